What follows belongs to an exercise in optimizing a design on an open flow for small area; a production flow would make more cautious choices.
The RTL was checked by simulation tests, not by an equivalence proof against the original design.
Runs are listed by start time; runs that overlapped did not see each other's results, and the first one shown may already differ from the original design.
The series may have gaps, and a smaller design here may also do less where the tests do not look.
Power figures rest on the tool's default switching activity, not on a simulated workload.

## design/flow/config.mk

```make
export PLATFORM = sky130hd
export DESIGN_NAME = ld_dma_top
export DESIGN_NICKNAME = ld_dma_top
export VERILOG_FILES = /design/flow/design.v
export SDC_FILE = /design/flow/constraint.sdc
export NUM_CORES = 4
export LEC_CHECK = 0
export CAP_MARGIN = 20
export CORE_MARGIN = 2
export CORE_UTILIZATION = 40
export SLEW_MARGIN = 20
```

## design/flow/constraint.sdc

```tcl
create_clock -name core_clock -period 10.0 [get_ports {clk}]
set_input_delay 2.0000 -clock core_clock [delete_from_list [all_inputs] [get_ports {clk}]]
set_output_delay 2.0000 -clock core_clock [all_outputs]
set_load 0.01 [all_outputs]
```

## design/flow/design.v

```verilog
package ld_dma_pkg;
    localparam int GLB_ADDR_WIDTH      = 16;
    localparam int CGRA_DATA_WIDTH     = 16;
    localparam int BANK_DATA_WIDTH     = 64;
    localparam int WORD_BYTE_SHIFT     = 1;
    localparam int ROW_BYTE_SHIFT      = 3;
    localparam int MAX_NUM_WORDS_WIDTH = 12;
    localparam int QUEUE_DEPTH = 2;
    localparam int LOOP_LEVEL  = 2;
    localparam int BANK_READ_LATENCY = 4;
    localparam int DONE_PULSE_WIDTH  = 4;
    localparam logic [1:0] OFF       = 2'b00;
    localparam logic [1:0] NORMAL    = 2'b01;
    localparam logic [1:0] AUTO_INCR = 2'b10;
    localparam int LOOP_WIDTH = 2 * MAX_NUM_WORDS_WIDTH;
    localparam int HDR_ITER_LSB     = 0;
    localparam int HDR_INACTIVE_LSB = LOOP_LEVEL * LOOP_WIDTH;
    localparam int HDR_ACTIVE_LSB   = HDR_INACTIVE_LSB + MAX_NUM_WORDS_WIDTH;
    localparam int HDR_START_LSB    = HDR_ACTIVE_LSB + MAX_NUM_WORDS_WIDTH;
    localparam int HDR_VALID_BIT    = HDR_START_LSB + GLB_ADDR_WIDTH;
    localparam int HEADER_WIDTH     = HDR_VALID_BIT + 1;
    localparam int RDRQ_WIDTH = 1 + GLB_ADDR_WIDTH;
    localparam int RDRS_WIDTH = 1 + BANK_DATA_WIDTH;
endpackage
`timescale 1ns/100ps
module ld_dma_top (
    input  logic                                                  clk,
    input  logic                                                  reset,
    input  logic [1:0]                                            cfg_ld_dma_mode,
    input  logic [ld_dma_pkg::QUEUE_DEPTH*ld_dma_pkg::HEADER_WIDTH-1:0] cfg_ld_dma_header,
    input  logic                                                  strm_start_pulse,
    output logic [ld_dma_pkg::RDRQ_WIDTH-1:0]                     rdrq_packet,
    input  logic [ld_dma_pkg::RDRS_WIDTH-1:0]                     rdrs_packet,
    output logic [ld_dma_pkg::CGRA_DATA_WIDTH-1:0]                stream_data_g2f,
    output logic                                                  stream_data_valid_g2f,
    output logic                                                  stream_g2f_done_pulse,
    output logic [ld_dma_pkg::QUEUE_DEPTH-1:0]                    cfg_load_dma_invalidate_pulse
);
    localparam int HW = ld_dma_pkg::HEADER_WIDTH;
    localparam int VB = ld_dma_pkg::HDR_VALID_BIT;
    localparam int CW = ld_dma_pkg::MAX_NUM_WORDS_WIDTH;
    logic [1:0]      valid_d1;
    logic [1:0]      hv;
    logic [1:0]      loaded;
    logic [VB-1:0]   hd0, hd1;
    logic            q_sel;
    logic [1:0]      valid_rise;
    logic [VB-1:0]   cur;
    logic            cur_valid;
    logic start_pulse;
    logic done_pulse;
    assign valid_rise[0] = cfg_ld_dma_header[VB]      & ~valid_d1[0];
    assign valid_rise[1] = cfg_ld_dma_header[HW + VB] & ~valid_d1[1];
    assign cfg_load_dma_invalidate_pulse[0] = start_pulse & ~q_sel;
    assign cfg_load_dma_invalidate_pulse[1] = start_pulse &  q_sel;
    always_ff @(posedge clk or posedge reset) begin
        if (reset) begin
            valid_d1 <= '0;
            hv       <= '0;
            loaded   <= '0;
        end else begin
            valid_d1 <= {cfg_ld_dma_header[HW + VB], cfg_ld_dma_header[VB]};
            for (int i = 0; i < 2; i++) begin
                if (valid_rise[i]) begin
                    hv[i]     <= 1'b1;
                    loaded[i] <= 1'b1;
                end else if (cfg_load_dma_invalidate_pulse[i]) begin
                    hv[i] <= 1'b0;
                end
            end
        end
    end
    always_ff @(posedge clk) begin
        if (valid_rise[0]) hd0 <= cfg_ld_dma_header[VB-1:0];
        if (valid_rise[1]) hd1 <= cfg_ld_dma_header[HW +: VB];
    end
    always_ff @(posedge clk or posedge reset) begin
        if (reset) begin
            q_sel <= 1'b0;
        end else if (cfg_ld_dma_mode == ld_dma_pkg::AUTO_INCR) begin
            if (done_pulse) q_sel <= ~q_sel;
        end else begin
            q_sel <= 1'b0;
        end
    end
    assign cur = ({VB{~q_sel & loaded[0]}} & hd0) | ({VB{q_sel & loaded[1]}} & hd1);
    assign cur_valid = q_sel ? hv[1] : hv[0];
    logic [15:0]   cur_start;
    logic [CW-1:0] cur_active, cur_inactive, cur_r1, cur_s1, cur_r0, cur_s0;
    assign cur_start    = cur[ld_dma_pkg::HDR_START_LSB    +: 16];
    assign cur_active   = cur[ld_dma_pkg::HDR_ACTIVE_LSB   +: CW];
    assign cur_inactive = cur[ld_dma_pkg::HDR_INACTIVE_LSB +: CW];
    assign cur_r1       = cur[36 +: CW];
    assign cur_s1       = cur[24 +: CW];
    assign cur_r0       = cur[12 +: CW];
    assign cur_s0       = cur[0  +: CW];
    logic run_state;
    logic word_active;
    logic first;           
    logic start_next;
    logic [CW-1:0] cnt;    
    logic cnt_le1;
    logic last_word;
    always_comb begin
        case (cfg_ld_dma_mode)
            ld_dma_pkg::NORMAL:    start_next = ~run_state & strm_start_pulse;
            ld_dma_pkg::AUTO_INCR: start_next = ~run_state & (strm_start_pulse | cur_valid);
            default:               start_next = 1'b0;
        endcase
    end
    assign done_pulse = last_word & word_active;
    assign cnt_le1    = (cnt[CW-1:1] == '0);
    always_ff @(posedge clk or posedge reset) begin
        if (reset) begin
            start_pulse <= 1'b0;
            run_state   <= 1'b0;
            word_active <= 1'b0;
            first       <= 1'b0;
        end else begin
            start_pulse <= ~start_pulse & start_next;
            first       <= start_pulse;
            if (start_pulse)     run_state <= 1'b1;
            else if (done_pulse) run_state <= 1'b0;
            if (start_pulse) begin
                word_active <= 1'b1;
            end else if (run_state && !done_pulse) begin
                if (cur_inactive == '0) word_active <= 1'b1;
                else if (cnt_le1)       word_active <= ~word_active;
            end else begin
                word_active <= 1'b0;
            end
        end
    end
    always_ff @(posedge clk) begin
        if (start_pulse) begin
            cnt <= cur_active;
        end else if (run_state && !done_pulse) begin
            if (cur_inactive == '0) begin
                if (!word_active) cnt <= '0;
            end else if (cnt_le1) begin
                cnt <= word_active ? cur_inactive : cur_active;
            end else begin
                cnt <= cnt - 1'b1;
            end
        end
    end
    logic [CW-1:0] r0_q, s0_q, s1_q, c0, c1;
    logic [15:1]   base;       
    logic [15:0]   req_addr;   
    logic          use_base;   
    logic          at_end0, at_end1;
    logic [15:1]   add_a;
    logic [CW-1:0] add_b;
    logic [15:1]   next_addr;
    logic          rd_en_q;
    assign at_end0   = (c0[CW-1:1] == '0);
    assign at_end1   = (c1[CW-1:1] == '0);
    assign last_word = at_end0 & at_end1;
    assign add_a     = use_base ? base : req_addr[15:1];
    assign add_b     = use_base ? s1_q : s0_q;
    assign next_addr = add_a + 15'(add_b);
    always_ff @(posedge clk) begin
        if (start_pulse) begin
            r0_q <= cur_r0;
            s0_q <= cur_s0;
            s1_q <= cur_s1;
            c0   <= cur_r0;
            c1   <= cur_r1;
            base <= cur_start[15:1];
            req_addr <= cur_start;
        end else if (word_active) begin
            c0 <= at_end0 ? r0_q : c0 - 1'b1;
            if (at_end0) c1 <= c1 - 1'b1;
            use_base <= at_end0;
            if (!first) begin
                req_addr[15:1] <= next_addr;
                if (use_base) base <= next_addr;
            end
        end
    end
    logic [5:0]  vpipe;
    logic [9:0]  done_dly;
    logic [4:0][1:0] sel_dly;
    logic [63:0] row_cache;
    always_ff @(posedge clk or posedge reset) begin
        if (reset) begin
            rd_en_q  <= 1'b0;
            vpipe    <= '0;
            done_dly <= '0;
        end else begin
            rd_en_q  <= word_active & (first | (next_addr[15:3] != req_addr[15:3]));
            vpipe    <= {vpipe[4:0], word_active};
            done_dly <= {done_dly[8:0], done_pulse};
        end
    end
    always_ff @(posedge clk) begin
        sel_dly <= {sel_dly[3:0], req_addr[2:1]};
        if (rdrs_packet[64]) row_cache <= rdrs_packet[63:0];
    end
    assign rdrq_packet           = {rd_en_q, req_addr};
    assign stream_data_valid_g2f = vpipe[5];
    assign stream_data_g2f       = row_cache[sel_dly[4]*16 +: 16];
    assign stream_g2f_done_pulse = |done_dly[9:6];
endmodule
```

## design/flow/run.sh

```bash
#!/bin/bash
# synth_recipe.tcl (not shown) runs the flow's synth.tcl, then flattens the netlist and writes it again
# the make line also repeats each setting of config.mk as NAME=value (left out here)
make -C /OpenROAD-flow-scripts/flow DESIGN_CONFIG=/design/flow/config.mk WORK_HOME=/design/flow/orfs CLKGATE_MAP_FILE= SYNTH_SCRIPT=/design/flow/synth_recipe.tcl finish
```

==> flow_summary_export.csv, run 1 <==
group,metric,value,unit
status,status,"timing/DRC/antenna clean",
place,dpl-instance-area,18700,µm²
clock_network,clkTransAtPathRegs,0.05,ns
place,dp_hpwl,24.1,mm
synthesis,synth_warnings,1,
timing,max_freq,233,MHz
finish,multiInputGateArea,3870,µm²
setup_path,crit_required,8.00,ns
global_routing,overflow,0,
setup_path,crit_family,"flip-flops",
synthesis,synth_top_cell_area_share,67.1,%
clock_network,clkLatencyLatePin,0.55,ns
place,numPlacedInstances,1698,
setup_path,arrival,2.30,ns
detailed_routing,drc,0,
synthesis,syn_area,15400,µm²
setup_path,worstSetupPathType,"reg2out",
detailed_routing,drtAntennaViolNets,0,
setup_path,path_buf_inv,1,
setup_path,cp-start-kind,"flip-flop",
synthesis,synth_cell_type_count,64,
clock_network,clockRootBuffer,"clkbuf_16",
pwr,peakVddDrop,0.127,mV
synthesis,synthTopCellsByArea,"edfxtp_1 67%, dfrtp_1 4.6%, a22o_1 3.5%",
floorplanning,die_y,200,µm
global_routing,grt_pass1_wl,54.0,mm
synthesis,syn_nets,1208,
setup_path,endpoint_kind,"primary output",
global_routing,grt_use_total,17.3,%
timing,slew_violations,0,
clock_network,cts_buffer_depth,3,
finish,nets,1496,
setup_path,cp_cell_sequence,"mux4_2 -> clkdlybuf4s50_1",
pwr,power_density,244,nW/µm²
global_routing,antenna_found_initial,1,
synthesis,ys_ff_latch,382,
clock_network,htreeDepth,2,
clock_network,cts_tree,"done",
timing,tns,0,ns
finish,fillCellCount,3117,
timing,max_slew_margin,40.8,%
detailed_routing,wl_per_cell,19.6,µm
finish,drive_above_1_share,11.0,%
global_routing,grt_pass1_vias,9432,
finish,fin_area,20000,µm²
finish,area_growth,30.2,%
place,gp_congestion,0.821,
pwr,power.leakage,7.08,nW
synthesis,async_flop_share,7.33,%
setup_path,r2r_start,"use_base",
clock_network,cts_buffers,42,
synthesis,synth-edff-count,344,
floorplanning,ios,285,
timing,tightestPinTransition,0.888,ns
setup_path,ff2ff_setup_slack,6.49,ns
timing,finalCritPeriodShare,43.0,%
synthesis,synth_area_per_cell,16.3,µm²
timing,rsz0062_at_grt,"false",
detailed_routing,drt_wl_total,34.7,mm
finish,regArea,11200,µm²
timing,hold_viol_final,0,
setup_path,cp_num_cells,2,
global_routing,grt_max_degree,80,
detailed_routing,detail_route.iter0.violations,490,
synthesis,yosysSeqAreaShare,73.0,%
floorplanning,core,37800,µm²
synthesis,ys.flop_type,"edfxtp_1",
flow_run,cap_viol_max_count,0,
timing,finalSetupViolations,0,
clock_network,clock_sinks,382,
setup_path,startpoint,"sel_dly[8]",
finish,fin_cells,1773,
synthesis,yosys.area.top_type,"edfxtp_1",
floorplanning,die_w,200,µm
timing,min_period,4.30,ns
floorplanning,rows,71,
setup_path,r2r_cells,11,
detailed_routing,viasPerCell,5.14,
clock_network,post_cts_buffers,0,
setup_path,max_stage_delay,0.68,ns
floorplanning,dieArea,40100,µm²
floorplanning,initial_core_util,40.8,%
setup_path,r2r_end,"rd_en_q",
place,port_buffers,284,
setup_path,slowest_stage,"dfxtp_2",
setup_path,cp-endpoint,"stream_data_g2f[0]",
timing,whs,0.328,ns
detailed_routing,firstDrtPassIters,4,
setup_path,cp_max_fo,16,
clock_network,cts_resized,0,
detailed_routing,dr_total_vias,9115,
worst_hold_path,holdCritPathClass,"reg2reg",
clock_network,holdBufCountCts,0,
timing,skew,0.0159,ns
synthesis,syn_inst,943,
## logic make-up after synthesis
kind of cell	share of synthesized area (%)
multiplexers	4.69
AO/OA/AOI/OAI	10.6
adder cells (fa/ha/maj)	1.43
AND/OR/NAND/NOR	5.29
flip-flops	73.0
buffers and inverters	1.98
XOR/XNOR	3.06
## sequential cells by signal (all words and copies together), names as in the netlist, 2 cells and up
signal / cells
valid_d1: 2
r0_q: 12
row_cache: 64
c1: 12
hd1: 88
s1_q: 12
c0: 12
base: 15
cnt: 12
req_addr: 16
done_dly: 10
hv: 2
vpipe: 6
loaded: 2
s0_q: 12
sel_dly: 10
hd0: 88
## cell type report
cell class	instances	share of cell area (%)
Sequential cell	382	56.1
Multi-Input combinational cell	491	19.3
Timing Repair Buffer	296	14.6
Clock buffer	57	5.89
Tap cell	511	3.19
Clock inverter	17	0.581
Inverter	18	0.350
Antenna cell	1	0.0125
## metrics by stage
step | setup slack, ns | utilization [%] | total power, mW
floorplan | 3.54 | - | 3.01
finish | 5.70 | 53.1 | 4.89
global placement | 5.87 | 49.6 | 3.47
detailed placement | 5.81 | 49.6 | 3.48
global route | 5.56 | 53.1 | 5.16
CTS | 5.26 | 53.1 | 4.95
## synth_stat cells (all sizes together) (4+ instances only)
cell type  number
or3             5
mux2           25
mux2i           8
o31ai           4
buf            19
nor2           46
dfrtp          28
nor3           12
mux4           16
inv            18
ha             16
dfxtp          10
nand2b          6
nor4           17
nor2b           4
a22oi           8
nand2          33
a21oi          50
o21ai          35
nand3           5
a31oi           4
a221o          10
xnor2          33
and2            5
clkbuf         33
o211ai         11
a21o            7
or2             6
xor2           13
a221oi         19
a22o           62
edfxtp        344
## cells in the final DEF (no fill, tap or decap), drive strengths merged, types with 8 or more instances in the layout
master         instances
a21oi                 50
a221o                 10
a221oi                19
a22o                  62
a22oi                  8
buf                   13
clkbuf                57
clkdlybuf4s50        283
clkinv                13
dfrtp                 28
dfxtp                 10
edfxtp               344
ha                    16
inv                   19
mux2                  25
mux2i                  8
mux4                  16
nand2                 33
nor2                  46
nor3                  12
nor4                  17
o211ai                11
o21ai                 35
xnor2                 33
xor2                  13
## where the power goes
part,total (mW),switching [mW],internal [mW]
combinational,1.25,0.604,0.645
clock,1.45,0.597,0.853
sequential,2.19,0.151,2.04
## metal layers
metal	share of wire [%]	global-route usage, %	up-vias
li1	-	-	4311
met1	44	23.1	4472
met2	47	27.9	283
met3	6.0	3.86	49
met4	2.4	6.21	0
met5	0	0	-
## how the worst min path moves through the flow
stage	start	end	slack, ns	cells past startpoint
3_3_place_gp	sel_dly[4]	sel_dly[6]	0.31	0
4_1_cts	sel_dly[1]	sel_dly[3]	0.33	0
5_1_grt	sel_dly[3]	sel_dly[5]	0.33	0
3_5_place_dp	sel_dly[4]	sel_dly[6]	0.31	0
2_1_floorplan	sel_dly[0]	sel_dly[2]	0.31	0
6_report	sel_dly[3]	sel_dly[5]	0.33	0
## worst register-to-register path, stage by stage, from the launching register on
cell and delay, ns:
edfxtp_1 0.32, buf_4 0.37, mux2_2 0.42, ha_1 0.24, fa_1 0.49, a211oi_1 0.36, o21ai_0 0.18, a31oi_1 0.24
xnor2_1 0.19, xor2_1 0.10, nor4_1 0.25, a41oi_1 0.19
==> run 2: changes to the inputs <==
--- a/design/flow/config.mk
+++ b/design/flow/config.mk
@@ -7,2 +7,3 @@
 export LEC_CHECK = 0
+export ABC_AREA = 1
 export CAP_MARGIN = 20
@@ -10,2 +11,3 @@
 export CORE_UTILIZATION = 40
+export CTS_BUF_LIST = sky130_fd_sc_hd__clkbuf_4
 export SLEW_MARGIN = 20
==> run 2 against run 1 <==
  * Critical path depth rose by 2
  * Combinational power fell by 9%
  * Sequential power fell by 4%
  * Via count rose by 30%
  * Clock skew rose by 0.019 ns
  * Clock-buffer cell count rose by 81
  * Non-clock buffer count rose by 2
  * Core utilization fell by 1.2 points
  * Final area rose by 3.1%
  * First-iteration DRC count rose by 120%
  * Flip-flop and latch count did not move
  * Critical path type unchanged
==> flow_summary_export.csv, run 2 <==
group,metric,value,unit
detailed_routing,drt_wl_total,42.3,mm
timing,finalCritPeriodShare,49.2,%
pwr,power_density,219,nW/µm²
floorplanning,core,39800,µm²
detailed_routing,drtAntennaViolNets,0,
clock_network,cts_buffer_depth,3,
finish,area_growth,27.8,%
floorplanning,ios,285,
clock_network,clkLatencyLatePin,0.76,ns
detailed_routing,wl_per_cell,18.1,µm
clock_network,holdBufCountCts,0,
synthesis,async_flop_share,7.33,%
clock_network,clock_sinks,382,
detailed_routing,drc,0,
synthesis,syn_inst,1423,
synthesis,synth_top_cell_area_share,63.9,%
setup_path,max_stage_delay,0.72,ns
finish,largest_registers,"hd0 (88), hd1 (88), row_cache (64)",
floorplanning,dieArea,42000,µm²
clock_network,post_cts_buffers,0,
clock_network,htreeDepth,3,
timing,tightestPinTransition,1.10,ns
synthesis,yosys-top-cells-count,"344 x edfxtp_1, 284 x nand2_1, 219 x nand3_1",
clock_network,clockRootBuffer,"clkbuf_4",
setup_path,crit_required,8.00,ns
floorplanning,initial_core_util,40.6,%
setup_path,slowest_stage,"dfrtp_4",
finish,multiInputGateArea,4230,µm²
timing,max_slew_margin,26.7,%
global_routing,overflow,0,
timing,finalSetupViolations,0,
pwr,power.leakage,8.02,nW
finish,nets,2014,
synthesis,ys.flop_type,"edfxtp_1",
setup_path,endpoint_kind,"primary output",
clock_network,cts_resized,0,
detailed_routing,firstDrtPassIters,7,
synthesis,ys_ff_latch,382,
detailed_routing,dr_total_vias,11849,
worst_hold_path,min_from,"sel_dly[5]",
detailed_routing,viasPerCell,5.07,
synthesis,yosysSeqAreaShare,69.5,%
synthesis,synthTopCellsByArea,"edfxtp_1 64%, nand3_1 6.8%, nand2_1 6.6%",
timing,rsz0062_at_grt,"false",
finish,drive_above_1_share,10.0,%
floorplanning,rows,73,
synthesis,synth_area_per_cell,11.4,µm²
pwr,peakVddDrop,0.101,mV
worst_hold_path,holdCritPathClass,"reg2reg",
global_routing,grt_use_total,20.3,%
clock_network,clkTransAtPathRegs,0.06,ns
status,status,"timing/DRC/antenna clean",
clock_network,cts_buffers,97,
synthesis,yosysMostFrequentCell,"edfxtp_1",
place,gp_congestion,0.916,
timing,whs,0.324,ns
setup_path,cp_cell_sequence,"buf_4 -> nand2_1 -> inv_1 -> clkdlybuf4s50_1",
setup_path,r2r_start,"use_base",
place,port_buffers,284,
clock_network,cts_tree,"done",
setup_path,arrival,2.92,ns
synthesis,yosys.area.top_type,"edfxtp_1",
setup_path,startpoint,"q_sel",
timing,slew_violations,0,
synthesis,synth_warnings,1,
timing,max_freq,203,MHz
global_routing,grt_max_degree,90,
synthesis,synth_cell_type_count,41,
floorplanning,die_w,205,µm
finish,fillCellCount,3572,
global_routing,grt_pass1_wl,65.4,mm
global_routing,grt_pass1_vias,11938,
setup_path,cp-start-kind,"flip-flop",
synthesis,syn_nets,1688,
synthesis,syn_area,16200,µm²
timing,hold_viol_final,0,
setup_path,cp_max_fo,53,
finish,regArea,11200,µm²
global_routing,antenna_found_initial,3,
flow_run,cap_viol_max_count,0,
timing,skew,0.0349,ns
setup_path,worstSetupPathType,"reg2out",
place,dp_hpwl,28.7,mm
finish,final_cell_mix,"344 x edfxtp_1, 284 x nand2_1, 283 x clkdlybuf4s50_1, 219 x nand3_1, 138 x clkbuf_4",
timing,tns,0,ns
finish,final_common_cell,"edfxtp_1",
synthesis,synth-edff-count,344,
timing,min_period,4.92,ns
detailed_routing,detail_route.iter0.violations,1076,
floorplanning,die_y,205,µm
## run 2: cell count changes after synthesis, moves of 16 or more
| cell | delta |
|---|---|
| a22o_1 | -62 |
| mux2_2 | -25 |
| o21ai_0 | +60 |
| a221oi_1 | -19 |
| nand2_1 | +251 |
| nor2_1 | +69 |
| a31oi_1 | +22 |
| a21oi_1 | -26 |
| inv_1 | +83 |
| mux4_2 | -16 |
| nand3_1 | +214 |
| o22ai_1 | +29 |
| xnor2_1 | -28 |
## run 2: metal layers
layer	vias to the layer above	GRT usage, %	wire length, µm
met5	-	0	23
li1	5749	-	-
met4	4	6.94	813
met2	461	31.2	19100
met1	5573	28.0	18800
met3	62	5.50	3560
## run 2: metrics by stage
stage          power [mW]  instance area [µm²]  std cells  util [%]  setup WS (ns)
5_1_grt              4.82                20700       2339      51.9           4.81
3_3_place_gp         3.25                19500       2175      48.9           5.76
2_1_floorplan        2.80                16200       1423         -           3.68
6_report             4.53                20700       2339      51.9           5.08
3_5_place_dp         3.27                19500       2175      48.9           5.70
4_1_cts              4.58                20700       2338      51.9           4.99
## run 2: kinds of logic (layout without fill, tap and decap cells)
kind of cell	after synthesis	in the layout	synth area share (%)
fa+ha+maj	17	17	1.36
buf+inv	175	565	4.43
other cells	0	1	0
compound gates	184	184	6.36
xor+xnor	14	14	0.844
flops	382	382	69.5
simple gates	649	649	17.4
mux	2	2	0.124
## run 2: final cells by class
cell class	instances	share of cell area, %
Clock inverter	25	0.757
Antenna cell	1	0.0121
Multi-Input combinational cell	866	20.5
Tap cell	525	3.18
Inverter	104	1.89
Sequential cell	382	54.4
Clock buffer	138	5.01
Timing Repair Buffer	298	14.2
## run 2: path summary, 6_finish.rpt
check | slack [ns] | depth (start not counted) | end
setup / recovery | 5.08 | 4 | cfg_load_dma_invalidate_pulse[1]
hold / removal | 0.32 | 0 | sel_dly[7]
setup reg to reg | 6.55 | 18 | rd_en_q
hold reg to reg | 0.32 | 0 | sel_dly[7]
max in group asynchronous | 7.91 | 2 | q_sel
min in group asynchronous | 1.64 | 2 | done_dly[8]
## run 2: power breakdown
part | switching, mW | leakage (nW) | total, mW | internal (mW)
sequential | 0.112 | 3.68 | 2.11 | 2.00
clock | 0.606 | 0.701 | 1.29 | 0.681
combinational | 0.651 | 3.64 | 1.14 | 0.485
total | 1.37 | 8.02 | 4.53 | 3.16
## run 2: worst max-delay path, delay by kind of cell, from the launching register on
kind / cells / cell delay (ns)
buffers and inverters: 3 / 1.26
DFF: 1 / 0.72
and+or+nand+nor: 1 / 0.16
==> run 3: changes to the inputs <==
--- a/design/flow/config.mk
+++ b/design/flow/config.mk
@@ -11,3 +11,2 @@
 export CORE_UTILIZATION = 40
-export CTS_BUF_LIST = sky130_fd_sc_hd__clkbuf_4
 export SLEW_MARGIN = 20
==> run 3 against run 2 <==
  * Still clean
  * Worst setup slack improved by 0.16 ns
  * Combinational power barely moved
  * Clock skew shrank 0.017 ns
  * First-iteration DRC count shrank 11%
  * Sequential share of layout area down 0.44 points
  * Synthesized cell count is the same
  * Via count is 1.8% lower
  * Worst hold slack improved by 0.00082 ns
  * Largest cell class unchanged
  * Largest power group unchanged
==> flow_summary_export.csv, run 3 <==
group,metric,value,unit
pwr,seqPwrFrac,44.2,%
synthesis,synthTopCellsByArea,"edfxtp_1 64%, nand3_1 6.8%, nand2_1 6.6%",
global_routing,grt_max_degree,90,
pwr,power_density,230,nW/µm²
finish,fin_cells,2249,
synthesis,yosys-top-cells-count,"344 x edfxtp_1, 284 x nand2_1, 219 x nand3_1",
timing,min_period,4.76,ns
place,post-place-ws,5.70,ns
worst_hold_path,holdCritPathClass,"reg2reg",
floorplanning,die_w,205,µm
synthesis,yosysSeqAreaShare,69.5,%
setup_path,cp_max_fo,53,
timing,max_freq,210,MHz
pwr,p_int,3.41,mW
global_routing,grt_pass1_vias,11567,
place,port_buffers,284,
clock_network,cts_buffers,42,
synthesis,yosysMostFrequentCell,"edfxtp_1",
timing,skew,0.0179,ns
clock_network,cts_tree,"done",
synthesis,synth_compound_area_share,6.36,%
floorplanning,dieArea,42000,µm²
timing,finalSetupViolations,0,
synthesis,ys.flop_type,"edfxtp_1",
detailed_routing,drtAntennaViolNets,0,
finish,final_common_cell,"edfxtp_1",
floorplanning,ios,285,
global_routing,overflow,0,
synthesis,synth-adder-area-share,1.36,%
synthesis,ys_ff_latch,382,
synthesis,async_flop_share,7.33,%
place,gp_congestion,0.916,
status,status,"timing/DRC/antenna clean",
finish,final_cell_mix,"344 x edfxtp_1, 284 x nand2_1, 283 x clkdlybuf4s50_1, 219 x nand3_1, 111 x nor2_1",
clock_network,clkTransAtPathRegs,0.06,ns
synthesis,synth_area_per_cell,11.4,µm²
floorplanning,initial_core_util,40.6,%
global_routing,grt_pass1_wl,64.6,mm
synthesis,synth_cell_type_count,41,
timing,max_slew_margin,23.9,%
clock_network,cts_buffer_depth,3,
floorplanning,core,39800,µm²
finish,utilization,52.3,%
timing,tns,0,ns
setup_path,crit_required,8.00,ns
clock_network,clock_sinks,382,
synthesis,synth-edff-count,344,
finish,fillCellCount,3517,
pwr,pwr-share-clk,32.1,%
detailed_routing,drc,0,
finish,nets,1959,
clock_network,clockRootBuffer,"clkbuf_16",
synthesis,yosys.area.top_type,"edfxtp_1",
global_routing,antenna_found_initial,3,
synthesis,syn_area,16200,µm²
pwr,p_switching,1.38,mW
setup_path,endpoint_kind,"primary output",
place,dp_hpwl,28.7,mm
global_routing,grt_use_total,20.1,%
flow_run,cap_viol_max_count,0,
timing,rsz0062_at_grt,"false",
synthesis,synth_comb_area_leader,"simple AND/OR/NAND/NOR gates",
setup_path,worstSetupPathType,"reg2out",
pwr,power.leakage,7.99,nW
timing,whs,0.325,ns
detailed_routing,viasPerCell,5.17,
clock_network,post_cts_buffers,0,
detailed_routing,wl_per_cell,18.7,µm
place,numPlacedInstances,2175,
setup_path,cp-start-kind,"flip-flop",
timing,hold_viol_final,0,
pwr,combPwrFrac,23.8,%
clock_network,holdBufCountCts,0,
floorplanning,die_y,205,µm
setup_path,arrival,2.76,ns
clock_network,htreeDepth,2,
synthesis,synth.area.mux_share,0.124,%
timing,finalCritPeriodShare,47.6,%
detailed_routing,dr_total_vias,11633,
timing,tightestPinTransition,1.14,ns
clock_network,clkLatencyLatePin,0.56,ns
pwr,peakVddDrop,0.139,mV
finish,largest_registers,"hd0 (88), hd1 (88), row_cache (64)",
clock_network,cts_resized,0,
synthesis,synth_warnings,1,
synthesis,syn_inst,1423,
detailed_routing,firstDrtPassIters,8,
pwr,swShare,28.8,%
timing,finalWorstSetupSlack,5.24,ns
synthesis,synth_xor_xnor_area_share,0.844,%
floorplanning,rows,73,
timing,slew_violations,0,
synthesis,yosys.area_share.simple,17.4,%
finish,diodes,0,
synthesis,synth_top_cell_area_share,63.9,%
finish,area_growth,28.9,%
detailed_routing,detail_route.iter0.violations,955,
finish,drive_above_1_share,5.57,%
detailed_routing,drt_wl_total,42.0,mm
synthesis,syn_nets,1688,
-- run 3: kinds of logic after synthesis --
group,Yosys count
flops,382
fa+ha+maj,17
mux,2
compound gates,184
simple gates,649
xor+xnor,14
buf+inv,175
-- run 3: worst paths after layout --
| kind | start | endpoint | slack, ns | depth (start not counted) |
|---|---|---|---|---|
| max in group asynchronous | reset | start_pulse | 7.72 | 2 |
| worst max register to register | use_base | rd_en_q | 6.56 | 18 |
| min in group asynchronous | reset | done_dly[7] | 1.84 | 2 |
| worst max-delay path | q_sel | cfg_load_dma_invalidate_pulse[1] | 5.24 | 4 |
| worst min register to register | sel_dly[0] | sel_dly[2] | 0.33 | 0 |
| worst min-delay path | sel_dly[0] | sel_dly[2] | 0.33 | 0 |
-- run 3: metrics by stage --
stage / instance area [µm²] / total power [mW]
after floorplan: 16200 / 2.80
after global placement: 19500 / 3.25
after detailed placement: 19500 / 3.27
after CTS: 20800 / 4.82
after global routing: 20800 / 5.04
final: 20800 / 4.78
-- run 3: worst max-delay path, cell delays in order, from the launching register on --
cell and delay, ns:
dfrtp_4 0.73, buf_4 0.61, nand2_1 0.17, inv_1 0.08, clkdlybuf4s50_1 0.57
-- run 3: power by group through the flow --
stage	logic (mW)	registers [mW]	clock network [mW]
after floorplan	0.691	2.11	0
after global placement	1.11	2.14	0
after detailed placement	1.13	2.15	0
after CTS	1.13	2.11	1.57
after global routing	1.27	2.13	1.63
final	1.14	2.11	1.53
-- run 3: final cells by class --
type | instances | area, µm² | area share (%)
timing repair buffer | 298 | 2940 | 14.1
tap | 525 | 657 | 3.15
clock inverter | 20 | 248 | 1.19
sequential | 382 | 11200 | 54.0
multi-input combinational | 866 | 4230 | 20.3
clock buffer | 54 | 1120 | 5.36
inverter | 104 | 390 | 1.87
-- run 3: routing by layer --
metal  global-route usage (%)  share of wire (%)  vias up
li1                         -                  -     5582
met1                     27.7                 44     5497
met2                     30.7                 44      458
met3                     4.87                8.6       90
met4                     7.89                3.2        6
met5                        0              0.086        -
==> run 4: changes to the inputs <==
==> design/flow/flow/run.sh (new file) <==
#!/bin/bash
set -euo pipefail
export BUFFER_PORTS_ARGS="-buffer_cell sky130_fd_sc_hd__buf_1"
export CTS_ARGS="-sink_clustering_enable -repair_clock_nets -buf_list sky130_fd_sc_hd__clkbuf_4 -dont_use_dummy_load"
bash standard.sh > flow_make.log 2>&1
==> design/flow/standard.sh (new file) <==
#!/bin/bash
# synth_recipe.tcl (not shown) runs the flow's synth.tcl, then flattens the netlist and writes it again
# the make line also repeats each setting of config.mk as NAME=value (left out here)
make -C /OpenROAD-flow-scripts/flow DESIGN_CONFIG=/design/flow/config.mk WORK_HOME=/design/flow/orfs CLKGATE_MAP_FILE= SYNTH_SCRIPT=/design/flow/synth_recipe.tcl "${@:-finish}"
--- a/design/flow/config.mk
+++ b/design/flow/config.mk
@@ -7,3 +7,2 @@
 export LEC_CHECK = 0
-export ABC_AREA = 1
 export CAP_MARGIN = 20
removed: design/flow/run.sh
==> run 4 against run 3 <==
  * Die area is 4.7% lower
  * Flip-flop and latch count unchanged
  * Global-route usage is 3.3 points lower
  * Clock skew is 0.092 ns higher
  * Synthesized cell count fell by 34%
  * Cell count shrank 20%
  * Register-to-register slack got worse by 0.08 ns
  * Routed wire length down 20%
  * Worst hold slack worse by 0.00093 ns
==> flow_summary_export.csv, run 4 <==
group,metric,value,unit
status,status,"timing/DRC/antenna clean",
flow_run,cap_viol_max_count,0,
global_routing,antenna_found_initial,4,
clock_network,clkLatencyLatePin,0.78,ns
synthesis,synth-edff-count,344,
setup_path,worstSetupPathType,"reg2out",
detailed_routing,drtAntennaViolNets,0,
synthesis,synth_warnings,1,
synthesis,synth_top_cell_area_share,67.1,%
timing,tightestPinTransition,0.817,ns
detailed_routing,detail_route.iter0.violations,458,
floorplanning,initial_core_util,40.8,%
detailed_routing,drc,0,
detailed_routing,drt_wl_total,33.6,mm
timing,skew,0.110,ns
setup_path,arrival,2.09,ns
finish,fillCellCount,3396,
synthesis,yosys-top-cells-count,"344 x edfxtp_1, 62 x a22o_1, 49 x a21oi_1",
finish,final_cell_mix,"344 x edfxtp_1, 283 x buf_1, 98 x clkbuf_4, 62 x a22o_1, 48 x a21oi_1",
setup_path,max_stage_delay,0.68,ns
clock_network,post_cts_buffers,0,
synthesis,syn_area,15400,µm²
timing,min_period,4.09,ns
timing,tns,0,ns
detailed_routing,viasPerCell,5.14,
clock_network,cts_tree,"done",
floorplanning,dieArea,40100,µm²
floorplanning,ios,285,
floorplanning,rows,71,
clock_network,htreeDepth,3,
place,dpl-instance-area,17000,µm²
setup_path,ff2ff_setup_slack,6.48,ns
setup_path,r2r_cells,11,
finish,largest_registers,"hd0 (88), hd1 (88), row_cache (64)",
floorplanning,die_y,200,µm
place,numPlacedInstances,1699,
detailed_routing,wl_per_cell,18.6,µm
synthesis,synthTopCellsByArea,"edfxtp_1 67%, dfrtp_1 4.6%, a22o_1 3.5%",
worst_hold_path,holdCritPathClass,"reg2reg",
worst_hold_path,hold_end,"sel_dly[3]",
clock_network,cts_resized,0,
synthesis,ys_ff_latch,382,
synthesis,yosysMostFrequentCell,"edfxtp_1",
finish,area_growth,15.3,%
timing,finalSetupViolations,0,
pwr,power.leakage,6.14,nW
place,gp_congestion,0.863,
synthesis,syn_nets,1208,
pwr,peakVddDrop,0.115,mV
finish,drive_above_1_share,14.0,%
finish,fin_cells,1800,
synthesis,ys.flop_type,"edfxtp_1",
synthesis,synth_area_per_cell,16.3,µm²
synthesis,yosys.area.top_type,"edfxtp_1",
clock_network,cts_buffer_depth,3,
clock_network,clockRootBuffer,"clkbuf_4",
detailed_routing,firstDrtPassIters,5,
floorplanning,die_w,200,µm
pwr,power_density,241,nW/µm²
synthesis,yosysSeqAreaShare,73.0,%
place,dp_hpwl,23.2,mm
worst_hold_path,whs_path_depth,0,
finish,final_common_cell,"edfxtp_1",
timing,finalCritPeriodShare,40.9,%
timing,hold_viol_final,0,
clock_network,clkTransAtPathRegs,0.06,ns
synthesis,async_flop_share,7.33,%
global_routing,grt_pass1_wl,52.3,mm
timing,rsz0062_at_grt,"false",
setup_path,cp_cell_sequence,"mux4_2 -> buf_1",
synthesis,synth_cell_type_count,64,
setup_path,crit_required,8.00,ns
timing,max_freq,244,MHz
setup_path,r2r_end,"rd_en_q",
worst_hold_path,min_from,"sel_dly[1]",
global_routing,grt_pass1_vias,9554,
clock_network,holdBufCountCts,0,
global_routing,grt_use_total,16.8,%
floorplanning,core,37800,µm²
setup_path,slowest_stage,"dfxtp_2",
detailed_routing,dr_total_vias,9254,
global_routing,overflow,0,
timing,max_slew_margin,45.3,%
setup_path,cp_max_fo,16,
setup_path,cp-start-kind,"flip-flop",
global_routing,grt_max_degree,75,
clock_network,cts_buffers,98,
timing,slew_violations,0,
setup_path,r2r_start,"use_base",
synthesis,syn_inst,943,
finish,nets,1553,
setup_path,endpoint_kind,"primary output",
finish,fin_area,17700,µm²
clock_network,clock_sinks,382,
place,port_buffers,284,
run 4: cell count changes in the layout (fill, tap and decap cells not counted), sizes merged, moves of 69 or more:
| cell | before | now |
|---|---|---|
| inv | 104 | 18 |
| buf | 15 | 296 |
| clkdlybuf4s50 | 283 | 0 |
| nor2 | 115 | 46 |
| nand3 | 220 | 5 |
| nand2 | 285 | 33 |
run 4: worst max-delay path, delay by kind of cell (launching register included):
family | cells | cell delay (ns)
flip-flops | 1 | 0.68
multiplexers | 1 | 0.58
buffers and inverters | 1 | 0.15
run 4: stage by stage:
stage	setup WS (ns)	utilization, %	power [mW]	hold slack [ns]
floorplan	3.54	-	3.01	0.310
global placement	6.22	45.0	3.32	0.314
detailed placement	6.17	45.0	3.34	0.316
CTS	5.40	47.0	4.34	0.323
global route	5.70	47.0	4.57	0.326
finish	5.91	47.0	4.28	0.324
run 4: report_power, final:
part	switching (mW)	internal, mW
registers	0.142	2.04
clock network	0.526	0.442
logic	0.621	0.502
run 4: final cells by class:
type | instances | area [µm²] | share of cell area (%)
Clock buffer | 98 | 736 | 4.15
Inverter | 18 | 70.1 | 0.395
Sequential cell | 382 | 11200 | 63.3
Tap cell | 511 | 639 | 3.60
Multi-Input combinational cell | 491 | 3870 | 21.8
Timing Repair Buffer | 297 | 1180 | 6.68
Antenna cell | 3 | 7.51 | 0.0423
run 4: worst max-delay path by stage:
stage                           startpoint                 end  slack (ns)  cells after the start
detailed placement              sel_dly[8]  stream_data_g2f[2]        6.17                      2
global route                    sel_dly[8]  stream_data_g2f[2]        5.70                      2
finish                          sel_dly[8]  stream_data_g2f[2]        5.91                      2
global placement                sel_dly[8]  stream_data_g2f[2]        6.22                      2
floorplan           cfg_ld_dma_header[177]           loaded[1]        3.54                      2
CTS                             sel_dly[8]  stream_data_g2f[2]        5.40                      2
run 4: logic make-up (layout without fill, tap and decap cells):
logic type      after synthesis  after routing  share of synthesized area [%]
flops                       382            382                           73.0
compound gates              225            225                           10.6
simple gates                151            151                           5.29
buf+inv                      70            413                           1.98
xor+xnor                     49             49                           3.06
mux                          49             49                           4.69
fa+ha+maj                    17             17                           1.43
other cells                   0              3                              0
run 4: routing by layer:
metal	up-vias	part of all wire, %	GRT usage (%)
li1	4415	-	-
met1	4452	44	22.3
met2	319	47	26.3
met3	66	6.7	5.11
met4	2	2.4	6.00
met5	-	0.039	0
==> run 5: changes to the inputs <==
==> design/flow/flow/run.sh (replaced) <==
#!/bin/bash
set -euo pipefail
export BUFFER_PORTS_ARGS="-buffer_cell sky130_fd_sc_hd__buf_1"
export CTS_ARGS="-sink_clustering_enable -repair_clock_nets -sink_clustering_size 10 -sink_clustering_max_diameter 40 -buf_list sky130_fd_sc_hd__clkbuf_4 -dont_use_dummy_load"
bash standard.sh > flow_make.log 2>&1
==> run 5 against run 4 <==
  * Fmax is 2.5% lower
  * Final area fell by 1.8%
  * Total power is 5.5% lower
  * Register-to-register slack barely moved
  * Clock power down 24%
  * Core utilization fell by 0.83 points
  * Cell count is 2.3% lower
  * Critical path depth unchanged
  * Worst setup slack got worse by 0.10 ns
  * Via count down 2.0%
  * Non-clock buffer count unchanged
  * Combinational power about the same
  * Critical path type unchanged
  * Critical endpoint unchanged
==> flow_summary_export.csv, run 5 <==
group,metric,value,unit
finish,area_growth,13.3,%
finish,final_cell_mix,"344 x edfxtp_1, 283 x buf_1, 62 x a22o_1, 56 x clkbuf_4, 48 x a21oi_1",
synthesis,ys_ff_latch,382,
synthesis,synth-edff-count,344,
finish,multiInputGateArea,3870,µm²
clock_network,clkTransAtPathRegs,0.09,ns
finish,utilization,46.2,%
clock_network,holdBufCountCts,0,
floorplanning,rows,71,
synthesis,synth_compound_area_share,10.6,%
finish,final_common_cell,"edfxtp_1",
global_routing,antenna_found_initial,4,
timing,finalCritPeriodShare,41.9,%
finish,fillCellCount,3417,
detailed_routing,drt_wl_total,33.3,mm
global_routing,grt_pass1_wl,51.7,mm
clock_network,cts_tree,"done",
synthesis,synth_cell_type_count,64,
place,post-place-ws,6.17,ns
floorplanning,initial_core_util,40.8,%
clock_network,cts_buffer_depth,3,
detailed_routing,drc,0,
setup_path,cp-start-kind,"flip-flop",
setup_path,endpoint_kind,"primary output",
floorplanning,die_w,200,µm
detailed_routing,wl_per_cell,18.9,µm
global_routing,use_met1,22.5,%
timing,max_slew_margin,45.3,%
setup_path,worstSetupPathType,"reg2out",
setup_path,crit_required,8.00,ns
synthesis,yosysMostFrequentCell,"edfxtp_1",
global_routing,grt_pass1_vias,9236,
clock_network,clock_sinks,382,
detailed_routing,dr_total_vias,9065,
synthesis,synth_xor_xnor_area_share,3.06,%
synthesis,yosys.area.top_type,"edfxtp_1",
timing,skew,0.0633,ns
synthesis,syn_inst,943,
synthesis,synth_comb_area_leader,"compound AO/OA/AOI/OAI gates",
detailed_routing,firstDrtPassIters,5,
synthesis,async_flop_share,7.33,%
global_routing,grt_max_degree,75,
synthesis,yosysSeqAreaShare,73.0,%
finish,regArea,11200,µm²
setup_path,arrival,2.19,ns
floorplanning,dieArea,40100,µm²
global_routing,grt_use_met3,4.54,%
synthesis,yosys.area_share.simple,5.29,%
floorplanning,die_y,200,µm
synthesis,synth_top_cell_area_share,67.1,%
detailed_routing,drtAntennaViolNets,0,
timing,rsz0062_at_grt,"false",
clock_network,post_cts_buffers,0,
detailed_routing,viasPerCell,5.15,
floorplanning,ios,285,
synthesis,yosys-top-cells-count,"344 x edfxtp_1, 62 x a22o_1, 49 x a21oi_1",
global_routing,grt_use_total,16.6,%
pwr,power_density,232,nW/µm²
finish,fin_cells,1759,
status,status,"timing/DRC/antenna clean",
flow_run,cap_viol_max_count,0,
global_routing,overflow,0,
timing,max_freq,238,MHz
finish,largest_registers,"hd0 (88), hd1 (88), row_cache (64)",
timing,slew_violations,0,
detailed_routing,detail_route.iter0.violations,492,
synthesis,synth_warnings,1,
timing,tightestPinTransition,0.817,ns
place,numPlacedInstances,1699,
clock_network,clkLatencyLatePin,0.77,ns
setup_path,cp_max_fo,16,
place,dp_hpwl,23.2,mm
global_routing,use_met2,26.0,%
synthesis,syn_area,15400,µm²
synthesis,synth.area.mux_share,4.69,%
synthesis,syn_nets,1208,
timing,min_period,4.19,ns
place,gp_congestion,0.863,
place,port_buffers,284,
timing,finalSetupViolations,0,
synthesis,ys.flop_type,"edfxtp_1",
worst_hold_path,holdCritPathClass,"reg2reg",
synthesis,synth-adder-area-share,1.43,%
floorplanning,core,37800,µm²
clock_network,cts_buffers,56,
pwr,power.leakage,5.95,nW
timing,hold_viol_final,0,
timing,finalWorstSetupSlack,5.81,ns
synthesis,synth_area_per_cell,16.3,µm²
finish,drive_above_1_share,11.1,%
clock_network,clockRootBuffer,"clkbuf_4",
pwr,peakVddDrop,0.115,mV
timing,tns,0,ns
finish,nets,1511,
clock_network,cts_resized,0,
synthesis,synthTopCellsByArea,"edfxtp_1 67%, dfrtp_1 4.6%, a22o_1 3.5%",
clock_network,htreeDepth,2,
global_routing,gr-max-usage-layer,"met2",
[run 5: cell counts after synthesis]
No cell type changed its count.
[run 5: kinds of logic (layout without fill, tap and decap cells)]
logic type	Yosys count	count (layout)
other cells	0	4
buf+inv	70	371
xor+xnor	49	49
simple gates	151	151
flops	382	382
fa+ha+maj	17	17
compound gates	225	225
mux	49	49
[run 5: cell type report]
class / instances / area share, %
tap: 511 / 3.67
clock buffer: 56 / 2.41
antenna: 4 / 0.0574
sequential: 382 / 64.4
timing repair buffer: 297 / 6.80
multi-input combinational: 491 / 22.2
inverter: 18 / 0.402
[run 5: per-layer routing]
layer | routed length (µm) | up-vias
li1 | - | 4323
met1 | 14600 | 4377
met2 | 15700 | 302
met3 | 2210 | 61
met4 | 814 | 2
met5 | 13 | -
[run 5: metrics by stage]
stage | hold WS (ns) | area (µm²) | power, mW
2_1_floorplan | 0.310 | 15400 | 3.01
3_3_place_gp | 0.314 | 17000 | 3.32
3_5_place_dp | 0.316 | 17000 | 3.34
4_1_cts | 0.291 | 17400 | 4.10
5_1_grt | 0.278 | 17400 | 4.32
6_report | 0.290 | 17400 | 4.04
[run 5: critical path, cell delays in order (launching register included)]
cell and delay [ns]:
dfxtp_2 0.70, mux4_2 0.58, buf_1 0.15
[run 5: report_power, final]
part	switching, mW	leakage (nW)	total (mW)	internal (mW)
combinational	0.621	2.01	1.12	0.502
sequential	0.143	3.69	2.18	2.04
clock	0.483	0.258	0.738	0.255
total	1.25	5.95	4.04	2.79
[run 5: worst paths after layout]
check	start	depth (start not counted)	to	slack, ns
max	sel_dly[8]	2	stream_data_g2f[2]	5.81
min	sel_dly[2]	0	sel_dly[4]	0.29
max reg2reg	use_base	11	rd_en_q	6.47
min reg2reg	sel_dly[2]	0	sel_dly[4]	0.29
max in group asynchronous	reset	3	q_sel	8.29
min in group asynchronous	reset	2	start_pulse	1.24
==> run 6: changes to the inputs <==
==> design/flow/flow/run.sh (replaced) <==
#!/bin/bash
set -euo pipefail
export BUFFER_PORTS_ARGS="-buffer_cell sky130_fd_sc_hd__buf_1"
export CTS_ARGS="-sink_clustering_enable -repair_clock_nets -sink_clustering_size 16 -sink_clustering_max_diameter 50 -buf_list sky130_fd_sc_hd__clkbuf_8 -dont_use_dummy_load"
bash standard.sh > flow_make.log 2>&1
==> run 6 against run 5 <==
  * Still clean on timing, DRC and antenna
  * First-iteration DRC count rose by 8.1%
  * Die area did not move
  * Total power rose by 1.8%
  * Clock skew fell by 0.0064 ns
  * Cell count fell by 1.3%
  * Clock power rose by 9.6%
  * Fmax rose by 4.5%
  * Via count fell by 1.3%
  * Area after synthesis did not move
  * Critical path type unchanged
  * Critical endpoint unchanged
==> flow_summary_export.csv, run 6 <==
group,metric,value,unit
synthesis,ys.flop_type,"edfxtp_1",
timing,rsz0062_at_grt,"false",
global_routing,grt_max_degree,75,
pwr,pwr-share-clk,19.7,%
floorplanning,initial_core_util,40.8,%
place,post-place-ws,6.17,ns
clock_network,cts_resized,0,
floorplanning,rows,71,
synthesis,yosys-top-cells-count,"344 x edfxtp_1, 62 x a22o_1, 49 x a21oi_1",
timing,slew_violations,0,
finish,drive_above_1_share,9.71,%
pwr,peakVddDrop,0.136,mV
pwr,swShare,30.2,%
timing,min_period,4.01,ns
timing,hold_viol_final,0,
floorplanning,core,37800,µm²
synthesis,syn_nets,1208,
timing,finalWorstSetupSlack,5.99,ns
finish,area_growth,13.8,%
detailed_routing,firstDrtPassIters,5,
setup_path,cp-endpoint,"stream_data_g2f[2]",
status,status,"timing/DRC/antenna clean",
clock_network,clkLatencyLatePin,0.60,ns
clock_network,cts_buffer_depth,3,
finish,largest_registers,"hd0 (88), hd1 (88), row_cache (64)",
detailed_routing,drtAntennaViolNets,0,
clock_network,cts_tree,"done",
synthesis,yosysSeqAreaShare,73.0,%
place,gp_congestion,0.863,
finish,fillCellCount,3389,
synthesis,syn_area,15400,µm²
floorplanning,die_w,200,µm
finish,fin_area,17500,µm²
detailed_routing,drt_wl_total,33.1,mm
floorplanning,ios,285,
clock_network,clock_sinks,382,
detailed_routing,viasPerCell,5.15,
place,dpl-instance-area,17000,µm²
pwr,p_switching,1.24,mW
pwr,power_density,235,nW/µm²
place,dp_hpwl,23.2,mm
place,port_buffers,284,
global_routing,overflow,0,
synthesis,synth_area_per_cell,16.3,µm²
setup_path,cp-start-kind,"flip-flop",
timing,whs,0.312,ns
worst_hold_path,holdCritPathClass,"reg2reg",
clock_network,post_cts_buffers,0,
timing,tns,0,ns
clock_network,holdBufCountCts,0,
finish,utilization,46.4,%
setup_path,r2r_cells,11,
timing,max_slew_margin,43.8,%
clock_network,clkTransAtPathRegs,0.09,ns
detailed_routing,detail_route.iter0.violations,532,
global_routing,grt_pass1_wl,51.4,mm
synthesis,synthTopCellsByArea,"edfxtp_1 67%, dfrtp_1 4.6%, a22o_1 3.5%",
floorplanning,die_y,200,µm
timing,tightestPinTransition,0.839,ns
synthesis,ys_ff_latch,382,
finish,fin_cells,1737,
setup_path,endpoint_kind,"primary output",
synthesis,yosys.area.top_type,"edfxtp_1",
synthesis,synth_cell_type_count,64,
clock_network,clockRootBuffer,"clkbuf_8",
timing,finalCritPeriodShare,40.1,%
finish,final_common_cell,"edfxtp_1",
synthesis,async_flop_share,7.33,%
setup_path,r2r_start,"use_base",
timing,skew,0.0569,ns
place,numPlacedInstances,1699,
synthesis,syn_inst,943,
global_routing,grt_use_total,16.5,%
pwr,seqPwrFrac,53.0,%
pwr,p_int,2.87,mW
floorplanning,dieArea,40100,µm²
detailed_routing,dr_total_vias,8948,
detailed_routing,wl_per_cell,19.0,µm
finish,final_cell_mix,"344 x edfxtp_1, 283 x buf_1, 62 x a22o_1, 48 x a21oi_1, 44 x nor2_1",
clock_network,cts_buffers,37,
pwr,power.leakage,5.96,nW
timing,max_freq,249,MHz
setup_path,crit_required,8.00,ns
clock_network,htreeDepth,2,
setup_path,cp_max_fo,16,
setup_path,arrival,2.01,ns
synthesis,synth_warnings,1,
setup_path,worstSetupPathType,"reg2out",
setup_path,ff2ff_setup_slack,6.50,ns
setup_path,startpoint,"sel_dly[8]",
detailed_routing,drc,0,
global_routing,antenna_found_initial,2,
flow_run,cap_viol_max_count,0,
timing,finalSetupViolations,0,
synthesis,synth_top_cell_area_share,67.1,%
setup_path,r2r_end,"rd_en_q",
synthesis,synth-edff-count,344,
finish,nets,1492,
synthesis,yosysMostFrequentCell,"edfxtp_1",
pwr,combPwrFrac,27.3,%
pwr,finalPower,4.11,mW
global_routing,grt_pass1_vias,9067,
-- run 6: cell count changes in the layout (fill, tap and decap cells not counted) --
cell,change
clkbuf_4,-56
clkbuf_8,+37
diode_2,-3
-- run 6: area by class of cell --
type | instances | area, µm² | share of cell area [%]
tap | 511 | 639 | 3.65
inverter | 18 | 70.1 | 0.400
sequential | 382 | 11200 | 64.1
clock buffer | 37 | 509 | 2.91
timing repair buffer | 297 | 1180 | 6.76
multi-input combinational | 491 | 3870 | 22.1
antenna | 1 | 2.50 | 0.0143
-- run 6: cells by family after synthesis --
group                      count (synthesis)  synth area share, %
AOI/OAI and AO/OA                        225                 10.6
xor gates and xnor gates                  49                 3.06
adders and majority gates                 17                 1.43
buffers and inverters                     70                 1.98
DFF                                      382                 73.0
muxes                                     49                 4.69
and+or+nand+nor                          151                 5.29
-- run 6: critical path: stages, from the launching register on --
cell,delay (ns)
dfxtp_2,0.70
mux4_2,0.58
buf_1,0.15
-- run 6: routing by layer --
metal / routed length, µm / share of wire (%) / vias to the layer above / global-route usage (%)
met5: 13 / 0.039 / - / 0
met4: 1000 / 3.0 / 2 / 5.78
met3: 2380 / 7.2 / 57 / 4.36
met2: 15300 / 46 / 310 / 25.7
met1: 14400 / 44 / 4318 / 22.5
li1: - / - / 4261 / -
-- run 6: how the worst min path moves through the flow --
| stage | startpoint | end | cells after the start |
|---|---|---|---|
| 2_1_floorplan | sel_dly[0] | sel_dly[2] | 0 |
| 3_3_place_gp | sel_dly[1] | sel_dly[3] | 0 |
| 3_5_place_dp | sel_dly[4] | sel_dly[6] | 0 |
| 4_1_cts | sel_dly[5] | sel_dly[7] | 0 |
| 5_1_grt | sel_dly[5] | sel_dly[7] | 0 |
| 6_report | sel_dly[5] | sel_dly[7] | 0 |
-- run 6: power by group through the flow --
stage               clock (mW)  sequential (mW)  combinational [mW]
global route             0.919             2.21                1.26
detailed placement           0             2.22                1.13
global placement             0             2.21                1.11
finish                   0.809             2.18                1.12
CTS                      0.850             2.18                1.13
floorplan                    0             2.18               0.835
==> run 7: changes to the inputs <==
==> design/flow/flow/run.sh (replaced) <==
#!/bin/bash
# Own layout flow: the standard synthesis, then an area-oriented re-mapping of the gates
# between the flip-flops (the flip-flops themselves are kept as synthesized), then the standard flow's
# standard layout with the smallest buffer on every port and a clock tree of small buffers
# without dummy loads. Each tool's full output goes to its own log file in this folder;
# every ORFS step also keeps its own log under orfs/logs/.
set -euo pipefail
export BUFFER_PORTS_ARGS="-buffer_cell sky130_fd_sc_hd__buf_1"
export CTS_ARGS="-sink_clustering_enable -repair_clock_nets -sink_clustering_size 10 -sink_clustering_max_diameter 40 -buf_list sky130_fd_sc_hd__clkbuf_4 -dont_use_dummy_load"
R=orfs/results/${FLOW_PLATFORM:-sky130hd}/ld_dma_top/base
bash standard.sh synth > flow_synth.log 2>&1
cp $R/1_2_yosys.v std_1_2_yosys.v
bash flow/remap.sh std_1_2_yosys.v remapped.v ${FLOW_TOP:-ld_dma_top} > remap.log 2>&1
cp remapped.v $R/1_2_yosys.v
bash standard.sh > flow_make.log 2>&1
==> design/flow/flow/remap.abc (new file) <==
strash
&get -n
&deepsyn -T 60
&dch -f
&nf -R 1000
&put
strash
&get -n
&dch -f
&nf -R 1000
&put
==> design/flow/flow/remap.sh (new file) <==
#!/bin/bash
# usage: remap.sh IN.v OUT.v TOP  (run from the flow folder; needs FLOW_HOME or ORFS yosys on PATH)
set -euo pipefail
HERE=$(cd "$(dirname "$0")" && pwd)
IN=$1; OUT=$2; TOP=$3
PLAT=${FLOW_HOME:-/OpenROAD-flow-scripts/flow}/platforms/sky130hd
LIB=$PLAT/lib/sky130_fd_sc_hd__tt_025C_1v80.lib
DU=""
for c in $(sed -n '/DONT_USE_CELLS/,/^#/p' $PLAT/config.mk | grep -oE 'sky130_fd_sc_hd__[A-Za-z0-9_]+'); do DU="$DU -dont_use $c"; done
YOSYS=$(command -v yosys || echo ${FLOW_HOME:-/OpenROAD-flow-scripts/flow}/../tools/install/yosys/bin/yosys)
sed -e "s|{LIB}|$LIB|g; s|{IN}|$IN|; s|{OUT}|$OUT|; s|{TOP}|$TOP|; s|{DONTUSE}|$DU|; s|{SCRIPT}|$HERE/remap.abc|" $HERE/remap.ys > remap_run.ys
$YOSYS -s remap_run.ys
# the re-mapped netlist must read back cleanly and keep every flip-flop of the standard synthesis
cat > remap_check.ys <<EOC
read_liberty -lib $LIB
read_verilog $OUT
hierarchy -top $TOP
check -assert
EOC
$YOSYS -s remap_check.ys
ffs() { grep -E '^\s*sky130_fd_sc_hd__(df|edf|sdf)[a-z0-9_]+ ' "$1" | awk '{print $1, $2}' | sort; }
if ! diff <(ffs $IN) <(ffs $OUT) > /dev/null; then echo "flip-flops changed by the re-mapping" >&2; exit 1; fi
echo "flip-flops kept: $(ffs $OUT | wc -l)"
==> design/flow/flow/remap.ys (new file) <==
# Area-oriented re-mapping of the combinational logic of the standard synthesis netlist.
# The flip-flops (and tie cells) stay as the instances the standard synthesis made, with
# the same names and cell types; only the gates between them are mapped again by ABC.
read_liberty -wb -ignore_miss_func {LIB}
read_verilog -defer {IN}
hierarchy -top {TOP}
setattr -mod -set keep_hierarchy 1 =sky130_fd_sc_hd__df* =sky130_fd_sc_hd__edf* =sky130_fd_sc_hd__sdf* =sky130_fd_sc_hd__conb*
flatten -wb
blackbox =sky130_fd_sc_hd__df* =sky130_fd_sc_hd__edf* =sky130_fd_sc_hd__sdf* =sky130_fd_sc_hd__conb*
opt -purge
techmap
opt -fast
abc -liberty {LIB} {DONTUSE} -script {SCRIPT}
opt_clean -purge
splitnets
opt_clean -purge
hilomap -singleton -hicell sky130_fd_sc_hd__conb_1 HI -locell sky130_fd_sc_hd__conb_1 LO
insbuf -buf sky130_fd_sc_hd__buf_4 A X
opt_clean -purge
stat -liberty {LIB}
blackbox =sky130_fd_sc_hd__*
write_verilog -noattr -nohex -nodec {OUT}
==> run 7 against run 6 <==
  * Worst hold slack got worse by 0.028 ns
  * Flip-flop and latch count unchanged
  * Via count down 0.53%
  * Clock power fell by 9.8%
  * Cell count fell by 2.8%
  * Sequential share of layout area is 4.0 points higher
==> flow_summary_export.csv, run 7 <==
group,metric,value,unit
clock_network,htreeDepth,2,
setup_path,cp-start-kind,"flip-flop",
flow_run,cap_viol_max_count,0,
finish,area_growth,14.3,%
pwr,power_density,233,nW/µm²
setup_path,endpoint_kind,"flip-flop",
clock_network,clkLatencyLatePin,0.77,ns
timing,slew_violations,0,
place,port_buffers,284,
clock_network,holdBufCountCts,0,
detailed_routing,drc,0,
synthesis,synth_area_per_cell,16.2,µm²
timing,tightestPinTransition,1.02,ns
detailed_routing,dr_total_vias,8901,
global_routing,grt_max_degree,73,
synthesis,synth_warnings,1,
detailed_routing,wl_per_cell,19.8,µm
setup_path,cp_max_fo,42,
setup_path,r2r_cells,25,
timing,whs,0.283,ns
floorplanning,die_y,194,µm
finish,final_cell_mix,"344 x edfxtp_1, 283 x buf_1, 58 x nor2_1, 54 x clkbuf_4, 46 x o21ai_0",
finish,drive_above_1_share,6.29,%
pwr,power.leakage,5.33,nW
floorplanning,dieArea,37600,µm²
global_routing,grt_pass1_vias,9061,
finish,largest_registers,"hd0 (88), hd1 (88), row_cache (64)",
floorplanning,initial_core_util,40.6,%
floorplanning,ios,285,
floorplanning,core,35600,µm²
floorplanning,die_w,194,µm
finish,fin_cells,1688,
setup_path,r2r_start,"use_base",
clock_network,clkTransAtPathRegs,0.11,ns
synthesis,syn_area,14400,µm²
setup_path,startpoint,"use_base",
clock_network,cts_buffers,54,
pwr,finalPower,3.84,mW
clock_network,post_cts_buffers,0,
global_routing,grt_use_total,17.6,%
pwr,peakVddDrop,0.120,mV
timing,skew,0.0794,ns
timing,finalSetupViolations,0,
clock_network,cts_resized,0,
finish,fillCellCount,3212,
detailed_routing,viasPerCell,5.27,
timing,hold_viol_final,0,
finish,final_common_cell,"edfxtp_1",
timing,finalCritPeriodShare,48.5,%
floorplanning,rows,69,
place,dp_hpwl,22.9,mm
clock_network,cts_tree,"done",
place,gp_congestion,0.806,
setup_path,arrival,5.36,ns
synthesis,syn_nets,1138,
global_routing,overflow,0,
synthesis,syn_inst,890,
place,numPlacedInstances,1631,
clock_network,cts_buffer_depth,3,
detailed_routing,firstDrtPassIters,5,
setup_path,crit_required,10.51,ns
timing,min_period,4.85,ns
worst_hold_path,holdCritPathClass,"reg2reg",
timing,rsz0062_at_grt,"false",
timing,max_freq,206,MHz
setup_path,ff2ff_setup_slack,5.15,ns
status,status,"timing/DRC/antenna clean",
detailed_routing,detail_route.iter0.violations,478,
finish,nets,1474,
global_routing,grt_pass1_wl,51.1,mm
setup_path,r2r_end,"req_addr[15]",
setup_path,worstSetupPathType,"reg2reg",
timing,max_slew_margin,32.0,%
clock_network,clock_sinks,382,
global_routing,antenna_found_initial,4,
clock_network,clockRootBuffer,"clkbuf_4",
detailed_routing,drtAntennaViolNets,0,
setup_path,cp-endpoint,"req_addr[15]",
detailed_routing,drt_wl_total,33.5,mm
timing,tns,0,ns
## run 7: area by class of cell
type                            count  area, µm²  area share [%]
Inverter                           12       48.8           0.296
Clock buffer                       54        405            2.46
Tap cell                          461        577            3.50
Timing Repair Buffer              296       1160            7.02
Multi-Input combinational cell    480       3060            18.6
Antenna cell                        3       7.51          0.0455
Sequential cell                   382      11200            68.1
## run 7: how the worst min path moves through the flow
stage                           from    endpoint  slack [ns]  cells after the start
final                       vpipe[1]    vpipe[2]        0.28                      0
after global routing        vpipe[1]    vpipe[2]        0.29                      0
after CTS                   vpipe[1]    vpipe[2]        0.29                      0
after detailed placement  sel_dly[3]  sel_dly[5]        0.31                      0
after global placement    sel_dly[7]  sel_dly[9]        0.31                      0
after floorplan           sel_dly[0]  sel_dly[2]        0.31                      0
## run 7: worst max-delay path, cell delays in order, from the launching register on
cell	delay, ns
edfxtp_1	0.33
buf_4	0.37
a21boi_0	0.26
nor2_1	0.10
a21oi_1	0.27
clkinv_1	0.11
a22o_1	0.24
a21oi_1	0.23
nor2_1	0.08
nor2_1	0.16
nor2b_1	0.08
o21ai_0	0.15
nand2b_1	0.12
a21oi_1	0.22
nor2b_1	0.16
a21oi_1	0.07
o22ai_1	0.28
a21oi_1	0.13
o21a_1	0.25
nor2_1	0.20
nor2_1	0.12
nand2_1	0.10
o21ai_0	0.07
a21oi_1	0.14
nor3_1	0.05
a221o_1	0.30
## run 7: power by group
part,switching (mW),internal (mW)
logic,0.560,0.349
registers,0.147,2.05
clock network,0.483,0.246
total,1.19,2.65
## run 7: layer usage
metal / wire, µm / part of all wire [%] / track usage, %
met1: 14900 / 44 / 24.1
met2: 15300 / 46 / 27.6
met3: 2600 / 7.8 / 5.22
met4: 676 / 2.0 / 4.85
met5: 13 / 0.039 / 0
## run 7: metrics by stage
step	util, %	area [µm²]	setup WS (ns)
after floorplan	-	14400	3.56
after global placement	45.2	16100	5.31
after detailed placement	45.2	16100	5.22
after CTS	46.3	16500	5.15
after global routing	46.4	16500	4.67
final	46.4	16500	5.15
==> run 8: changes to the inputs <==
--- a/design/flow/config.mk
+++ b/design/flow/config.mk
@@ -7,5 +7,5 @@
 export LEC_CHECK = 0
-export CAP_MARGIN = 20
+export CAP_MARGIN = 10
 export CORE_MARGIN = 2
-export CORE_UTILIZATION = 40
-export SLEW_MARGIN = 20
+export CORE_UTILIZATION = 65
+export SLEW_MARGIN = 10
==> run 8 against run 7 <==
  * Clock-buffer cell count shrank 7
  * Clock power shrank 8.4%
  * Area after synthesis is the same
  * Register-to-register slack is essentially flat
  * Critical path depth unchanged
  * Clock skew down 0.016 ns
  * Non-clock buffer count down 1
  * Combinational power shrank 2%
  * Fmax up 0.20%
  * Global-route usage grew 7.9 points
  * Total power down 2.1%
  * Synthesized cell count did not move
  * Largest power group unchanged
  * Highest routed layer unchanged
==> flow_summary_export.csv, run 8 <==
group,metric,value,unit
status,status,"timing/DRC/antenna clean",
setup_path,ff2ff_setup_slack,5.16,ns
setup_path,cp_max_fo,42,
timing,min_period,4.84,ns
timing,slew_violations,0,
clock_network,holdBufCountCts,0,
synthesis,syn_inst,890,
synthesis,syn_nets,1138,
detailed_routing,detail_route.iter0.violations,663,
setup_path,r2r_start,"use_base",
finish,largest_registers,"hd0 (88), hd1 (88), row_cache (64)",
detailed_routing,firstDrtPassIters,5,
flow_run,cap_viol_max_count,0,
worst_hold_path,whs_path_depth,0,
clock_network,cts_buffers,47,
global_routing,use_met2,40.5,%
clock_network,clock_sinks,382,
setup_path,endpoint_kind,"flip-flop",
place,numPlacedInstances,1449,
worst_hold_path,holdCritPathClass,"reg2reg",
floorplanning,die_w,153,µm
setup_path,arrival,5.22,ns
setup_path,worstSetupPathType,"reg2reg",
setup_path,crit_required,10.37,ns
clock_network,post_cts_buffers,0,
detailed_routing,drt_wl_total,29.9,mm
global_routing,grt_use_met3,4.68,%
global_routing,use_met1,36.3,%
floorplanning,dieArea,23400,µm²
finish,final_common_cell,"edfxtp_1",
clock_network,cts_resized,0,
clock_network,clkTransAtPathRegs,0.11,ns
finish,utilization,74.2,%
global_routing,antenna_found_initial,2,
detailed_routing,drtAntennaViolNets,0,
pwr,power.leakage,5.29,nW
synthesis,synth_warnings,1,
global_routing,grt_max_degree,89,
detailed_routing,dr_total_vias,8968,
global_routing,grt_pass1_vias,8877,
setup_path,r2r_end,"base[15]",
clock_network,clkLatencyLatePin,0.67,ns
pwr,peakVddDrop,0.132,mV
finish,fillCellCount,1434,
finish,fin_cells,1497,
clock_network,htreeDepth,2,
clock_network,cts_tree,"done",
place,dp_hpwl,19.9,mm
setup_path,cp-start-kind,"flip-flop",
timing,max_freq,206,MHz
finish,final_cell_mix,"344 x edfxtp_1, 283 x buf_1, 58 x nor2_1, 47 x clkbuf_4, 46 x o21ai_0",
floorplanning,core,21800,µm²
timing,hold_viol_final,0,
floorplanning,rows,54,
timing,finalCritPeriodShare,48.4,%
floorplanning,initial_core_util,66.1,%
detailed_routing,drc,0,
place,gp_congestion,0.851,
worst_hold_path,hold_end,"sel_dly[9]",
timing,finalSetupViolations,0,
timing,rsz0062_at_grt,"false",
pwr,power_density,232,nW/µm²
clock_network,cts_buffer_depth,3,
timing,tightestPinTransition,1.17,ns
global_routing,grt_use_total,25.6,%
detailed_routing,wl_per_cell,20.0,µm
synthesis,synth_area_per_cell,16.2,µm²
pwr,finalPower,3.76,mW
global_routing,gr-max-usage-layer,"met2",
clock_network,clockRootBuffer,"clkbuf_4",
timing,tns,0,ns
finish,drive_above_1_share,5.59,%
global_routing,grt_pass1_wl,46.7,mm
floorplanning,die_y,153,µm
worst_hold_path,min_from,"sel_dly[7]",
synthesis,syn_area,14400,µm²
global_routing,overflow,0,
finish,nets,1466,
finish,area_growth,12.3,%
floorplanning,ios,285,
place,port_buffers,284,
detailed_routing,viasPerCell,5.99,
setup_path,r2r_cells,25,
timing,skew,0.0636,ns
timing,max_slew_margin,22.1,%
==> run 8: cell types whose count changed in the layout (fill, tap and decap cells not counted), sizes merged <==
| cell | delta |
|---|---|
| clkbuf | -7 |
| buf | -1 |
| diode | -2 |
==> run 8: power by group <==
group / switching [mW] / internal, mW / total, mW
Sequential: 0.144 / 2.05 / 2.20
Combinational: 0.544 / 0.349 / 0.893
Clock: 0.453 / 0.216 / 0.669
Total: 1.14 / 2.62 / 3.76
==> run 8: worst max path at each step <==
stage                                 from        to  slack [ns]  cells past startpoint
floorplan           cfg_ld_dma_header[177]    hd1[0]        3.56                      1
global placement                  use_base  base[15]        5.46                     25
detailed placement                use_base  base[15]        5.30                     25
CTS                               use_base  base[15]        5.19                     25
global route                      use_base  base[15]        4.67                     25
finish                            use_base  base[15]        5.16                     25
==> run 8: worst max-delay path: stages (launching register included) <==
cell and delay (ns):
edfxtp_1 0.35, buf_4 0.36, a21boi_0 0.28, nor2_1 0.12, a21oi_1 0.26, clkinv_1 0.10
a22o_1 0.23, a21oi_1 0.20, nor2_1 0.07, nor2_1 0.16, nor2b_1 0.09, o21ai_0 0.15
nand2b_1 0.11, a21oi_1 0.25, nor2b_1 0.17, a21oi_1 0.07, o22ai_1 0.24, a21oi_1 0.12
o21a_1 0.23, nor2_1 0.18, nor2_1 0.12, nand2_1 0.10, o21ai_0 0.08, a21oi_1 0.14
nor3_1 0.06, a221o_1 0.32
==> run 8: metrics by stage <==
stage	hold WS [ns]	instance area, µm²	worst slack (ns)
final	0.337	16200	5.16
after global routing	0.347	16200	4.67
after CTS	0.339	16200	5.19
after detailed placement	0.313	15800	5.30
after global placement	0.313	15800	5.46
after floorplan	0.310	14400	3.56
==> run 8: final cells by class <==
| cell class | instances | area (µm²) | share of cell area [%] |
|---|---|---|---|
| clock buffers | 47 | 353 | 2.18 |
| well taps | 280 | 350 | 2.16 |
| flip-flops and latches | 382 | 11200 | 69.4 |
| inverters | 12 | 47.5 | 0.294 |
| diodes | 1 | 2.50 | 0.0154 |
| multi-input cells | 480 | 3060 | 18.9 |
| repair buffers | 295 | 1150 | 7.10 |
==> run 8: metal layers <==
layer / share of wire (%) / routed length (µm)
met1: 41 / 12200
met2: 48 / 14300
met3: 8.4 / 2500
met4: 3.1 / 935
met5: 0.047 / 14
==> run 9: changes to the inputs <==
--- a/design/flow/design.v
+++ b/design/flow/design.v
@@ -117,6 +117,4 @@
             word_active <= 1'b0;
-            first       <= 1'b0;
         end else begin
             start_pulse <= ~start_pulse & start_next;
-            first       <= start_pulse;
             if (start_pulse)     run_state <= 1'b1;
@@ -133,2 +131,3 @@
     end
+    always_ff @(posedge clk) first <= start_pulse;
     always_ff @(posedge clk) begin
@@ -181,3 +180,4 @@
     logic [5:0]  vpipe;
-    logic [9:0]  done_dly;
+    logic [5:0]  done_dly;
+    logic [2:0]  done_left;   
     logic [4:0][1:0] sel_dly;
@@ -189,2 +189,3 @@
             done_dly <= '0;
+            done_left <= '0;
         end else begin
@@ -192,3 +193,5 @@
             vpipe    <= {vpipe[4:0], word_active};
-            done_dly <= {done_dly[8:0], done_pulse};
+            done_dly <= {done_dly[4:0], done_pulse};
+            if (done_dly[5])            done_left <= 3'd4;
+            else if (done_left != '0)   done_left <= done_left - 1'b1;
         end
@@ -202,3 +205,3 @@
     assign stream_data_g2f       = row_cache[sel_dly[4]*16 +: 16];
-    assign stream_g2f_done_pulse = |done_dly[9:6];
+    assign stream_g2f_done_pulse = (done_left != '0);
 endmodule
--- a/design/flow/flow/remap.ys
+++ b/design/flow/flow/remap.ys
@@ -8,2 +8,3 @@
 flatten -wb
+rename -hide w:_*_.*
 blackbox =sky130_fd_sc_hd__df* =sky130_fd_sc_hd__edf* =sky130_fd_sc_hd__sdf* =sky130_fd_sc_hd__conb*
@@ -17,3 +18,3 @@
 hilomap -singleton -hicell sky130_fd_sc_hd__conb_1 HI -locell sky130_fd_sc_hd__conb_1 LO
-insbuf -buf sky130_fd_sc_hd__buf_4 A X
+insbuf -buf sky130_fd_sc_hd__buf_1 A X
 opt_clean -purge
==> run 9 against run 8 <==
  * Flip-flop and latch count shrank 1
  * Worst hold slack lost 0.021 ns
  * Synthesized cell count is the same
  * Clock skew shrank 0.0090 ns
  * Total power shrank 1.9%
  * Register-to-register slack gained 0.24 ns
  * Non-clock buffer count is the same
  * Critical endpoint is now rd_en_q
  * Largest cell class unchanged
  * Highest routed layer is now met4
  * Die area shrank 0.82%
  * Cell count grew 1.1%
==> flow_summary_export.csv, run 9 <==
group,metric,value,unit
synthesis,syn_nets,1138,
pwr,power.leakage,5.46,nW
timing,max_slew_margin,21.4,%
global_routing,grt_max_degree,89,
finish,nets,1481,
worst_hold_path,holdCritPathClass,"reg2reg",
finish,fin_area,16200,µm²
finish,final_common_cell,"edfxtp_1",
setup_path,arrival,5.12,ns
synthesis,synth_warnings,1,
floorplanning,dieArea,23200,µm²
worst_hold_path,min_from,"sel_dly[1]",
synthesis,synth_area_per_cell,16.1,µm²
clock_network,clkTransAtPathRegs,0.10,ns
detailed_routing,firstDrtPassIters,6,
floorplanning,initial_core_util,66.0,%
timing,finalSetupViolations,0,
clock_network,cts_buffer_depth,3,
clock_network,cts_tree,"done",
finish,multiInputGateArea,3090,µm²
global_routing,grt_pass1_wl,46.7,mm
global_routing,grt_pass1_vias,9019,
detailed_routing,dr_total_vias,8998,
detailed_routing,drt_wl_total,29.8,mm
clock_network,htreeDepth,2,
clock_network,clock_sinks,381,
setup_path,startpoint,"use_base",
floorplanning,core,21700,µm²
detailed_routing,drc,0,
floorplanning,die_w,152,µm
timing,max_freq,217,MHz
place,dpl-instance-area,15800,µm²
pwr,peakVddDrop,0.127,mV
timing,tns,0,ns
place,gp_congestion,0.880,
timing,min_period,4.61,ns
detailed_routing,detail_route.iter0.violations,979,
setup_path,endpoint_kind,"flip-flop",
clock_network,clkLatencyLatePin,0.67,ns
floorplanning,die_y,152,µm
timing,finalCritPeriodShare,46.1,%
timing,skew,0.0546,ns
global_routing,grt_use_total,25.5,%
timing,tightestPinTransition,1.18,ns
floorplanning,ios,285,
floorplanning,rows,54,
timing,rsz0062_at_grt,"false",
timing,slew_violations,0,
finish,drive_above_1_share,5.44,%
synthesis,syn_area,14300,µm²
clock_network,clockRootBuffer,"clkbuf_4",
global_routing,overflow,0,
finish,largest_registers,"hd0 (88), hd1 (88), row_cache (64)",
place,port_buffers,284,
setup_path,cp_max_fo,40,
clock_network,holdBufCountCts,0,
global_routing,antenna_found_initial,3,
pwr,finalPower,3.69,mW
finish,area_growth,13.3,%
clock_network,cts_resized,0,
clock_network,cts_buffers,47,
setup_path,worstSetupPathType,"reg2reg",
finish,regArea,11200,µm²
place,dp_hpwl,20.0,mm
finish,fin_cells,1514,
pwr,power_density,227,nW/µm²
synthesis,syn_inst,890,
detailed_routing,wl_per_cell,19.7,µm
detailed_routing,drtAntennaViolNets,0,
timing,hold_viol_final,0,
setup_path,ff2ff_setup_slack,5.39,ns
detailed_routing,viasPerCell,5.94,
finish,fillCellCount,1373,
setup_path,crit_required,10.51,ns
finish,final_cell_mix,"344 x edfxtp_1, 283 x buf_1, 81 x nand2_1, 58 x o21ai_0, 47 x clkbuf_4",
setup_path,r2r_start,"use_base",
place,numPlacedInstances,1464,
clock_network,post_cts_buffers,0,
status,status,"timing/DRC/antenna clean",
setup_path,cp-start-kind,"flip-flop",
flow_run,cap_viol_max_count,0,
[run 9: final cells by class]
cell class,instances,area share [%]
clock buffer,47,2.18
inverter,12,0.293
timing repair buffer,295,7.10
antenna,3,0.0463
tap,280,2.16
multi-input combinational,496,19.1
sequential,381,69.1
[run 9: worst paths after layout]
check / to / depth (start not counted)
worst min register to register: sel_dly[3] / 0
min in group asynchronous: valid_d1[1] / 2
max in group asynchronous: start_pulse / 2
worst max register to register: rd_en_q / 20
worst min-delay path: sel_dly[3] / 0
worst max-delay path: rd_en_q / 20
[run 9: critical path, cell delays in order (launching register included)]
cell and delay (ns):
edfxtp_1 0.34, buf_4 0.36, a21boi_0 0.26, nor2_1 0.10, and2_0 0.19, nor3_1 0.20, a21oi_1 0.11, or2_0 0.28
a31oi_1 0.28, nor3_1 0.14, or3_1 0.36, a31oi_1 0.26, nor2b_1 0.17, a21oi_1 0.07, or2_0 0.26, nand3_1 0.11
o21ai_0 0.13, xnor2_1 0.27, o22ai_1 0.12, a221oi_1 0.28, a31oi_1 0.12
[run 9: power by group]
group | switching, mW | internal, mW | leakage, nW | total [mW]
combinational | 0.520 | 0.332 | 1.57 | 0.853
sequential | 0.138 | 2.03 | 3.67 | 2.17
clock | 0.448 | 0.216 | 0.216 | 0.665
[run 9: layer usage]
metal / up-vias / global-route usage [%] / share of wire [%]
met5: - / 0 / 0
met2: 371 / 42.6 / 50
met4: 0 / 8.06 / 2.7
met3: 68 / 4.44 / 7.4
met1: 4311 / 35.1 / 40
li1: 4248 / - / -
[run 9: through the flow]
stage | hold slack [ns] | setup slack (ns) | utilization [%]
final | 0.315 | 5.39 | 74.7
after global routing | 0.306 | 5.00 | 74.7
after CTS | 0.311 | 5.41 | 74.7
after detailed placement | 0.314 | 5.51 | 73.1
after global placement | 0.312 | 5.71 | 73.1
after floorplan | 0.310 | 3.56 | -
==> run 10: changes to the inputs <==
--- a/design/flow/flow/run.sh
+++ b/design/flow/flow/run.sh
@@ -8,3 +8,3 @@
 export BUFFER_PORTS_ARGS="-buffer_cell sky130_fd_sc_hd__buf_1"
-export CTS_ARGS="-sink_clustering_enable -repair_clock_nets -sink_clustering_size 10 -sink_clustering_max_diameter 40 -buf_list sky130_fd_sc_hd__clkbuf_4 -dont_use_dummy_load"
+export CTS_ARGS="-sink_clustering_enable -repair_clock_nets -sink_clustering_size 12 -sink_clustering_max_diameter 40 -buf_list sky130_fd_sc_hd__clkbuf_4 -dont_use_dummy_load"
 R=orfs/results/${FLOW_PLATFORM:-sky130hd}/ld_dma_top/base
--- a/design/flow/config.mk
+++ b/design/flow/config.mk
@@ -9,3 +9,3 @@
 export CORE_MARGIN = 2
-export CORE_UTILIZATION = 65
+export CORE_UTILIZATION = 75
 export SLEW_MARGIN = 10
==> run 10 against run 9 <==
  * Still clean
  * Die area down 13%
  * Cell count is 3.5% lower
  * Critical path depth fell by 17
  * Worst hold slack improved by 0.029 ns
  * Clock-buffer cell count shrank 6
==> flow_summary_export.csv, run 10 <==
group,metric,value,unit
finish,drive_above_1_share,5.06,%
setup_path,r2r_start,"use_base",
clock_network,cts_buffers,41,
detailed_routing,wl_per_cell,21.7,µm
clock_network,cts_resized,0,
setup_path,path_buf_inv,2,
finish,multiInputGateArea,3080,µm²
synthesis,syn_inst,890,
flow_run,cap_viol_max_count,0,
setup_path,cp_max_fo,87,
global_routing,grt_use_total,31.4,%
clock_network,clkTransAtPathRegs,0.12,ns
finish,nets,1476,
clock_network,post_cts_buffers,0,
worst_hold_path,holdCritPathClass,"reg2reg",
finish,largest_registers,"hd0 (88), hd1 (88), row_cache (64)",
detailed_routing,drt_wl_total,31.7,mm
floorplanning,die_w,142,µm
detailed_routing,dr_total_vias,9391,
setup_path,crit_required,8.00,ns
clock_network,cts_buffer_depth,3,
global_routing,antenna_found_initial,1,
setup_path,startpoint,"start_pulse",
finish,regArea,11200,µm²
detailed_routing,firstDrtPassIters,10,
clock_network,clockRootBuffer,"clkbuf_4",
finish,utilization,86.1,%
detailed_routing,drc,0,
detailed_routing,viasPerCell,6.43,
finish,final_cell_mix,"344 x edfxtp_1, 283 x buf_1, 81 x nand2_1, 58 x o21ai_0, 43 x nor2_1",
synthesis,synth_area_per_cell,16.1,µm²
setup_path,crit_family,"flip-flops",
setup_path,cp-start-kind,"flip-flop",
synthesis,syn_area,14300,µm²
detailed_routing,drtAntennaViolNets,0,
synthesis,synth_warnings,1,
setup_path,arrival,2.92,ns
finish,fin_area,16100,µm²
finish,area_growth,12.6,%
global_routing,overflow,0,
clock_network,clkLatencyLatePin,0.66,ns
floorplanning,initial_core_util,76.5,%
detailed_routing,detail_route.iter0.violations,1086,
timing,max_freq,203,MHz
clock_network,holdBufCountCts,0,
global_routing,grt_pass1_vias,9493,
setup_path,max_stage_delay,1.06,ns
timing,slew_violations,0,
floorplanning,dieArea,20200,µm²
timing,tightestPinTransition,1.21,ns
timing,finalCritPeriodShare,49.2,%
synthesis,syn_nets,1138,
floorplanning,ios,285,
timing,hold_viol_final,0,
place,dp_hpwl,21.8,mm
floorplanning,core,18700,µm²
pwr,power.leakage,5.44,nW
clock_network,cts_tree,"done",
setup_path,endpoint_kind,"primary output",
timing,tns,0,ns
clock_network,htreeDepth,2,
place,gp_congestion,0.858,
worst_hold_path,min_from,"sel_dly[3]",
floorplanning,rows,50,
finish,final_common_cell,"edfxtp_1",
pwr,power_density,229,nW/µm²
timing,skew,0.0414,ns
timing,whs,0.344,ns
finish,fin_cells,1461,
setup_path,cp_cell_sequence,"clkinv_1 -> nor2_1 -> buf_1",
timing,finalSetupViolations,0,
timing,min_period,4.92,ns
place,dpl-instance-area,15800,µm²
finish,fillCellCount,897,
setup_path,slowest_stage,"dfrtp_4",
setup_path,worstSetupPathType,"reg2out",
place,numPlacedInstances,1418,
timing,max_slew_margin,19.4,%
floorplanning,die_y,142,µm
place,port_buffers,284,
timing,rsz0062_at_grt,"false",
status,status,"timing/DRC/antenna clean",
global_routing,grt_pass1_wl,48.2,mm
clock_network,clock_sinks,381,
pwr,peakVddDrop,0.160,mV
global_routing,grt_max_degree,88,
[run 10: cell type report]
class                   count  area share, %
diodes                      1         0.0155
well taps                 234           1.82
clock buffers              41           1.91
multi-input cells         496           19.1
flip-flops and latches    381           69.6
repair buffers            296           7.26
inverters                  12          0.287
[run 10: path summary, 6_finish.rpt]
| check | to | slack (ns) | cells past startpoint |
|---|---|---|---|
| max in group asynchronous | start_pulse | 8.10 | 2 |
| max reg2reg | base[15] | 5.23 | 21 |
| min reg2reg | sel_dly[5] | 0.34 | 0 |
| max | cfg_load_dma_invalidate_pulse[0] | 5.08 | 3 |
| min | sel_dly[5] | 0.34 | 0 |
| min in group asynchronous | hv[1] | 1.39 | 2 |
[run 10: per-stage QoR]
stage	setup WS, ns	power (mW)
2_1_floorplan	3.56	2.74
3_3_place_gp	5.73	3.01
3_5_place_dp	5.38	3.08
4_1_cts	4.98	3.68
5_1_grt	4.78	3.86
6_report	5.08	3.69
[run 10: worst reg2reg max path, delay by kind of cell, from the launching register on]
family	cells	cell delay [ns]
compound gates	8	1.52
xor+xnor	1	0.15
buf+inv	1	0.36
flops	1	0.33
simple gates	11	2.09
[run 10: report_power, final]
group / internal [mW] / switching [mW]
clock: 0.190 / 0.437
sequential: 2.03 / 0.157
combinational: 0.331 / 0.546
total: 2.55 / 1.14
[run 10: routing by layer]
layer / GRT usage, % / share of wire (%) / up-vias
li1: - / - / 4229
met1: 41.4 / 37 / 4496
met4: 12.2 / 3.6 / 0
met3: 5.69 / 9.1 / 91
met2: 53.1 / 51 / 575
met5: 0 / 0 / -
==> run 11: changes to the inputs <==
--- a/design/flow/design.v
+++ b/design/flow/design.v
@@ -157,4 +157,4 @@
     assign last_word = at_end0 & at_end1;
-    assign add_a     = use_base ? base : req_addr[15:1];
-    assign add_b     = use_base ? s1_q : s0_q;
+    assign add_a     = start_pulse ? cur_start[15:1] : use_base ? base : req_addr[15:1];
+    assign add_b     = start_pulse ? '0 : use_base ? s1_q : s0_q;
     assign next_addr = add_a + 15'(add_b);
@@ -167,4 +167,4 @@
             c1   <= cur_r1;
-            base <= cur_start[15:1];
-            req_addr <= cur_start;
+            base <= next_addr;
+            req_addr <= {next_addr, cur_start[0]};
         end else if (word_active) begin
--- a/design/flow/flow/run.sh
+++ b/design/flow/flow/run.sh
@@ -8,3 +8,3 @@
 export BUFFER_PORTS_ARGS="-buffer_cell sky130_fd_sc_hd__buf_1"
-export CTS_ARGS="-sink_clustering_enable -repair_clock_nets -sink_clustering_size 12 -sink_clustering_max_diameter 40 -buf_list sky130_fd_sc_hd__clkbuf_4 -dont_use_dummy_load"
+export CTS_ARGS="-sink_clustering_enable -repair_clock_nets -sink_clustering_size 10 -sink_clustering_max_diameter 40 -buf_list sky130_fd_sc_hd__clkbuf_4 -dont_use_dummy_load"
 R=orfs/results/${FLOW_PLATFORM:-sky130hd}/ld_dma_top/base
--- a/design/flow/config.mk
+++ b/design/flow/config.mk
@@ -9,3 +9,3 @@
 export CORE_MARGIN = 2
-export CORE_UTILIZATION = 75
+export CORE_UTILIZATION = 65
 export SLEW_MARGIN = 10
==> run 11 against run 10 <==
  * Sequential share of layout area about the same
  * Still clean
  * Via count down 5.9%
  * Clock power up 8.0%
  * Largest power group unchanged
==> flow_summary_export.csv, run 11 <==
group,metric,value,unit
status,status,"timing/DRC/antenna clean",
clock_network,cts_buffers,48,
setup_path,crit_family,"compound AO/OA/AOI/OAI gates",
floorplanning,initial_core_util,65.6,%
detailed_routing,drc,0,
clock_network,cts_tree,"done",
setup_path,crit_required,10.55,ns
timing,rsz0062_at_grt,"false",
setup_path,arrival,6.47,ns
pwr,power.leakage,5.44,nW
finish,final_common_cell,"edfxtp_1",
setup_path,max_stage_delay,0.64,ns
setup_path,critPathMostFrequentCell,"a21oi_1",
floorplanning,rows,54,
flow_run,cap_viol_max_count,0,
setup_path,path_buf_inv,4,
setup_path,r2r_start,"start_pulse",
finish,largest_registers,"hd0 (88), hd1 (88), row_cache (64)",
global_routing,grt_pass1_wl,45.4,mm
pwr,peakVddDrop,0.120,mV
clock_network,holdBufCountCts,0,
setup_path,r2r_end,"rd_en_q",
synthesis,synth_warnings,1,
clock_network,htreeDepth,2,
setup_path,worstSetupPathType,"reg2reg",
clock_network,cts_resized,0,
clock_network,clockRootBuffer,"clkbuf_4",
clock_network,post_cts_buffers,0,
pwr,power_density,239,nW/µm²
timing,min_period,5.93,ns
clock_network,clock_sinks,381,
setup_path,endpoint_kind,"flip-flop",
clock_network,cts_buffer_depth,3,
finish,drive_above_1_share,6.00,%
global_routing,overflow,0,
floorplanning,die_y,152,µm
synthesis,syn_inst,855,
timing,skew,0.0583,ns
detailed_routing,wl_per_cell,20.4,µm
global_routing,antenna_found_initial,1,
clock_network,clkTransAtPathRegs,0.11,ns
global_routing,grt_pass1_vias,8607,
detailed_routing,firstDrtPassIters,5,
finish,final_cell_mix,"344 x edfxtp_1, 283 x buf_1, 86 x nand2_1, 48 x clkbuf_4, 43 x nor2_1",
floorplanning,ios,285,
detailed_routing,detail_route.iter0.violations,899,
finish,nets,1451,
setup_path,cp_max_fo,69,
clock_network,clkLatencyLatePin,0.69,ns
detailed_routing,dr_total_vias,8836,
timing,whs,0.334,ns
floorplanning,die_w,152,µm
worst_hold_path,holdCritPathClass,"reg2reg",
synthesis,syn_nets,1103,
detailed_routing,drtAntennaViolNets,0,
timing,tns,0,ns
detailed_routing,drt_wl_total,30.3,mm
finish,area_growth,13.6,%
place,port_buffers,284,
global_routing,grt_use_total,26.2,%
timing,hold_viol_final,0,
place,gp_congestion,0.867,
setup_path,ff2ff_setup_slack,4.07,ns
synthesis,syn_area,14200,µm²
floorplanning,core,21600,µm²
pwr,finalPower,3.85,mW
finish,fin_cells,1485,
timing,tightestPinTransition,1.21,ns
worst_hold_path,whs_path_depth,0,
timing,slew_violations,0,
setup_path,r2r_cells,27,
detailed_routing,viasPerCell,5.95,
worst_hold_path,hold_end,"sel_dly[4]",
timing,finalSetupViolations,0,
synthesis,synth_area_per_cell,16.6,µm²
timing,max_freq,169,MHz
setup_path,slowest_stage,"buf_4",
setup_path,cp-start-kind,"flip-flop",
place,numPlacedInstances,1433,
global_routing,grt_max_degree,75,
place,dp_hpwl,20.5,mm
worst_hold_path,min_from,"sel_dly[2]",
timing,finalCritPeriodShare,59.3,%
timing,max_slew_margin,19.2,%
floorplanning,dieArea,23000,µm²
-- run 11: per-stage QoR --
stage / util [%] / worst slack, ns / area (µm²)
after floorplan: - / 3.02 / 14200
after global placement: 72.8 / 4.40 / 15700
after detailed placement: 72.8 / 4.18 / 15700
after CTS: 74.5 / 4.05 / 16100
after global routing: 74.5 / 3.46 / 16100
final: 74.5 / 4.07 / 16100
-- run 11: cell type report --
class | instances | area [µm²]
fill | 1388 | 5510
antenna | 4 | 10.0
clock buffer | 48 | 360
inverter | 21 | 80.1
multi-input combinational | 452 | 2930
tap | 280 | 350
timing repair buffer | 299 | 1180
sequential | 381 | 11200
-- run 11: how the worst max path moves through the flow --
stage,from,cells after the start,end,slack (ns)
2_1_floorplan,start_pulse,26,rd_en_q,3.02
3_3_place_gp,start_pulse,27,rd_en_q,4.40
3_5_place_dp,start_pulse,27,rd_en_q,4.18
4_1_cts,start_pulse,27,rd_en_q,4.05
5_1_grt,start_pulse,27,rd_en_q,3.46
6_report,start_pulse,27,rd_en_q,4.07
-- run 11: metal layers --
metal	part of all wire, %	track usage (%)	vias to the layer above
li1	-	-	4107
met1	40	36.5	4215
met2	47	41.6	438
met3	10	6.38	76
met4	3.0	8.38	0
met5	0	0	-
-- run 11: report_power, final --
group / internal [mW] / switching [mW]
sequential: 2.05 / 0.127
clock: 0.221 / 0.457
combinational: 0.389 / 0.606
total: 2.66 / 1.19
==> run 12: changes to the inputs <==
--- a/design/flow/flow/run.sh
+++ b/design/flow/flow/run.sh
@@ -8,3 +8,3 @@
 export BUFFER_PORTS_ARGS="-buffer_cell sky130_fd_sc_hd__buf_1"
-export CTS_ARGS="-sink_clustering_enable -repair_clock_nets -sink_clustering_size 10 -sink_clustering_max_diameter 40 -buf_list sky130_fd_sc_hd__clkbuf_4 -dont_use_dummy_load"
+export CTS_ARGS="-sink_clustering_enable -repair_clock_nets -sink_clustering_size 18 -sink_clustering_max_diameter 50 -buf_list {sky130_fd_sc_hd__clkbuf_4 sky130_fd_sc_hd__clkbuf_8} -dont_use_dummy_load"
 R=orfs/results/${FLOW_PLATFORM:-sky130hd}/ld_dma_top/base
==> run 12 against run 11 <==
  * Clock power up 14%
  * Die area unchanged
  * Critical path depth unchanged
  * Flip-flop and latch count unchanged
  * Final area up 0.69%
  * Sequential share of layout area down 0.48 points
  * Global-route usage down 0.071 points
  * Largest cell class unchanged
==> flow_summary_export.csv, run 12 <==
group,metric,value,unit
place,dp_hpwl,20.5,mm
place,port_buffers,284,
finish,nets,1438,
pwr,pwr-share-clk,19.6,%
place,gp_congestion,0.867,
worst_hold_path,holdCritPathClass,"reg2reg",
clock_network,post_cts_buffers,0,
clock_network,htreeDepth,2,
clock_network,clock_sinks,381,
finish,diodes,0,
clock_network,cts_buffer_depth,3,
detailed_routing,viasPerCell,5.94,
floorplanning,ios,285,
setup_path,cp-start-kind,"flip-flop",
clock_network,holdBufCountCts,0,
pwr,seqPwrFrac,55.2,%
timing,finalCritPeriodShare,58.9,%
detailed_routing,wl_per_cell,20.5,µm
setup_path,worstSetupPathType,"reg2reg",
flow_run,cap_viol_max_count,0,
clock_network,clkLatencyLatePin,0.56,ns
global_routing,grt_pass1_wl,45.1,mm
timing,tns,0,ns
global_routing,grt_max_degree,75,
floorplanning,die_w,152,µm
setup_path,endpoint_kind,"flip-flop",
timing,whs,0.306,ns
finish,largest_registers,"hd0 (88), hd1 (88), row_cache (64)",
timing,tightestPinTransition,1.23,ns
clock_network,clockRootBuffer,"clkbuf_8",
global_routing,grt_pass1_vias,8536,
pwr,peakVddDrop,0.148,mV
pwr,p_int,2.76,mW
detailed_routing,drt_wl_total,30.1,mm
timing,rsz0062_at_grt,"false",
pwr,power.leakage,5.47,nW
clock_network,cts_buffers,35,
finish,final_cell_mix,"344 x edfxtp_1, 283 x buf_1, 86 x nand2_1, 43 x nor2_1, 42 x a22oi_1",
detailed_routing,detail_route.iter0.violations,824,
finish,fin_area,16200,µm²
pwr,combPwrFrac,25.2,%
setup_path,arrival,6.27,ns
synthesis,synth_area_per_cell,16.6,µm²
global_routing,grt_use_total,26.1,%
finish,area_growth,14.4,%
setup_path,slowest_stage,"buf_4",
timing,min_period,5.89,ns
place,dpl-instance-area,15700,µm²
timing,max_freq,170,MHz
timing,finalSetupViolations,0,
global_routing,antenna_found_initial,0,
synthesis,syn_nets,1103,
finish,drive_above_1_share,4.97,%
timing,finalWorstSetupSlack,4.11,ns
timing,max_slew_margin,18.1,%
detailed_routing,drc,0,
synthesis,syn_inst,855,
timing,hold_viol_final,0,
synthesis,syn_area,14200,µm²
setup_path,critPathMostFrequentCell,"a21oi_1",
timing,slew_violations,0,
pwr,power_density,243,nW/µm²
setup_path,crit_required,10.39,ns
pwr,swShare,30.1,%
floorplanning,dieArea,23000,µm²
timing,skew,0.0541,ns
clock_network,cts_resized,0,
floorplanning,core,21600,µm²
synthesis,synth_warnings,1,
pwr,finalPower,3.94,mW
setup_path,cp_max_fo,69,
place,post-place-ws,4.18,ns
status,status,"timing/DRC/antenna clean",
floorplanning,die_y,152,µm
finish,final_common_cell,"edfxtp_1",
detailed_routing,dr_total_vias,8720,
detailed_routing,firstDrtPassIters,6,
floorplanning,rows,54,
detailed_routing,drtAntennaViolNets,0,
global_routing,overflow,0,
clock_network,clkTransAtPathRegs,0.11,ns
setup_path,max_stage_delay,0.64,ns
clock_network,cts_tree,"done",
pwr,p_switching,1.19,mW
floorplanning,initial_core_util,65.6,%
run 12: cell types whose count changed in the layout (fill, tap and decap cells not counted), sizes merged:
cell / change
clkbuf: -13
diode: -4
run 12: power by group through the flow:
stage               Sequential [mW]  Clock (mW)  Combinational [mW]
floorplan                      2.20           0               0.663
global placement               2.20           0               0.964
detailed placement             2.21           0               0.984
CTS                            2.18       0.789               0.990
global route                   2.20       0.844                1.10
finish                         2.18       0.772               0.993
run 12: per-stage QoR:
| stage | std cells | utilization, % |
|---|---|---|
| 3_3_place_gp | 1433 | 72.8 |
| 6_report | 1468 | 75.0 |
| 4_1_cts | 1468 | 75.0 |
| 2_1_floorplan | 855 | - |
| 3_5_place_dp | 1433 | 72.8 |
| 5_1_grt | 1468 | 75.0 |
run 12: critical path: cells and delay by family (launching register included):
family	cells	cell delay [ns]
DFF	1	0.37
and+or+nand+nor	9	1.27
AOI/OAI and AO/OA	10	1.87
xor gates and xnor gates	2	0.49
adders and majority gates	2	0.54
buffers and inverters	4	1.15
run 12: worst paths after layout:
check	startpoint	end	slack [ns]	depth (start not counted)
min	sel_dly[6]	sel_dly[8]	0.31	0
min in group asynchronous	reset	q_sel	1.53	2
max in group asynchronous	reset	run_state	7.94	2
max	start_pulse	rd_en_q	4.11	27
min reg2reg	sel_dly[6]	sel_dly[8]	0.31	0
max reg2reg	start_pulse	rd_en_q	4.11	27
run 12: final cells by class:
cell class | count | area, µm²
multi-input combinational | 452 | 2930
fill | 1372 | 5400
tap | 280 | 350
timing repair buffer | 299 | 1180
sequential | 381 | 11200
inverter | 21 | 80.1
clock buffer | 35 | 482
run 12: per-layer routing:
metal	part of all wire (%)	up-vias	wire length [µm]	global-route usage, %
met5	0	-	0	0
met4	2.6	0	780	8.33
met3	10	56	3110	6.02
met2	48	454	14500	41.6
met1	39	4151	11800	36.5
li1	-	4059	-	-
==> run 13: changes to the inputs <==
--- a/design/flow/flow/run.sh
+++ b/design/flow/flow/run.sh
@@ -8,3 +8,3 @@
 export BUFFER_PORTS_ARGS="-buffer_cell sky130_fd_sc_hd__buf_1"
-export CTS_ARGS="-sink_clustering_enable -repair_clock_nets -sink_clustering_size 18 -sink_clustering_max_diameter 50 -buf_list {sky130_fd_sc_hd__clkbuf_4 sky130_fd_sc_hd__clkbuf_8} -dont_use_dummy_load"
+export CTS_ARGS="-sink_clustering_enable -repair_clock_nets -sink_clustering_size 10 -sink_clustering_max_diameter 40 -buf_list sky130_fd_sc_hd__clkbuf_4 -dont_use_dummy_load"
 R=orfs/results/${FLOW_PLATFORM:-sky130hd}/ld_dma_top/base
--- a/design/flow/flow/remap.sh
+++ b/design/flow/flow/remap.sh
@@ -2,2 +2,5 @@
 # usage: remap.sh IN.v OUT.v TOP  (run from the flow folder; needs FLOW_HOME or ORFS yosys on PATH)
+# Re-maps the gates between the flip-flops of IN.v for area with ABC, once for each of a few
+# deepsyn seeds (in parallel), and keeps the smallest result as OUT.v. Each run's full yosys
+# output is in remap_S<seed>.log.
 set -euo pipefail
@@ -10,4 +13,19 @@
 YOSYS=$(command -v yosys || echo ${FLOW_HOME:-/OpenROAD-flow-scripts/flow}/../tools/install/yosys/bin/yosys)
-sed -e "s|{LIB}|$LIB|g; s|{IN}|$IN|; s|{OUT}|$OUT|; s|{TOP}|$TOP|; s|{DONTUSE}|$DU|; s|{SCRIPT}|$HERE/remap.abc|" $HERE/remap.ys > remap_run.ys
-$YOSYS -s remap_run.ys
+SEEDS="1 2 3 4"
+for S in $SEEDS; do
+  sed -e "s|&deepsyn -T 60|\&deepsyn -T 60 -S $S|" $HERE/remap.abc > remap_S$S.abc
+  sed -e "s|{LIB}|$LIB|g; s|{IN}|$IN|; s|{OUT}|remap_S$S.v|; s|{TOP}|$TOP|; s|{DONTUSE}|$DU|; s|{SCRIPT}|$PWD/remap_S$S.abc|" $HERE/remap.ys > remap_S$S.ys
+  $YOSYS -s remap_S$S.ys > remap_S$S.log 2>&1 &
+done
+wait
+BEST=""; BEST_AREA=""
+for S in $SEEDS; do
+  A=$(grep "Chip area" remap_S$S.log | tail -1 | awk '{print $NF}')
+  echo "seed $S: area $A"
+  [[ -n "$A" && -s remap_S$S.v ]] || continue
+  if [[ -z "$BEST" ]] || awk "BEGIN{exit !($A < $BEST_AREA)}"; then BEST=$S; BEST_AREA=$A; fi
+done
+[[ -n "$BEST" ]] || { echo "no re-mapping finished" >&2; exit 1; }
+echo "kept seed $BEST: area $BEST_AREA"
+cp remap_S$BEST.v $OUT
 # the re-mapped netlist must read back cleanly and keep every flip-flop of the standard synthesis
--- a/design/flow/config.mk
+++ b/design/flow/config.mk
@@ -9,3 +9,3 @@
 export CORE_MARGIN = 2
-export CORE_UTILIZATION = 65
+export CORE_UTILIZATION = 70
 export SLEW_MARGIN = 10
==> run 13 against run 12 <==
  * Clock power down 14%
  * Cell count down 0.75%
  * Synthesized cell count decreased by 1.1%
  * Die area shrank 7.2%
  * Area after synthesis is 0.24% lower
  * Clock-buffer cell count increased by 12
  * Clock skew up 0.0083 ns
  * Largest power group unchanged
==> flow_summary_export.csv, run 13 <==
group,metric,value,unit
timing,slew_violations,0,
finish,drive_above_1_share,5.65,%
detailed_routing,detail_route.iter0.violations,777,
place,port_buffers,284,
status,status,"timing/DRC/antenna clean",
pwr,power.leakage,5.37,nW
flow_run,cap_viol_max_count,0,
finish,area_growth,13.2,%
setup_path,endpoint_kind,"flip-flop",
setup_path,crit_required,10.51,ns
finish,fillCellCount,1216,
clock_network,htreeDepth,2,
setup_path,worstSetupPathType,"reg2reg",
pwr,power_density,234,nW/µm²
global_routing,grt_pass1_vias,8786,
clock_network,clkLatencyLatePin,0.67,ns
timing,finalCritPeriodShare,64.0,%
timing,rsz0062_at_grt,"false",
timing,min_period,6.40,ns
setup_path,arrival,6.91,ns
timing,max_freq,156,MHz
timing,skew,0.0625,ns
detailed_routing,firstDrtPassIters,5,
timing,hold_viol_final,0,
clock_network,cts_tree,"done",
setup_path,cp_max_fo,64,
setup_path,slowest_stage,"buf_4",
timing,whs,0.338,ns
detailed_routing,drc,0,
finish,fin_area,16000,µm²
worst_hold_path,hold_end,"sel_dly[8]",
global_routing,grt_use_total,28.3,%
setup_path,max_stage_delay,0.63,ns
setup_path,r2r_cells,28,
clock_network,post_cts_buffers,0,
clock_network,cts_resized,0,
clock_network,clock_sinks,381,
setup_path,ff2ff_setup_slack,3.60,ns
synthesis,synth_area_per_cell,16.7,µm²
global_routing,overflow,0,
clock_network,holdBufCountCts,0,
place,dpl-instance-area,15700,µm²
place,numPlacedInstances,1409,
floorplanning,dieArea,21400,µm²
floorplanning,rows,52,
synthesis,syn_inst,846,
timing,max_slew_margin,17.6,%
global_routing,grt_pass1_wl,46.5,mm
floorplanning,die_w,146,µm
synthesis,syn_area,14200,µm²
clock_network,cts_buffers,47,
timing,tns,0,ns
synthesis,syn_nets,1094,
place,post-place-ws,3.71,ns
clock_network,clkTransAtPathRegs,0.10,ns
floorplanning,ios,285,
finish,fin_cells,1457,
setup_path,critPathMostFrequentCell,"nor2_1",
detailed_routing,wl_per_cell,20.5,µm
synthesis,synth_warnings,1,
floorplanning,core,20000,µm²
finish,largest_registers,"hd0 (88), hd1 (88), row_cache (64)",
timing,finalSetupViolations,0,
timing,finalWorstSetupSlack,3.60,ns
finish,nets,1436,
floorplanning,initial_core_util,70.6,%
setup_path,r2r_start,"start_pulse",
worst_hold_path,min_from,"sel_dly[6]",
floorplanning,die_y,146,µm
global_routing,antenna_found_initial,1,
clock_network,cts_buffer_depth,3,
timing,tightestPinTransition,1.24,ns
detailed_routing,viasPerCell,6.03,
clock_network,clockRootBuffer,"clkbuf_4",
setup_path,cp-start-kind,"flip-flop",
setup_path,r2r_end,"rd_en_q",
finish,final_cell_mix,"344 x edfxtp_1, 283 x buf_1, 58 x nor2_1, 53 x nand2_1, 47 x clkbuf_4",
detailed_routing,drtAntennaViolNets,0,
place,dp_hpwl,19.8,mm
worst_hold_path,holdCritPathClass,"reg2reg",
global_routing,grt_max_degree,89,
worst_hold_path,whs_path_depth,0,
detailed_routing,dr_total_vias,8785,
detailed_routing,drt_wl_total,29.9,mm
place,gp_congestion,0.860,
pwr,peakVddDrop,0.133,mV
finish,final_common_cell,"edfxtp_1",
## run 13: worst max-delay path, delay by kind of cell, from the launching register on
family	cells	cell delay [ns]
flip-flops	1	0.43
adder cells (fa/ha/maj)	2	0.66
AO/OA/AOI/OAI	9	2.08
buffers and inverters	5	1.27
AND/OR/NAND/NOR	9	1.12
XOR/XNOR	3	0.67
## run 13: power breakdown
group,internal (mW),total [mW],leakage [nW],switching (mW)
Clock,0.217,0.664,0.216,0.447
Combinational,0.364,0.916,1.48,0.552
Sequential,2.04,2.17,3.67,0.131
Total,2.62,3.75,5.37,1.13
## run 13: cell type report
| cell class | instances | area [µm²] | share of cell area (%) |
|---|---|---|---|
| diodes | 1 | 2.50 | 0.0156 |
| clock buffers | 47 | 353 | 2.20 |
| inverters | 16 | 62.6 | 0.391 |
| multi-input cells | 448 | 2920 | 18.2 |
| flip-flops and latches | 381 | 11200 | 69.9 |
| well taps | 270 | 338 | 2.11 |
| repair buffers | 294 | 1140 | 7.13 |
## run 13: how the worst max path moves through the flow
| stage | startpoint | end | slack, ns |
|---|---|---|---|
| 2_1_floorplan | start_pulse | rd_en_q | 2.86 |
| 3_3_place_gp | start_pulse | rd_en_q | 4.05 |
| 3_5_place_dp | start_pulse | rd_en_q | 3.71 |
| 4_1_cts | start_pulse | rd_en_q | 3.64 |
| 5_1_grt | start_pulse | rd_en_q | 3.02 |
| 6_report | start_pulse | rd_en_q | 3.60 |
## run 13: metrics by stage
| stage | utilization (%) | total power, mW |
|---|---|---|
| finish | 79.9 | 3.75 |
| global route | 79.9 | 3.95 |
| CTS | 79.9 | 3.76 |
| detailed placement | 78.1 | 3.11 |
| global placement | 78.1 | 3.07 |
| floorplan | - | 2.80 |
## run 13: per-layer routing
layer / vias to the layer above / global-route usage (%) / routed length, µm
li1: 4064 / - / -
met1: 4220 / 39.5 / 12000
met2: 452 / 46.8 / 14800
met3: 49 / 5.25 / 2560
met4: 0 / 8.35 / 614
met5: - / 0 / 0
==> run 14: changes to the inputs <==
--- a/design/flow/config.mk
+++ b/design/flow/config.mk
@@ -9,3 +9,3 @@
 export CORE_MARGIN = 2
-export CORE_UTILIZATION = 70
+export CORE_UTILIZATION = 75
 export SLEW_MARGIN = 10
==> run 14 against run 13 <==
  * First-iteration DRC count increased by 36%
  * Critical endpoint unchanged
  * Synthesized cell count unchanged
  * Sequential power about the same
  * Highest routed layer unchanged
  * Final area decreased by 0.33%
  * Via count increased by 3.1%
  * Combinational power increased by 3.2%
  * Still clean
  * Global-route usage increased by 2.6 points
  * Sequential share of layout area increased by 0.23 points
  * Fmax decreased by 9.1%
==> flow_summary_export.csv, run 14 <==
group,metric,value,unit
global_routing,grt_pass1_wl,46.9,mm
global_routing,grt_max_degree,65,
pwr,p_int,2.62,mW
detailed_routing,viasPerCell,6.38,
detailed_routing,detail_route.iter0.violations,1060,
clock_network,cts_buffer_depth,3,
detailed_routing,drt_wl_total,31.2,mm
timing,skew,0.0605,ns
finish,final_common_cell,"edfxtp_1",
timing,tns,0,ns
global_routing,grt_use_total,30.8,%
setup_path,max_stage_delay,0.63,ns
pwr,p_switching,1.17,mW
setup_path,crit_required,10.56,ns
synthesis,synth_area_per_cell,16.7,µm²
synthesis,syn_nets,1094,
timing,slew_violations,0,
detailed_routing,drc,0,
place,dp_hpwl,21.4,mm
setup_path,r2r_end,"rd_en_q",
clock_network,cts_buffers,46,
worst_hold_path,min_from,"sel_dly[7]",
detailed_routing,firstDrtPassIters,6,
synthesis,synth_warnings,1,
worst_hold_path,hold_end,"sel_dly[9]",
clock_network,post_cts_buffers,0,
timing,max_freq,142,MHz
clock_network,clock_sinks,381,
timing,hold_viol_final,0,
timing,finalCritPeriodShare,70.4,%
pwr,power_density,237,nW/µm²
clock_network,clkTransAtPathRegs,0.10,ns
status,status,"timing/DRC/antenna clean",
floorplanning,rows,50,
timing,max_slew_margin,25.2,%
detailed_routing,drtAntennaViolNets,0,
synthesis,syn_inst,846,
timing,tightestPinTransition,1.12,ns
clock_network,htreeDepth,2,
place,dpl-instance-area,15600,µm²
global_routing,grt_pass1_vias,8967,
finish,fin_area,16000,µm²
clock_network,clkLatencyLatePin,0.65,ns
setup_path,slowest_stage,"dfrtp_2",
timing,min_period,7.04,ns
pwr,seqPwrFrac,57.6,%
floorplanning,initial_core_util,76.2,%
detailed_routing,dr_total_vias,9061,
pwr,power.leakage,5.36,nW
floorplanning,die_w,141,µm
flow_run,cap_viol_max_count,0,
floorplanning,dieArea,20000,µm²
setup_path,ff2ff_setup_slack,2.96,ns
setup_path,cp_max_fo,52,
clock_network,clockRootBuffer,"clkbuf_4",
setup_path,r2r_cells,29,
setup_path,arrival,7.60,ns
finish,drive_above_1_share,5.57,%
setup_path,cp-start-kind,"flip-flop",
worst_hold_path,holdCritPathClass,"reg2reg",
floorplanning,ios,285,
floorplanning,die_y,141,µm
pwr,pwr-share-clk,17.5,%
setup_path,r2r_start,"start_pulse",
place,gp_congestion,0.942,
timing,finalSetupViolations,0,
setup_path,critPathMostFrequentCell,"nor2_1",
detailed_routing,wl_per_cell,22.0,µm
timing,rsz0062_at_grt,"false",
global_routing,antenna_found_initial,1,
setup_path,endpoint_kind,"flip-flop",
finish,nets,1435,
floorplanning,core,18600,µm²
pwr,finalPower,3.78,mW
worst_hold_path,whs_path_depth,0,
pwr,peakVddDrop,0.166,mV
place,port_buffers,284,
setup_path,worstSetupPathType,"reg2reg",
finish,area_growth,12.8,%
pwr,combPwrFrac,25.0,%
clock_network,holdBufCountCts,0,
clock_network,cts_resized,0,
global_routing,overflow,0,
finish,largest_registers,"hd0 (88), hd1 (88), row_cache (64)",
synthesis,syn_area,14200,µm²
pwr,swShare,30.8,%
clock_network,cts_tree,"done",
finish,final_cell_mix,"344 x edfxtp_1, 283 x buf_1, 58 x nor2_1, 53 x nand2_1, 46 x clkbuf_4",
==> run 14: metrics by stage <==
step                worst slack (ns)  util (%)  hold slack, ns  instances
finish                          2.96      85.9           0.335       1420
global route                    2.36      85.9           0.353       1420
CTS                             3.09      85.9           0.340       1419
floorplan                       2.86         -           0.310        846
detailed placement              3.15      84.0           0.313       1373
global placement                3.55      84.0           0.311       1373
==> run 14: metal layers <==
metal  vias up  GRT usage (%)  part of all wire, %
met4         0           10.3                  3.1
li1       4066              -                    -
met1      4353           42.7                   37
met5         -              0                    0
met2       562           50.9                   50
met3        80           5.80                  9.8
==> run 14: critical path: cells and delay by family, from the launching register on <==
family | cells | cell delay, ns
buffers and inverters | 6 | 1.84
AO/OA/AOI/OAI | 8 | 1.81
AND/OR/NAND/NOR | 10 | 1.35
adder cells (fa/ha/maj) | 2 | 0.67
flip-flops | 1 | 0.63
XOR/XNOR | 3 | 0.58
==> run 14: worst max path at each step <==
stage	from	end	depth (start not counted)
2_1_floorplan	start_pulse	rd_en_q	27
3_3_place_gp	start_pulse	rd_en_q	29
3_5_place_dp	start_pulse	rd_en_q	29
4_1_cts	start_pulse	rd_en_q	29
5_1_grt	start_pulse	rd_en_q	29
6_report	start_pulse	rd_en_q	29
==> run 14: final cells by class <==
type                            count  area, µm²
Sequential cell                   381      11200
Inverter                           16       62.6
Timing Repair Buffer              294       1140
Clock buffer                       46        345
Antenna cell                        1       2.50
Fill cell                         906       2620
Multi-Input combinational cell    448       2920
Tap cell                          234        293
==> run 14: power groups by stage <==
stage	logic [mW]	clock network (mW)	registers, mW
final	0.945	0.660	2.18
after CTS	0.934	0.667	2.17
after global placement	0.877	0	2.20
after floorplan	0.621	0	2.18
after detailed placement	0.925	0	2.21
after global routing	1.03	0.721	2.19

[separate check: timing with driven ports]
The flow's constraints put no driver on any port. The routed layouts listed below were extracted and timed again, unchanged, in two steps.
Step 1, drivers: a clkbuf_16 drives clk and a buf_2 each remaining input, both assumed.
Step 2, shift: input delay + t, output delay - t, t = (earliest + latest rising clock arrival at the registers) / 2. This alone moves slack from input paths to output paths.
Slacks: ideal ports / drivers / drivers and shift; pairs: ideal ports / drivers.
run | shift t [ns] | slack for setup (ns) | hold slack, ns
run 1 | 0.597 | 5.703 / 5.650 / 5.792 | 0.328 / 0.328 / 0.328
run 2 | 0.794 | 5.082 / 5.033 / 5.769 | 0.324 / 0.324 / 0.324
run 3 | 0.603 | 5.241 / 5.186 / 5.769 | 0.325 / 0.325 / 0.325
run 4 | 0.771 | 5.908 / 5.862 / 6.121 | 0.324 / 0.324 / 0.324
run 5 | 0.799 | 5.805 / 5.756 / 6.141 | 0.290 / 0.290 / 0.290
run 6 | 0.619 | 5.986 / 5.940 / 6.148 | 0.312 / 0.312 / 0.312
run 7 | 0.776 | 5.146 / 5.146 / 5.146 | 0.283 / 0.283 / 0.283
run 8 | 0.675 | 5.156 / 5.156 / 5.156 | 0.337 / 0.337 / 0.337
run 9 | 0.684 | 5.394 / 5.394 / 5.394 | 0.315 / 0.315 / 0.315
run 10 | 0.680 | 5.082 / 5.040 / 5.231 | 0.344 / 0.344 / 0.344
run 11 | 0.707 | 4.074 / 4.074 / 4.074 | 0.334 / 0.334 / 0.334
run 12 | 0.573 | 4.115 / 4.115 / 4.115 | 0.306 / 0.306 / 0.306
run 13 | 0.673 | 3.603 / 3.603 / 3.603 | 0.338 / 0.338 / 0.338
run 14 | 0.678 | 2.963 / 2.963 / 2.963 | 0.335 / 0.335 / 0.335
After both steps every run listed still meets setup and hold.
